Context: an optimization exercise on an open-source flow, tuned for small area. The choices shown serve that exercise and are no tape-out recipe.
Only simulation tests tie the RTL to the original design; equivalence was not proved.
Runs are listed by start time; runs that overlapped did not see each other's results, and the first one shown may already differ from the original design.
The series may have gaps, and a smaller design here may also do less where the tests do not look.
Power and IR drop assume default switching activity. No driver is modelled on the clock port, so clocking that relies on it looks cheaper here than on a real chip.

==> flow/design.v <==
package com_pkg;
    typedef enum logic [1:0] {
        TLP  = 2'b00,                      
        CFG  = 2'b01,                      
        LOOP = 2'b10,                      
        CMD  = 2'b11                       
    } link_type_e;
    localparam logic [7:0] LINK_MAGIC = 8'h77;    
    typedef struct packed {
        logic [1:0] rsvd;                  
        logic       write;                 
        logic       read;                  
    } link_flags_t;
    typedef struct packed {
        logic [31:0] payload;              
        logic [15:0] addr;                 
        link_flags_t flags;                
        logic [1:0]  ctx;                  
        link_type_e  ltype;                
        logic [7:0]  magic;                
    } link_word_t;
    typedef struct packed {
        logic [31:0] data;
        logic        first;
        logic        last;
    } tlp_beat_t;
    typedef struct packed {
        logic [31:0] data;
        logic [1:0]  ctx;
        link_type_e  tag;                  
    } tx_item_t;
endpackage
package ctl_pkg;
    typedef enum logic {
        READ  = 1'b0,
        WRITE = 1'b1
    } cmd_op_e;
    typedef struct packed {
        cmd_op_e     op;
        logic [15:0] addr;                 
        logic [15:0] mask;                 
        logic [15:0] value;
    } ctl_cmd_t;
    localparam int RO_BITS  = 128;
    localparam int RW_BITS  = 128;
    localparam int RO_BYTES = RO_BITS / 8;        
    localparam int RW_BYTES = RW_BITS / 8;        
    localparam logic [15:0] RO_MAGIC = 16'hab89;  
    localparam logic [15:0] RW_MAGIC = 16'hefcd;  
    localparam int RWPOS_SEND_EN = 17;            
    localparam int RWPOS_SEND_CNT = 32;
    localparam int SEND_CNT_BITS  = 16;
    localparam logic [15:0] SEND_ADDR = 16'hfffe;
    localparam int ADDR_RW_BIT = 15;
    localparam int REG_BITS = 16;
endpackage
`timescale 1ns/1ns
module sync_fifo #(
    parameter int WIDTH = 32,
    parameter int DEPTH = 16                   
) (
    input  logic             clk,
    input  logic             rst,
    input  logic             i_wr_en,
    input  logic [WIDTH-1:0] i_din,
    input  logic             i_rd_en,
    output logic [WIDTH-1:0] o_dout,
    output logic             o_valid,
    output logic             o_afull
);
    localparam int AW = $clog2(DEPTH);
    logic [WIDTH-1:0] mem [DEPTH];
    logic [AW-1:0]    wr_ptr;
    logic [AW-1:0]    rd_ptr;
    logic [AW:0]      count;                   
    logic             do_wr;
    logic             do_rd;
    assign do_wr = i_wr_en && (count != (AW+1)'(DEPTH));    
    assign do_rd = i_rd_en && o_valid;
    assign o_dout  = mem[rd_ptr];
    assign o_valid = (count != '0);
    assign o_afull = (count >= (AW+1)'(DEPTH - 2));         
    always_ff @(posedge clk) begin
        if (do_wr) begin
            mem[wr_ptr] <= i_din;
        end
    end
    always_ff @(posedge clk) begin
        if (rst) begin
            wr_ptr <= '0;
            rd_ptr <= '0;
            count  <= '0;
        end else begin
            if (do_wr) wr_ptr <= wr_ptr + 1'b1;             
            if (do_rd) rd_ptr <= rd_ptr + 1'b1;
            count <= count + (AW+1)'(do_wr) - (AW+1)'(do_rd);
        end
    end
endmodule
`timescale 1ns/1ns
import com_pkg::*;
import ctl_pkg::*;
module rx_router (
    input  logic                clk,
    input  logic                rst,
    input  com_pkg::link_word_t i_host_word,
    input  logic                i_host_valid,
    output com_pkg::tlp_beat_t  o_tlp_tx,
    output logic                o_tlp_tx_valid,
    output com_pkg::tx_item_t   o_loop_item,
    output logic                o_loop_wr,
    output ctl_pkg::ctl_cmd_t   o_cmd,
    output logic                o_cmd_wr
);
    logic word_ok;                             
    logic cmd_rd;
    logic cmd_wr_ok;                           
    assign word_ok   = i_host_valid && (i_host_word.magic == LINK_MAGIC);
    assign cmd_rd    = i_host_word.flags.read;
    assign cmd_wr_ok = i_host_word.flags.write && i_host_word.addr[ADDR_RW_BIT];
    always_ff @(posedge clk) begin
        if (rst) begin
            o_tlp_tx_valid <= 1'b0;
            o_loop_wr      <= 1'b0;
            o_cmd_wr       <= 1'b0;
        end else begin
            o_tlp_tx_valid <= word_ok && (i_host_word.ltype == TLP);
            o_loop_wr      <= word_ok && (i_host_word.ltype == LOOP);
            o_cmd_wr       <= word_ok && (i_host_word.ltype == CMD) && (cmd_rd || cmd_wr_ok);
        end
    end
    always_ff @(posedge clk) begin
        if (i_host_valid) begin
            o_tlp_tx.data  <= i_host_word.payload;
            o_tlp_tx.first <= i_host_word.ctx[1];
            o_tlp_tx.last  <= i_host_word.ctx[0];         
            o_loop_item    <= {i_host_word.payload, i_host_word.ctx, LOOP};
            o_cmd.op       <= cmd_rd ? READ : WRITE;      
            o_cmd.addr     <= i_host_word.addr;
            o_cmd.mask     <= {i_host_word.payload[7:0], i_host_word.payload[15:8]};
            o_cmd.value    <= {i_host_word.payload[23:16], i_host_word.payload[31:24]};
        end
    end
endmodule
`timescale 1ns/1ns
import com_pkg::*;
import ctl_pkg::*;
module ctl_regfile #(
    parameter logic [7:0]  DEVICE_ID     = 8'h00,
    parameter logic [7:0]  VERSION_MAJOR = 8'h00,
    parameter logic [7:0]  VERSION_MINOR = 8'h00,
    parameter logic [31:0] CUSTOM_VALUE  = 32'h0000_0000
) (
    input  logic              clk,
    input  logic              rst,
    input  ctl_pkg::ctl_cmd_t i_cmd,
    input  logic              i_cmd_valid,
    input  logic              i_resp_afull,
    output logic              o_cmd_rd_en,
    output com_pkg::tx_item_t o_resp,
    output logic              o_resp_wr
);
    localparam int RO_IW = $clog2(RO_BITS);
    localparam int RW_IW = $clog2(RW_BITS);
    logic [RO_BITS-1:0]          ro;
    logic [RW_BITS-1:0]          rw;
    logic [RO_BITS+REG_BITS-1:0] ro_pad;       
    logic [RW_BITS+REG_BITS-1:0] rw_pad;
    logic [ADDR_RW_BIT+2:0]      bit_off;      
    logic                        sel_rw;
    logic                        in_range;
    logic [REG_BITS-1:0]         rd_word;
    logic [SEND_CNT_BITS-1:0]    send_cnt;
    logic                        send_go;
    logic                        cmd_read;
    logic                        cmd_write;
    assign ro = {
        CUSTOM_VALUE,                          
        8'h00,                                 
        DEVICE_ID,                             
        VERSION_MINOR,                         
        VERSION_MAJOR,                         
        32'(RO_BYTES),                         
        16'h0000,                              
        RO_MAGIC                               
    };
    assign ro_pad = {{REG_BITS{1'b0}}, ro};
    assign rw_pad = {{REG_BITS{1'b0}}, rw};
    assign o_cmd_rd_en = i_cmd_valid && !i_resp_afull;    
    assign cmd_read    = o_cmd_rd_en && (i_cmd.op == READ);
    assign cmd_write   = o_cmd_rd_en && (i_cmd.op == WRITE);
    assign bit_off  = {i_cmd.addr[ADDR_RW_BIT-1:0], 3'b000};
    assign sel_rw   = i_cmd.addr[ADDR_RW_BIT];
    assign in_range = sel_rw ? (int'(bit_off) < RW_BITS) : (int'(bit_off) < RO_BITS);
    always_comb begin
        rd_word = '0;                          
        if (in_range) begin
            if (sel_rw) begin
                rd_word = rw_pad[bit_off[RW_IW-1:0] +: REG_BITS];
            end else begin
                rd_word = ro_pad[bit_off[RO_IW-1:0] +: REG_BITS];
            end
        end
    end
    assign send_cnt = rw[RWPOS_SEND_CNT +: SEND_CNT_BITS];
    assign send_go  = !o_cmd_rd_en && rw[RWPOS_SEND_EN] && (send_cnt != '0) && !i_resp_afull;
    always_ff @(posedge clk) begin
        if (rst) begin
            o_resp_wr <= 1'b0;
        end else begin
            o_resp_wr <= cmd_read || send_go;     
        end
    end
    always_ff @(posedge clk) begin
        if (send_go) begin
            o_resp <= {SEND_ADDR, send_cnt, 2'b00, CMD};
        end else begin
            o_resp <= {i_cmd.addr, rd_word[7:0], rd_word[15:8], 2'b00, CMD};
        end
    end
    always_ff @(posedge clk) begin
        if (rst) begin
            rw                                  <= '0;    
            rw[15:0]                            <= RW_MAGIC;
            rw[RWPOS_SEND_CNT +: 32]            <= 32'(RW_BYTES);
        end else if (cmd_write && sel_rw) begin
            for (int i = 0; i < REG_BITS; i++) begin
                if (i_cmd.mask[i] && (int'(bit_off) + i < RW_BITS)) begin
                    rw[int'(bit_off) + i] <= i_cmd.value[i];
                end
            end
        end else if (send_go) begin
            rw[RWPOS_SEND_CNT +: SEND_CNT_BITS] <= send_cnt - 1'b1;    
        end
    end
endmodule
`timescale 1ns/1ns
import com_pkg::*;
module tx_mux (
    input  logic                clk,
    input  logic                rst,
    input  com_pkg::tx_item_t   i_tlp,
    input  logic                i_tlp_valid,
    output logic                o_tlp_rd_en,
    input  com_pkg::tx_item_t   i_resp,
    input  logic                i_resp_valid,
    output logic                o_resp_rd_en,
    input  com_pkg::tx_item_t   i_loop,
    input  logic                i_loop_valid,
    output logic                o_loop_rd_en,
    input  logic                i_host_ready,
    output com_pkg::link_word_t o_host_word,
    output logic                o_host_valid
);
    logic     load;                            
    logic     pick_valid;
    com_pkg::tx_item_t pick;
    assign load = !o_host_valid || i_host_ready;
    assign o_tlp_rd_en  = load && i_tlp_valid;
    assign o_resp_rd_en = load && !i_tlp_valid && i_resp_valid;
    assign o_loop_rd_en = load && !i_tlp_valid && !i_resp_valid && i_loop_valid;
    assign pick_valid = i_tlp_valid || i_resp_valid || i_loop_valid;
    always_comb begin
        if (i_tlp_valid)       pick = i_tlp;
        else if (i_resp_valid) pick = i_resp;
        else                   pick = i_loop;
    end
    always_ff @(posedge clk) begin
        if (rst) begin
            o_host_valid <= 1'b0;
        end else if (load) begin
            o_host_valid <= pick_valid;        
        end
    end
    always_ff @(posedge clk) begin
        if (load && pick_valid) begin
            o_host_word <= {pick.data, 16'h0000, 4'h0, pick.ctx, pick.tag, LINK_MAGIC};
        end
    end
endmodule
`timescale 1ns/1ns
import com_pkg::*;
import ctl_pkg::*;
module fifo_ctl_top #(
    parameter logic [7:0]  DEVICE_ID     = 8'h5a,
    parameter logic [7:0]  VERSION_MAJOR = 8'h02,
    parameter logic [7:0]  VERSION_MINOR = 8'h07,
    parameter logic [31:0] CUSTOM_VALUE  = 32'hc0de_1234,
    parameter int          FIFO_DEPTH    = 16
) (
    input  logic                clk,
    input  logic                rst,
    input  com_pkg::link_word_t i_host_word,      
    input  logic                i_host_valid,
    input  logic                i_host_ready,
    output com_pkg::link_word_t o_host_word,      
    output logic                o_host_valid,
    output com_pkg::tlp_beat_t  o_tlp_tx,         
    output logic                o_tlp_tx_valid,
    input  com_pkg::tlp_beat_t  i_tlp_rx,         
    input  logic                i_tlp_rx_valid,
    output logic                o_tlp_rx_rd_en
);
    com_pkg::tx_item_t loop_in,  loop_out;
    logic     loop_wr,  loop_valid,  loop_rd;
    ctl_pkg::ctl_cmd_t cmd_in,   cmd_out;
    logic     cmd_wr,   cmd_valid,   cmd_rd;
    com_pkg::tx_item_t resp_in,  resp_out;
    logic     resp_wr,  resp_valid,  resp_rd,  resp_afull;
    com_pkg::tx_item_t tlp_item;
    assign tlp_item = {i_tlp_rx.data, i_tlp_rx.first, i_tlp_rx.last, TLP};
    rx_router rx_router_i (
        .clk, .rst, .i_host_word, .i_host_valid, .o_tlp_tx, .o_tlp_tx_valid,
        .o_loop_item (loop_in), .o_loop_wr (loop_wr), .o_cmd (cmd_in), .o_cmd_wr (cmd_wr)
    );
    sync_fifo #(.WIDTH(36), .DEPTH(FIFO_DEPTH)) loop_fifo (
        .clk, .rst, .i_wr_en (loop_wr), .i_din (loop_in), .i_rd_en (loop_rd),
        .o_dout (loop_out), .o_valid (loop_valid), .o_afull ()
    );
    sync_fifo #(.WIDTH(49), .DEPTH(FIFO_DEPTH)) cmd_fifo (
        .clk, .rst, .i_wr_en (cmd_wr), .i_din (cmd_in), .i_rd_en (cmd_rd),
        .o_dout (cmd_out), .o_valid (cmd_valid), .o_afull ()
    );
    ctl_regfile #(
        .DEVICE_ID (DEVICE_ID), .VERSION_MAJOR (VERSION_MAJOR),
        .VERSION_MINOR (VERSION_MINOR), .CUSTOM_VALUE (CUSTOM_VALUE)
    ) ctl_regfile_i (
        .clk, .rst, .i_cmd (cmd_out), .i_cmd_valid (cmd_valid), .i_resp_afull (resp_afull),
        .o_cmd_rd_en (cmd_rd), .o_resp (resp_in), .o_resp_wr (resp_wr)
    );
    sync_fifo #(.WIDTH(36), .DEPTH(FIFO_DEPTH)) resp_fifo (
        .clk, .rst, .i_wr_en (resp_wr), .i_din (resp_in), .i_rd_en (resp_rd),
        .o_dout (resp_out), .o_valid (resp_valid), .o_afull (resp_afull)
    );
    tx_mux tx_mux_i (
        .clk, .rst,
        .i_tlp (tlp_item), .i_tlp_valid (i_tlp_rx_valid), .o_tlp_rd_en (o_tlp_rx_rd_en),
        .i_resp (resp_out), .i_resp_valid (resp_valid), .o_resp_rd_en (resp_rd),
        .i_loop (loop_out), .i_loop_valid (loop_valid), .o_loop_rd_en (loop_rd),
        .i_host_ready, .o_host_word, .o_host_valid
    );
endmodule
==> flow/run.sh <==
#!/bin/bash
# synth_recipe.tcl (not shown) runs the flow's synth.tcl, then flattens the netlist and writes it again
# the make line also repeats each setting of config.mk as NAME=value (left out here)
make -C /OpenROAD-flow-scripts/flow DESIGN_CONFIG=/design/flow/config.mk WORK_HOME=/design/flow/orfs CLKGATE_MAP_FILE= SYNTH_SCRIPT=/design/flow/synth_recipe.tcl finish
==> flow/config.mk <==
export PLATFORM = sky130hd
export DESIGN_NAME = fifo_ctl_top
export DESIGN_NICKNAME = fifo_ctl_top
export VERILOG_FILES = /design/flow/design.v
export SDC_FILE = /design/flow/constraint.sdc
export NUM_CORES = 4
export LEC_CHECK = 0
export CAP_MARGIN = 20
export CORE_MARGIN = 2
export CORE_UTILIZATION = 40
export SLEW_MARGIN = 20
==> flow/constraint.sdc <==
create_clock -name core_clock -period 6.5 [get_ports {clk}]
set_input_delay 1.3000 -clock core_clock [delete_from_list [all_inputs] [get_ports {clk}]]
set_output_delay 1.3000 -clock core_clock [all_outputs]
set_load 0.01 [all_outputs]
==> results of run 1 <==
## synthesized netlist by cell type (all sizes together), types with 9 or more instances
cell type	number	area (um^2)
edfxtp	1927	57900
mux4	550	12400
nand2	374	1400
mux2i	237	2380
clkbuf	233	875
dfxtp	216	4320
nor2	180	678
buf	163	995
nand3	128	651
o21ai	115	576
a21oi	103	531
nand4	58	363
inv	57	214
nor3	44	231
ha	43	538
mux2	41	465
nor4	41	345
a22o	40	350
and3	33	206
xor2	32	280
a31oi	30	188
a32o	28	280
xnor2	27	236
o22ai	25	156
a22oi	21	168
nand2b	18	113
and2	16	100
a311oi	15	131
nor2b	15	93.8
a311o	14	140
o211ai	14	105
a2111oi	13	119
a211oi	12	90.1
o21a	11	82.6
a221o	10	100
and4	10	87.6
o221ai	10	93.8
o31ai	10	75.1
or3	10	62.6
a21o	9	67.6
a221oi	9	78.8
## worst max-delay path by stage
| stage | from | end | slack, ns |
|---|---|---|---|
| 2_1_floorplan | flop | ctl_regfile_i.rw[34]$_SDFFE_PP0P_ | 0.02 |
| 3_3_place_gp | flop | ctl_regfile_i.o_resp[15]$_DFF_P_ | 0.80 |
| 3_5_place_dp | flop | ctl_regfile_i.rw[124]$_SDFFE_PP0P_ | 0.91 |
| 4_1_cts | flop | ctl_regfile_i.rw[124]$_SDFFE_PP0P_ | 0.86 |
| 5_1_grt | flop | ctl_regfile_i.rw[26]$_SDFFE_PP0P_ | 0.46 |
| 6_report | flop | ctl_regfile_i.rw[124]$_SDFFE_PP0P_ | 0.72 |
## worst min-delay path, cell delays in order, from the launching register on
cell       delay, ns
dfxtp_1         0.32
nand2_1         0.06
o2bb2ai_1       0.05
## area by class of cell
cell class / count / area share
Timing Repair Buffer: 399 / 0.0361
Clock inverter: 136 / 0.0124
Clock buffer: 274 / 0.0572
Tap cell: 2975 / 0.0363
Multi-Input combinational cell: 2479 / 0.249
Inverter: 57 / 0.00211
Sequential cell: 2143 / 0.607
Antenna cell: 12 / 0.000293
## layout by cell type, fill, tap and decap left out, drive strengths merged, types with 30 or more instances in the layout
cell	count
nand3	128
ha	43
dfxtp	216
mux4	550
a21oi	103
and3	33
o21ai	115
buf	229
a22o	40
nor2	180
mux2i	237
inv	60
xor2	32
clkinv	108
mux2	41
clkdlybuf4s50	170
nor3	44
nand2	374
edfxtp	1927
nand4	58
a31oi	30
nor4	41
clkbuf	274
## logic make-up after synthesis
family,count (synthesis)
adder cells (fa/ha/maj),46
other,2
AO/OA/AOI/OAI,560
flip-flops,2143
AND/OR/NAND/NOR,958
multiplexers,828
XOR/XNOR,59
buffers and inverters,453
## per-stage QoR
stage | total power [mW] | cells
after floorplan | 21.8 | 5075
after global placement | 24.9 | 8032
after detailed placement | 25.0 | 8032
after CTS | 37.4 | 8442
after global routing | 38.5 | 8472
final | 37.2 | 8475
## flip-flops by register name (all words and copies together), names as in the netlist, 32 cells and up, named ones only
| register | cells |
|---|---|
| loop_fifo.mem | 544 |
| ctl_regfile_i.rw | 128 |
| rx_router_i.o_cmd | 49 |
| cmd_fifo.mem | 784 |
| resp_fifo.mem | 512 |
| ctl_regfile_i.o_resp | 32 |
| tx_mux_i.o_host_word | 36 |
## power groups by stage
stage	sequential [mW]	clock, mW	combinational (mW)
floorplan	16.3	0	5.44
global placement	16.6	0	8.29
detailed placement	16.7	0	8.32
CTS	16.4	12.7	8.34
global route	16.4	13.2	8.96
finish	16.3	12.4	8.53
## routing by layer
layer	vias up	GRT usage	wire [um]
met1	26100	0.307	104000
met2	2360	0.322	113000
li1	21000	-	-
met4	4	0.0818	9160
met3	480	0.0380	20000
met5	-	0	27
==> flow_metrics.tcl, run 1 <==
set metrics [dict create \
    h-tree-depth 4 \
    p_comb_frac 0.229 \
    holdCritStartpoint "ctl_regfile_i.rw[111]$_SDFFE_PP0P_" \
    syn_to_final_growth_pct 14.9 \
    fillerInstances 18800 \
    grt_usage 0.213 \
    cts_resized 0 \
    critPathMaxStageDelay_ns 0.80 \
    rsz0062_at_grt "no" \
    final.setup.tns_ns 0 \
    num_vias 49900 \
    tightest_slew_ns 1.12 \
    ys_ff_latch 2143 \
    crit_buf_inv 2 \
    synthSimpleGateAreaFrac 0.0518 \
    hold_end "ctl_regfile_i.rw[111]$_SDFFE_PP0P_" \
    ys.warnings.count 5 \
    postCtsHoldBufs 0 \
    synth_compound_area_frac 0.0446 \
    fmax_ghz 0.173 \
    cts_tree "done" \
    wl_per_cell_um 29.0 \
    dp_hpwl_um 144000 \
    synth_edf_count 1927 \
    cts_root_buf "clkbuf_16" \
    crit_family "simple AND/OR/NAND/NOR gates" \
    cp.required_ns 7.22 \
    core_area_mm2 0.222 \
    arrival_ns 6.50 \
    drt_iter0_drc 6260 \
    min_period_ns 5.78 \
    grt_pass1_wl_um 353000 \
    max_cap_violations 0 \
    synth_xor_area_frac 0.00579 \
    globalplace.congestion 0.955 \
    skew_ns 0.0665 \
    async_reset_ff_frac 0 \
    synth_comb_area_leader "multiplexers" \
    post-route-period-util 0.890 \
    synthFlopType "edfxtp_1" \
    crit_type "flop to flop" \
    clkSinkCount 2143 \
    holdPathStages 2 \
    r2r_end "ctl_regfile_i.rw[124]$_SDFFE_PP0P_" \
    preCtsSetupSlack_ns 0.913 \
    worst_setup_path_end_kind "flop" \
    max-vdd-ir-drop_v 0.000264 \
    power_switching_mw 11.3 \
    drc 0 \
    ioPinCount 204 \
    intPower_mw 25.9 \
    pwr_density_cell_mw_per_mm2 363 \
    grt-ovfl-total 0 \
    holdWs_ns 0.474 \
    vias_per_cell 5.89 \
    seq_area_frac_synth 0.697 \
    fin_area_mm2 0.103 \
    regArea_mm2 0.0622 \
    ant_nets 0 \
    die_area_mm2 0.227 \
    setup_slack_ns 0.716 \
    cts_buffers 219 \
    setup_viol 0 \
    worst-path-max-fanout 27 \
    path_depth 16 \
    dieWidth_um 476 \
    grt_max_degree 87 \
    switching_share 0.304 \
    antenna_found_initial 24 \
    status "timing/DRC/antenna clean" \
    firstDrtPassIters 7 \
    drive_gt1_frac 0.229 \
    start_util 0.402 \
    wl_um 246000 \
    fin_util 0.462 \
    synth_adder_area_share 0.00670 \
    pwr-share-seq 0.438 \
    maxSlewViolCount 0 \
    synthMuxAreaShare 0.171 \
    place_area_mm2 0.0950 \
    insertion_delay_ns 0.88 \
    reg2reg_setup_slack_ns 0.72 \
    cp-start-kind "flop" \
    multi_input_area_mm2 0.0255 \
    grt_pass1_vias 49000 \
    pwr-share-clk 0.333 \
    syn_inst 5049 \
    cpMaxStageDelayCell "nor4b_2" \
    cts.clk_slew.worst_paths_ns 0.06 \
    rr_worst_depth 16 \
    port_buffers 173 \
    synth.distinct_cells 97 \
    postCtsSetupBuffers 0 \
    hold_path.class "flop to flop" \
    power.leakage_nw 32.1 \
    die_h_um 476 \
    cts.path.max_buffers 3 \
    synth.avg_cell_area_um2 17.7 \
    nNetsFinal 5448 \
    rows 173 \
    final-hold-violation-count 0 \
    max_slew_margin 0.248 \
    synthesis.area_mm2 0.0892 \
    path_cells "buf_12, mux2i_1, a22o_1, o21ai_0, nand2_1, inv_1, ha_1, nand4_1, a222oi_1, and3_1, mux2i_1, nor4b_2, and3_1, nand2_1, or3_1, a22o_1" \
]
==> run 2: changes to the inputs <==
==> flow/design.v (replaced) <==
package com_pkg;
    typedef enum logic [1:0] {
        TLP  = 2'b00,                      
        CFG  = 2'b01,                      
        LOOP = 2'b10,                      
        CMD  = 2'b11                       
    } link_type_e;
    localparam logic [7:0] LINK_MAGIC = 8'h77;    
    typedef struct packed {
        logic [1:0] rsvd;                  
        logic       write;                 
        logic       read;                  
    } link_flags_t;
    typedef struct packed {
        logic [31:0] payload;              
        logic [15:0] addr;                 
        link_flags_t flags;                
        logic [1:0]  ctx;                  
        link_type_e  ltype;                
        logic [7:0]  magic;                
    } link_word_t;
    typedef struct packed {
        logic [31:0] data;
        logic        first;
        logic        last;
    } tlp_beat_t;
    typedef struct packed {
        logic [31:0] data;
        logic [1:0]  ctx;
        link_type_e  tag;                  
    } tx_item_t;
endpackage
package ctl_pkg;
    typedef enum logic {
        READ  = 1'b0,
        WRITE = 1'b1
    } cmd_op_e;
    typedef struct packed {
        cmd_op_e     op;
        logic [15:0] addr;                 
        logic [15:0] mask;                 
        logic [15:0] value;
    } ctl_cmd_t;
    localparam int RO_BITS  = 128;
    localparam int RW_BITS  = 128;
    localparam int RO_BYTES = RO_BITS / 8;        
    localparam int RW_BYTES = RW_BITS / 8;        
    localparam logic [15:0] RO_MAGIC = 16'hab89;  
    localparam logic [15:0] RW_MAGIC = 16'hefcd;  
    localparam int RWPOS_SEND_EN = 17;            
    localparam int RWPOS_SEND_CNT = 32;
    localparam int SEND_CNT_BITS  = 16;
    localparam logic [15:0] SEND_ADDR = 16'hfffe;
    localparam int ADDR_RW_BIT = 15;
    localparam int REG_BITS = 16;
endpackage
`timescale 1ns/1ns
module sync_fifo #(
    parameter int WIDTH = 32,
    parameter int DEPTH = 16,                  
    parameter bit EARLY = 1'b1                 
) (
    input  logic             clk,
    input  logic             rst,
    input  logic             i_push,
    input  logic [WIDTH-1:0] i_din,
    input  logic             i_rd_en,
    output logic [WIDTH-1:0] o_dout,
    output logic             o_valid,
    output logic             o_afull
);
    localparam int AW = $clog2(DEPTH);
    logic [WIDTH-1:0] mem [DEPTH];
    logic [AW-1:0]    wr_ptr, wr_ptr_nx;
    logic [AW-1:0]    rd_ptr;
    logic [AW:0]      count, count_nx;
    logic             do_wr;
    logic             do_rd;
    assign do_wr = i_push && (count != (AW+1)'(DEPTH));    
    assign do_rd = i_rd_en && o_valid;
    always_comb begin
        o_dout = '0;
        for (int i = 0; i < DEPTH; i++) begin
            if (rd_ptr == AW'(i)) o_dout = o_dout | mem[i];
        end
    end
    assign o_valid = (count != '0);
    assign o_afull = (count >= (AW+1)'(DEPTH - 2));
    assign wr_ptr_nx = wr_ptr + AW'(do_wr);
    assign count_nx  = count + (AW+1)'(do_wr) - (AW+1)'(do_rd);
    generate
        if (EARLY) begin : g_early
            always_ff @(posedge clk) begin
                if (count_nx != (AW+1)'(DEPTH)) mem[wr_ptr_nx] <= i_din;
            end
        end else begin : g_late
            always_ff @(posedge clk) begin
                if (count != (AW+1)'(DEPTH)) mem[wr_ptr] <= i_din;
            end
        end
    endgenerate
    always_ff @(posedge clk) begin
        if (rst) begin
            wr_ptr <= '0;
            rd_ptr <= '0;
            count  <= '0;
        end else begin
            wr_ptr <= wr_ptr_nx;
            if (do_rd) rd_ptr <= rd_ptr + 1'b1;
            count  <= count_nx;
        end
    end
endmodule
`timescale 1ns/1ns
import com_pkg::*;
import ctl_pkg::*;
module rx_router (
    input  logic                clk,
    input  logic                rst,
    input  com_pkg::link_word_t i_host_word,
    input  logic                i_host_valid,
    output com_pkg::tlp_beat_t  o_tlp_tx,
    output logic                o_tlp_tx_valid,
    output logic [33:0]         o_loop_item,       
    output logic                o_loop_wr,
    output logic [36:0]         o_cmd,             
    output logic                o_cmd_wr
);
    logic        word_ok;
    logic        cmd_rd;
    logic        cmd_wr_ok;
    logic [33:0] stage;
    logic [15:0] mask;
    logic [15:0] value;
    assign word_ok   = i_host_valid && (i_host_word.magic == LINK_MAGIC);
    assign cmd_rd    = i_host_word.flags.read;
    assign cmd_wr_ok = i_host_word.flags.write && i_host_word.addr[ADDR_RW_BIT];
    always_ff @(posedge clk) begin
        if (rst) begin
            o_tlp_tx_valid <= 1'b0;
            o_loop_wr      <= 1'b0;
            o_cmd_wr       <= 1'b0;
        end else begin
            o_tlp_tx_valid <= word_ok && (i_host_word.ltype == TLP);
            o_loop_wr      <= word_ok && (i_host_word.ltype == LOOP);
            o_cmd_wr       <= word_ok && (i_host_word.ltype == CMD) && (cmd_rd || cmd_wr_ok);
        end
    end
    always_ff @(posedge clk) begin
        stage <= {i_host_word.payload, i_host_word.ctx};
    end
    assign o_tlp_tx    = stage;
    assign o_loop_item = stage;
    assign mask  = {i_host_word.payload[7:0], i_host_word.payload[15:8]};
    assign value = {i_host_word.payload[23:16], i_host_word.payload[31:24]};
    always_comb begin
        o_cmd[36]    = !cmd_rd;                            
        o_cmd[35:32] = i_host_word.addr[3:0];
        o_cmd[15:0]  = value;
        if (cmd_rd)                                 o_cmd[31:16] = i_host_word.addr;
        else if (i_host_word.addr[14:4] == 11'd0)   o_cmd[31:16] = mask;
        else                                        o_cmd[31:16] = '0;
    end
endmodule
`timescale 1ns/1ns
import com_pkg::*;
import ctl_pkg::*;
module ctl_regfile (
    input  logic        clk,
    input  logic        rst,
    input  logic [36:0] i_cmd,
    input  logic        i_cmd_valid,
    input  logic        i_resp_afull,
    output logic        o_cmd_rd_en,
    output logic [20:0] o_resp,
    output logic        o_resp_wr
);
    logic [RW_BITS-1:0]       rw;
    logic [7:0]               rw_byte [17];
    logic                     op_wr;
    logic [3:0]               a;
    logic [15:0]              f_mask;
    logic [15:0]              f_value;
    logic [15:0]              f_addr;
    logic                     cmd_read;
    logic                     cmd_write;
    logic                     rd_rw;
    logic [SEND_CNT_BITS-1:0] send_cnt;
    logic                     send_go;
    assign op_wr   = i_cmd[36];
    assign a       = i_cmd[35:32];
    assign f_mask  = i_cmd[31:16];
    assign f_addr  = i_cmd[31:16];
    assign f_value = i_cmd[15:0];
    assign o_cmd_rd_en = i_cmd_valid && !i_resp_afull;
    assign cmd_read    = o_cmd_rd_en && !op_wr;
    assign cmd_write   = o_cmd_rd_en && op_wr;
    always_comb begin
        for (int b = 0; b < 16; b++) rw_byte[b] = rw[8*b +: 8];
        rw_byte[16] = 8'h00;
    end
    assign rd_rw    = f_addr[15] && (f_addr[14:4] == 11'd0);
    assign send_cnt = rw[RWPOS_SEND_CNT +: SEND_CNT_BITS];
    assign send_go  = !o_cmd_rd_en && rw[RWPOS_SEND_EN] && (send_cnt != '0) && !i_resp_afull;
    always_comb begin
        o_resp = '0;
        if (send_go) begin
            o_resp[16]   = 1'b1;
            o_resp[15:0] = send_cnt;
        end else if (rd_rw) begin
            o_resp[20]    = 1'b1;
            o_resp[19:16] = f_addr[3:0];
            o_resp[15:0]  = {rw_byte[f_addr[3:0]], rw_byte[5'(f_addr[3:0]) + 5'd1]};
        end else begin
            o_resp[15:0]  = f_addr;
        end
    end
    always_ff @(posedge clk) begin
        if (rst) o_resp_wr <= 1'b0;
        else     o_resp_wr <= cmd_read || send_go;
    end
    always_ff @(posedge clk) begin
        if (rst) begin
            rw                                  <= '0;
            rw[15:0]                            <= RW_MAGIC;
            rw[RWPOS_SEND_CNT +: 32]            <= 32'(RW_BYTES);
        end else if (cmd_write) begin
            for (int b = 0; b < 16; b++) begin
                for (int k = 0; k < 8; k++) begin
                    if (a == 4'(b) && f_mask[k])
                        rw[8*b + k] <= f_value[k];
                    else if (b > 0 && a == 4'(b - 1) && f_mask[8 + k])
                        rw[8*b + k] <= f_value[8 + k];
                end
            end
        end else if (send_go) begin
            rw[RWPOS_SEND_CNT +: SEND_CNT_BITS] <= send_cnt - 1'b1;
        end
    end
endmodule
`timescale 1ns/1ns
import com_pkg::*;
module tx_mux #(
    parameter logic [7:0]  DEVICE_ID     = 8'h00,
    parameter logic [7:0]  VERSION_MAJOR = 8'h00,
    parameter logic [7:0]  VERSION_MINOR = 8'h00,
    parameter logic [31:0] CUSTOM_VALUE  = 32'h0000_0000
) (
    input  logic                clk,
    input  logic                rst,
    input  com_pkg::tlp_beat_t  i_tlp,
    input  logic                i_tlp_valid,
    output logic                o_tlp_rd_en,
    input  logic [20:0]         i_resp,
    input  logic                i_resp_valid,
    output logic                o_resp_rd_en,
    input  logic [33:0]         i_loop,            
    input  logic                i_loop_valid,
    output logic                o_loop_rd_en,
    input  logic                i_host_ready,
    output com_pkg::link_word_t o_host_word,
    output logic                o_host_valid
);
    logic        load;
    logic        pick_valid;
    logic [31:0] resp_data;
    logic [7:0]  ro_byte [17];
    logic [15:0] ro_val;
    logic [31:0] w_data;
    logic [1:0]  w_ctx;
    logic [1:0]  w_tag;
    assign load = !o_host_valid || i_host_ready;
    assign o_tlp_rd_en  = load && i_tlp_valid;
    assign o_resp_rd_en = load && !i_tlp_valid && i_resp_valid;
    assign o_loop_rd_en = load && !i_tlp_valid && !i_resp_valid && i_loop_valid;
    assign pick_valid = i_tlp_valid || i_resp_valid || i_loop_valid;
    assign ro_byte[0]  = ctl_pkg::RO_MAGIC[7:0];
    assign ro_byte[1]  = ctl_pkg::RO_MAGIC[15:8];
    assign ro_byte[2]  = 8'h00;
    assign ro_byte[3]  = 8'h00;
    assign ro_byte[4]  = 8'(ctl_pkg::RO_BYTES);
    assign ro_byte[5]  = 8'h00;
    assign ro_byte[6]  = 8'h00;
    assign ro_byte[7]  = 8'h00;
    assign ro_byte[8]  = VERSION_MAJOR;
    assign ro_byte[9]  = VERSION_MINOR;
    assign ro_byte[10] = DEVICE_ID;
    assign ro_byte[11] = 8'h00;
    assign ro_byte[12] = CUSTOM_VALUE[7:0];
    assign ro_byte[13] = CUSTOM_VALUE[15:8];
    assign ro_byte[14] = CUSTOM_VALUE[23:16];
    assign ro_byte[15] = CUSTOM_VALUE[31:24];
    assign ro_byte[16] = 8'h00;
    assign ro_val = (i_resp[15:4] == 12'd0)
                  ? {ro_byte[i_resp[3:0]], ro_byte[5'(i_resp[3:0]) + 5'd1]} : 16'h0000;
    always_comb begin
        if (i_resp[20])      resp_data = {12'h800, i_resp[19:16], i_resp[15:0]};
        else if (i_resp[16]) resp_data = {ctl_pkg::SEND_ADDR, i_resp[15:0]};
        else                 resp_data = {i_resp[15:0], ro_val};
    end
    always_comb begin
        if (i_tlp_valid) begin
            w_data = i_tlp.data;
            w_ctx  = {i_tlp.first, i_tlp.last};
            w_tag  = TLP;
        end else if (i_resp_valid) begin
            w_data = resp_data;
            w_ctx  = 2'b00;
            w_tag  = CMD;
        end else begin
            w_data = i_loop[33:2];
            w_ctx  = i_loop[1:0];
            w_tag  = LOOP;
        end
    end
    always_ff @(posedge clk) begin
        if (rst) begin
            o_host_valid <= 1'b0;
        end else if (load) begin
            o_host_valid <= pick_valid;
        end
    end
    logic [31:0] hw_data;
    logic [1:0]  hw_ctx;
    logic [1:0]  hw_tag;
    always_ff @(posedge clk) begin
        if (load && pick_valid) begin
            hw_data <= w_data;
            hw_ctx  <= w_ctx;
            hw_tag  <= w_tag;
        end
    end
    assign o_host_word = {hw_data, 16'h0000, 4'h0, hw_ctx, hw_tag, LINK_MAGIC};
endmodule
`timescale 1ns/1ns
import com_pkg::*;
import ctl_pkg::*;
module fifo_ctl_top #(
    parameter logic [7:0]  DEVICE_ID     = 8'h5a,
    parameter logic [7:0]  VERSION_MAJOR = 8'h02,
    parameter logic [7:0]  VERSION_MINOR = 8'h07,
    parameter logic [31:0] CUSTOM_VALUE  = 32'hc0de_1234,
    parameter int          FIFO_DEPTH    = 16
) (
    input  logic                clk,
    input  logic                rst,
    input  com_pkg::link_word_t i_host_word,      
    input  logic                i_host_valid,
    input  logic                i_host_ready,
    output com_pkg::link_word_t o_host_word,      
    output logic                o_host_valid,
    output com_pkg::tlp_beat_t  o_tlp_tx,         
    output logic                o_tlp_tx_valid,
    input  com_pkg::tlp_beat_t  i_tlp_rx,         
    input  logic                i_tlp_rx_valid,
    output logic                o_tlp_rx_rd_en
);
    logic [33:0] loop_in,  loop_out;
    logic        loop_wr,  loop_valid,  loop_rd;
    logic [36:0] cmd_in,   cmd_out;
    logic        cmd_wr,   cmd_valid,   cmd_rd;
    logic [20:0] resp_in,  resp_out;
    logic        resp_wr,  resp_valid,  resp_rd,  resp_afull;
    rx_router rx_router_i (
        .clk, .rst, .i_host_word, .i_host_valid, .o_tlp_tx, .o_tlp_tx_valid,
        .o_loop_item (loop_in), .o_loop_wr (loop_wr), .o_cmd (cmd_in), .o_cmd_wr (cmd_wr)
    );
    sync_fifo #(.WIDTH(34), .DEPTH(FIFO_DEPTH), .EARLY(1'b0)) loop_fifo (
        .clk, .rst, .i_push (loop_wr), .i_din (loop_in), .i_rd_en (loop_rd),
        .o_dout (loop_out), .o_valid (loop_valid), .o_afull ()
    );
    sync_fifo #(.WIDTH(37), .DEPTH(FIFO_DEPTH), .EARLY(1'b1)) cmd_fifo (
        .clk, .rst, .i_push (cmd_wr), .i_din (cmd_in), .i_rd_en (cmd_rd),
        .o_dout (cmd_out), .o_valid (cmd_valid), .o_afull ()
    );
    ctl_regfile ctl_regfile_i (
        .clk, .rst, .i_cmd (cmd_out), .i_cmd_valid (cmd_valid), .i_resp_afull (resp_afull),
        .o_cmd_rd_en (cmd_rd), .o_resp (resp_in), .o_resp_wr (resp_wr)
    );
    sync_fifo #(.WIDTH(21), .DEPTH(FIFO_DEPTH), .EARLY(1'b1)) resp_fifo (
        .clk, .rst, .i_push (resp_wr), .i_din (resp_in), .i_rd_en (resp_rd),
        .o_dout (resp_out), .o_valid (resp_valid), .o_afull (resp_afull)
    );
    tx_mux #(
        .DEVICE_ID (DEVICE_ID), .VERSION_MAJOR (VERSION_MAJOR),
        .VERSION_MINOR (VERSION_MINOR), .CUSTOM_VALUE (CUSTOM_VALUE)
    ) tx_mux_i (
        .clk, .rst,
        .i_tlp (i_tlp_rx), .i_tlp_valid (i_tlp_rx_valid), .o_tlp_rd_en (o_tlp_rx_rd_en),
        .i_resp (resp_out), .i_resp_valid (resp_valid), .o_resp_rd_en (resp_rd),
        .i_loop (loop_out), .i_loop_valid (loop_valid), .o_loop_rd_en (loop_rd),
        .i_host_ready, .o_host_word, .o_host_valid
    );
endmodule
==> run 2 against run 1 <==
  * Via count is 2.4% lower
  * Combinational power is 36% higher
  * Hold slack worse by 0.0092 ns
  * Utilization is 0.32 points higher
  * Clock skew is 0.041 ns lower
  * Fmax is 9.6% higher
  * First-iteration DRC count is 15% higher
  * Still clean on timing, DRC and antenna
  * Largest power group unchanged
  * Critical path type unchanged
  * Wire length is 1.6% lower
  * Synthesized area is 21% lower
  * Clock power is 21% lower
  * Non-clock buffer count is 30 higher
==> flow_metrics.tcl, run 2 <==
set metrics [dict create \
    status "timing/DRC/antenna clean" \
    nNetsFinal 5432 \
    crit_start "cmd_fifo.rd_ptr[0]$_SDFFE_PP0P_" \
    insertion_delay_ns 0.82 \
    drc 0 \
    skew_ns 0.0254 \
    min_period_ns 5.28 \
    hold_end "ctl_regfile_i.rw[6]$_SDFFE_PP1P_" \
    dp_hpwl_um 146000 \
    worst_setup_path_end_kind "flop" \
    wl_met3_um 24700 \
    tightest_slew_ns 1.14 \
    preCtsSetupSlack_ns 0.599 \
    hold_path.class "flop to flop" \
    antenna_found_initial 17 \
    r2r_end "resp_fifo.mem[8][2]$_DFFE_PP_" \
    final-hold-violation-count 0 \
    grt_pass1_wl_um 342000 \
    met1Wirelength_um 95800 \
    setup_slack_ns 1.22 \
    rr_worst_depth 14 \
    regMostFlops "cmd_fifo.mem" \
    cp-start-kind "flop" \
    rows 154 \
    synth.distinct_cells 95 \
    cts_buffers 174 \
    crit_type "flop to flop" \
    fillerInstances 15400 \
    postCtsHoldBufs 0 \
    layout.cells.most_common_list "1508 x edfxtp_1, 368 x a22oi_1, 310 x nor2_1" \
    num_vias 48700 \
    clkSinkCount 1714 \
    ys.warnings.count 8 \
    post-route-period-util 0.812 \
    seq_area_frac_synth 0.700 \
    max_slew_margin 0.237 \
    arrival_ns 5.82 \
    die_area_mm2 0.180 \
    holdCritStartpoint "ctl_regfile_i.rw[6]$_SDFFE_PP1P_" \
    wl_um 242000 \
    port_buffers 173 \
    synthDominantCellAreaShare 0.641 \
    postCtsSetupBuffers 0 \
    reg.largest.list "cmd_fifo.mem x592, loop_fifo.mem x544, resp_fifo.mem x336" \
    grt_max_degree 69 \
    cts_tree "done" \
    wl_per_cell_um 31.1 \
    cts_resized 0 \
    die_h_um 424 \
    syn_to_final_growth_pct 15.6 \
    synth.avg_cell_area_um2 13.9 \
    worst-path-max-fanout 25 \
    cts.path.max_buffers 3 \
    pwr_density_cell_mw_per_mm2 426 \
    globalplace.congestion 0.949 \
    final.setup.tns_ns 0 \
    synth_edf_count 1508 \
    ys_ff_latch 1714 \
    maxSlewViolCount 0 \
    setup_viol 0 \
    vias_per_cell 6.27 \
    synthesis.area_mm2 0.0706 \
    reg2reg_setup_slack_ns 1.22 \
    worstReg2RegStart "cmd_fifo.rd_ptr[0]$_SDFFE_PP0P_" \
    grt_pass1_vias 46500 \
    dieWidth_um 424 \
    yosysMostFrequentCell "edfxtp_1" \
    cts_root_buf "clkbuf_16" \
    holdPathStages 1 \
    synthFlopType "edfxtp_1" \
    power.leakage_nw 26.6 \
    grt-ovfl-total 0 \
    core_area_mm2 0.176 \
    start_util 0.402 \
    firstDrtPassIters 6 \
    h-tree-depth 4 \
    synth.top_cells.by_area "edfxtp_1 64%, dfxtp_1 5.8%, a22oi_1 3.9%, mux2i_1 2.7%, nor2_1 1.9%" \
    async_reset_ff_frac 0 \
    dr_wl_met2_um 111000 \
    grt_usage 0.263 \
    max_cap_violations 0 \
    highest_layer "met5" \
    ant_nets 0 \
    cp.required_ns 7.04 \
    fmax_ghz 0.190 \
    cts.clk_slew.worst_paths_ns 0.06 \
    synth_common_cells "1508 x edfxtp_1, 368 x a22oi_1, 351 x nor2_1" \
    largest_reg_flops 592 \
    synth_top_cell_by_area "edfxtp_1" \
    final_common_cell "edfxtp_1" \
    rsz0062_at_grt "no" \
    ioPinCount 204 \
    max-vdd-ir-drop_v 0.000315 \
    syn_inst 5075 \
    drt_iter0_drc 7208 \
    drive_gt1_frac 0.126 \
]
## run 2: worst max path at each step
| stage | to | slack (ns) | depth (start not counted) |
|---|---|---|---|
| floorplan | resp_fifo.mem[0][0]$_DFFE_PP_ | 1.21 | 17 |
| detailed placement | resp_fifo.mem[1][12]$_DFFE_PP_ | 0.60 | 18 |
| global placement | resp_fifo.mem[1][18]$_DFFE_PP_ | 0.51 | 18 |
| global route | resp_fifo.mem[8][2]$_DFFE_PP_ | 1.11 | 14 |
| finish | resp_fifo.mem[8][2]$_DFFE_PP_ | 1.22 | 14 |
| CTS | resp_fifo.mem[14][8]$_DFFE_PP_ | 1.20 | 13 |
## run 2: logic make-up (layout without fill, tap and decap cells)
group                    Yosys count  in the layout  synth area share
XOR/XNOR                          27             27           0.00335
buffers and inverters            472            802            0.0288
AND/OR/NAND/NOR                 1135           1135            0.0768
flip-flops                      1714           1714             0.700
multiplexers                     237            237            0.0352
AO/OA/AOI/OAI                   1445           1445             0.148
other                              2             30          0.000106
adder cells (fa/ha/maj)           43             43           0.00794
## run 2: routing by layer
metal  up-vias  global-route usage
met2      2853               0.414
met4         6               0.103
met5         -                   0
met1     24800               0.361
li1      20600                   -
met3       480              0.0476
## run 2: layout make-up
type                            instances  area (um^2)  area share
Antenna cell                            2         5.00   0.0000613
Clock buffer                          226         4720      0.0578
Inverter                               52          195     0.00239
Multi-Input combinational cell       2915        19800       0.242
Timing Repair Buffer                  429         3840      0.0471
Tap cell                             2340         2930      0.0358
Sequential cell                      1714        49400       0.605
Clock inverter                         95          783     0.00959
## run 2: where the power goes
group	total [mW]	internal [mW]	leakage [nW]	switching [mW]
Combinational	11.6	3.48	8.30	8.11
Sequential	13.4	13.1	15.6	0.295
Clock	9.78	5.49	2.69	4.29
Total	34.8	22.1	26.6	12.7
## run 2: stage by stage
step,area (um^2),hold slack [ns],util,total power [mW],instances
CTS,81700,0.459,0.465,34.6,7771
global placement,76200,0.441,0.433,24.8,7450
detailed placement,76200,0.446,0.433,24.9,7450
global route,81700,0.476,0.465,35.8,7771
floorplan,70700,0.428,-,19.7,5101
finish,81700,0.465,0.465,34.8,7773
## run 2: worst max-delay path: stages, from the launching register on
cell,delay (ns)
dfxtp_1,0.47
inv_1,0.13
ha_2,0.47
buf_4,0.34
a222oi_1,0.36
o211ai_1,0.14
a221oi_2,0.73
buf_4,0.39
inv_1,0.25
nor4_1,0.24
nand4_1,0.18
nand4bb_1,0.23
nor4_1,0.70
o21ai_1,0.10
buf_4,0.22
==> run 3: changes to the inputs <==
--- a/flow/design.v
+++ b/flow/design.v
@@ -54,15 +54,18 @@
     localparam int ADDR_RW_BIT = 15;
     localparam int REG_BITS = 16;
+    localparam int CMD_BITS = 31;
 endpackage
 `timescale 1ns/1ns
 module sync_fifo #(
     parameter int WIDTH = 32,
-    parameter int DEPTH = 16,                  
-    parameter bit EARLY = 1'b1                 
+    parameter int DEPTH = 16,
+    parameter int AFULL = 14,                  
+    parameter bit EARLY = 1'b1
 ) (
     input  logic             clk,
     input  logic             rst,
-    input  logic             i_push,
+    input  logic             i_wr,
     input  logic [WIDTH-1:0] i_din,
+    input  logic             i_push,
     input  logic             i_rd_en,
     output logic [WIDTH-1:0] o_dout,
@@ -71,11 +74,17 @@
 );
     localparam int AW = $clog2(DEPTH);
+    localparam int CW = $clog2(DEPTH + 1);
     logic [WIDTH-1:0] mem [DEPTH];
     logic [AW-1:0]    wr_ptr, wr_ptr_nx;
     logic [AW-1:0]    rd_ptr;
-    logic [AW:0]      count, count_nx;
+    logic [CW-1:0]    count, count_nx;
     logic             do_wr;
     logic             do_rd;
-    assign do_wr = i_push && (count != (AW+1)'(DEPTH));    
+    logic [AW-1:0]    wr_slot;
+    logic             wr_ok;
+    function automatic logic [AW-1:0] inc(input logic [AW-1:0] p);
+        inc = (p == AW'(DEPTH - 1)) ? '0 : p + 1'b1;
+    endfunction
+    assign do_wr = i_push && (count != CW'(DEPTH));    
     assign do_rd = i_rd_en && o_valid;
     always_comb begin
@@ -86,18 +95,14 @@
     end
     assign o_valid = (count != '0);
-    assign o_afull = (count >= (AW+1)'(DEPTH - 2));
-    assign wr_ptr_nx = wr_ptr + AW'(do_wr);
-    assign count_nx  = count + (AW+1)'(do_wr) - (AW+1)'(do_rd);
-    generate
-        if (EARLY) begin : g_early
-            always_ff @(posedge clk) begin
-                if (count_nx != (AW+1)'(DEPTH)) mem[wr_ptr_nx] <= i_din;
-            end
-        end else begin : g_late
-            always_ff @(posedge clk) begin
-                if (count != (AW+1)'(DEPTH)) mem[wr_ptr] <= i_din;
-            end
+    assign o_afull = (count >= CW'(AFULL));
+    assign wr_ptr_nx = do_wr ? inc(wr_ptr) : wr_ptr;
+    assign count_nx  = count + CW'(do_wr) - CW'(do_rd);
+    assign wr_slot = EARLY ? wr_ptr_nx : wr_ptr;
+    assign wr_ok   = EARLY ? (count_nx != CW'(DEPTH)) : (count != CW'(DEPTH));
+    always_ff @(posedge clk) begin
+        for (int i = 0; i < DEPTH; i++) begin
+            if (i_wr && wr_ok && wr_slot == AW'(i)) mem[i] <= i_din;
         end
-    endgenerate
+    end
     always_ff @(posedge clk) begin
         if (rst) begin
@@ -107,5 +112,5 @@
         end else begin
             wr_ptr <= wr_ptr_nx;
-            if (do_rd) rd_ptr <= rd_ptr + 1'b1;
+            if (do_rd) rd_ptr <= inc(rd_ptr);
             count  <= count_nx;
         end
@@ -124,5 +129,5 @@
     output logic [33:0]         o_loop_item,       
     output logic                o_loop_wr,
-    output logic [36:0]         o_cmd,             
+    output logic [CMD_BITS-1:0] o_cmd,             
     output logic                o_cmd_wr
 );
@@ -152,13 +157,36 @@
     assign o_tlp_tx    = stage;
     assign o_loop_item = stage;
-    assign mask  = {i_host_word.payload[7:0], i_host_word.payload[15:8]};
+    assign mask  = (i_host_word.addr[14:4] == 11'd0)
+                 ? {i_host_word.payload[7:0], i_host_word.payload[15:8]} : 16'h0000;
     assign value = {i_host_word.payload[23:16], i_host_word.payload[31:24]};
+    logic [24:0] groups;
+    for (genvar j = 0; j < 5; j++) begin : g_enc
+        tri3_enc enc_i (.i_mask (mask[3*j +: 3]), .i_value (value[3*j +: 3]),
+                        .o_code (groups[5*j +: 5]));
+    end
+    always_comb begin
+        o_cmd[30:27] = i_host_word.addr[3:0];
+        o_cmd[26:25] = {mask[15], value[15]};
+        o_cmd[24:0]  = groups;
+        if (cmd_rd) begin
+            o_cmd[4:0]   = 5'b11101;
+            o_cmd[20:5]  = i_host_word.addr;
+        end
+    end
+endmodule
+module tri3_enc (
+    input  logic [2:0] i_mask,
+    input  logic [2:0] i_value,
+    output logic [4:0] o_code
+);
+    logic [1:0] t2;
+    assign t2 = {i_mask[2], i_mask[2] & i_value[2]};
     always_comb begin
-        o_cmd[36]    = !cmd_rd;                            
-        o_cmd[35:32] = i_host_word.addr[3:0];
-        o_cmd[15:0]  = value;
-        if (cmd_rd)                                 o_cmd[31:16] = i_host_word.addr;
-        else if (i_host_word.addr[14:4] == 11'd0)   o_cmd[31:16] = mask;
-        else                                        o_cmd[31:16] = '0;
+        case (i_mask[1:0])
+            2'b11:   o_code = {1'b1, i_value[0], i_value[1], t2};
+            2'b00:   o_code = {1'b0, t2, 2'b01};
+            2'b10:   o_code = {1'b0, 1'b0, i_value[1], t2};
+            default: o_code = {1'b0, 1'b1, i_value[0], t2};
+        endcase
     end
 endmodule
@@ -167,20 +195,23 @@
 import ctl_pkg::*;
 module ctl_regfile (
-    input  logic        clk,
-    input  logic        rst,
-    input  logic [36:0] i_cmd,
-    input  logic        i_cmd_valid,
-    input  logic        i_resp_afull,
-    output logic        o_cmd_rd_en,
-    output logic [20:0] o_resp,
-    output logic        o_resp_wr
+    input  logic                clk,
+    input  logic                rst,
+    input  logic [CMD_BITS-1:0] i_cmd,
+    input  logic                i_cmd_valid,
+    input  logic                i_resp_afull,
+    output logic                o_cmd_rd_en,
+    output logic [20:0]         o_resp,
+    output logic                o_resp_wr,
+    output logic                o_resp_new          
 );
     logic [RW_BITS-1:0]       rw;
     logic [7:0]               rw_byte [17];
-    logic                     op_wr;
+    logic                     op_rd;
     logic [3:0]               a;
     logic [15:0]              f_mask;
     logic [15:0]              f_value;
     logic [15:0]              f_addr;
+    logic [7:0]               d_even;           
+    logic [7:0]               d_odd;
     logic                     cmd_read;
     logic                     cmd_write;
@@ -188,12 +219,15 @@
     logic [SEND_CNT_BITS-1:0] send_cnt;
     logic                     send_go;
-    assign op_wr   = i_cmd[36];
-    assign a       = i_cmd[35:32];
-    assign f_mask  = i_cmd[31:16];
-    assign f_addr  = i_cmd[31:16];
-    assign f_value = i_cmd[15:0];
+    assign op_rd  = i_cmd[4] && (i_cmd[1:0] == 2'b01);
+    assign a      = i_cmd[30:27];
+    assign f_addr = i_cmd[20:5];
+    for (genvar j = 0; j < 5; j++) begin : g_dec
+        tri3_dec dec_i (.i_code (i_cmd[5*j +: 5]), .o_mask (f_mask[3*j +: 3]),
+                        .o_value (f_value[3*j +: 3]));
+    end
+    assign {f_mask[15], f_value[15]} = i_cmd[26:25];
     assign o_cmd_rd_en = i_cmd_valid && !i_resp_afull;
-    assign cmd_read    = o_cmd_rd_en && !op_wr;
-    assign cmd_write   = o_cmd_rd_en && op_wr;
+    assign cmd_read    = o_cmd_rd_en && op_rd;
+    assign cmd_write   = o_cmd_rd_en && !op_rd;
     always_comb begin
         for (int b = 0; b < 16; b++) rw_byte[b] = rw[8*b +: 8];
@@ -203,4 +237,5 @@
     assign send_cnt = rw[RWPOS_SEND_CNT +: SEND_CNT_BITS];
     assign send_go  = !o_cmd_rd_en && rw[RWPOS_SEND_EN] && (send_cnt != '0) && !i_resp_afull;
+    assign o_resp_new = cmd_read || send_go;
     always_comb begin
         o_resp = '0;
@@ -218,6 +253,8 @@
     always_ff @(posedge clk) begin
         if (rst) o_resp_wr <= 1'b0;
-        else     o_resp_wr <= cmd_read || send_go;
+        else     o_resp_wr <= o_resp_new;
     end
+    assign d_even = a[0] ? f_value[15:8] : f_value[7:0];
+    assign d_odd  = a[0] ? f_value[7:0]  : f_value[15:8];
     always_ff @(posedge clk) begin
         if (rst) begin
@@ -228,8 +265,6 @@
             for (int b = 0; b < 16; b++) begin
                 for (int k = 0; k < 8; k++) begin
-                    if (a == 4'(b) && f_mask[k])
-                        rw[8*b + k] <= f_value[k];
-                    else if (b > 0 && a == 4'(b - 1) && f_mask[8 + k])
-                        rw[8*b + k] <= f_value[8 + k];
+                    if ((a == 4'(b) && f_mask[k]) || (b > 0 && a == 4'(b - 1) && f_mask[8 + k]))
+                        rw[8*b + k] <= b[0] ? d_odd[k] : d_even[k];
                 end
             end
@@ -239,4 +274,18 @@
     end
 endmodule
+module tri3_dec (
+    input  logic [4:0] i_code,
+    output logic [2:0] o_mask,
+    output logic [2:0] o_value
+);
+    logic t2_high;                             
+    assign t2_high = !i_code[4] && (i_code[1:0] == 2'b01);
+    assign o_mask[0]  = i_code[4] || (!t2_high && i_code[3]);
+    assign o_value[0] = i_code[4] ? i_code[3] : i_code[2];
+    assign o_mask[1]  = i_code[4] || (!t2_high && !i_code[3]);
+    assign o_value[1] = i_code[2];
+    assign o_mask[2]  = t2_high ? i_code[3] : i_code[1];
+    assign o_value[2] = t2_high ? i_code[2] : i_code[0];
+endmodule
 `timescale 1ns/1ns
 import com_pkg::*;
@@ -358,8 +407,8 @@
     logic [33:0] loop_in,  loop_out;
     logic        loop_wr,  loop_valid,  loop_rd;
-    logic [36:0] cmd_in,   cmd_out;
+    logic [CMD_BITS-1:0] cmd_in, cmd_out;
     logic        cmd_wr,   cmd_valid,   cmd_rd;
     logic [20:0] resp_in,  resp_out;
-    logic        resp_wr,  resp_valid,  resp_rd,  resp_afull;
+    logic        resp_wr,  resp_valid,  resp_rd,  resp_afull,  resp_new;
     rx_router rx_router_i (
         .clk, .rst, .i_host_word, .i_host_valid, .o_tlp_tx, .o_tlp_tx_valid,
@@ -367,17 +416,18 @@
     );
     sync_fifo #(.WIDTH(34), .DEPTH(FIFO_DEPTH), .EARLY(1'b0)) loop_fifo (
-        .clk, .rst, .i_push (loop_wr), .i_din (loop_in), .i_rd_en (loop_rd),
+        .clk, .rst, .i_wr (1'b1), .i_push (loop_wr), .i_din (loop_in), .i_rd_en (loop_rd),
         .o_dout (loop_out), .o_valid (loop_valid), .o_afull ()
     );
-    sync_fifo #(.WIDTH(37), .DEPTH(FIFO_DEPTH), .EARLY(1'b1)) cmd_fifo (
-        .clk, .rst, .i_push (cmd_wr), .i_din (cmd_in), .i_rd_en (cmd_rd),
+    sync_fifo #(.WIDTH(CMD_BITS), .DEPTH(FIFO_DEPTH), .EARLY(1'b1)) cmd_fifo (
+        .clk, .rst, .i_wr (1'b1), .i_push (cmd_wr), .i_din (cmd_in), .i_rd_en (cmd_rd),
         .o_dout (cmd_out), .o_valid (cmd_valid), .o_afull ()
     );
     ctl_regfile ctl_regfile_i (
         .clk, .rst, .i_cmd (cmd_out), .i_cmd_valid (cmd_valid), .i_resp_afull (resp_afull),
-        .o_cmd_rd_en (cmd_rd), .o_resp (resp_in), .o_resp_wr (resp_wr)
+        .o_cmd_rd_en (cmd_rd), .o_resp (resp_in), .o_resp_wr (resp_wr),
+        .o_resp_new (resp_new)
     );
-    sync_fifo #(.WIDTH(21), .DEPTH(FIFO_DEPTH), .EARLY(1'b1)) resp_fifo (
-        .clk, .rst, .i_push (resp_wr), .i_din (resp_in), .i_rd_en (resp_rd),
+    sync_fifo #(.WIDTH(21), .DEPTH(FIFO_DEPTH - 1), .EARLY(1'b1)) resp_fifo (
+        .clk, .rst, .i_wr (resp_new), .i_push (resp_wr), .i_din (resp_in), .i_rd_en (resp_rd),
         .o_dout (resp_out), .o_valid (resp_valid), .o_afull (resp_afull)
     );
==> run 3 against run 2 <==
  * Sequential share of layout area is 0.31 points lower
  * Sequential power is 5% lower
  * Sequential cell count is 118 lower
  * Combinational power is 7% lower
  * Synthesized cell count is 5.5% lower
  * Still clean on timing, DRC and antenna
  * Clock power is 6.0% lower
  * Critical endpoint is now resp_fifo.mem[11][1]$_DFFE_PP_
  * Hold slack better by 0.011 ns
  * Largest power group unchanged
  * Wire length is 10% lower
  * Non-clock buffer count is 34 lower
  * Register-to-register slack worse by 0.24 ns
  * Final cell count is 5.9% lower
  * Fmax is 4.4% lower
==> flow_metrics.tcl, run 3 <==
set metrics [dict create \
    crit_type "flop to flop" \
    reg.largest.list "loop_fifo.mem x544, cmd_fifo.mem x496, resp_fifo.mem x315" \
    rsz0062_at_grt "no" \
    finalPower_mw 32.7 \
    maxSlewViolCount 0 \
    r2r_end "resp_fifo.mem[11][1]$_DFFE_PP_" \
    cp.required_ns 7.06 \
    postCtsHoldBufs 0 \
    reg2reg_setup_slack_ns 0.98 \
    skew_ns 0.0601 \
    port_buffers 173 \
    h-tree-depth 4 \
    rows 149 \
    firstDrtPassIters 6 \
    cts_root_buf "clkbuf_16" \
    cts_buffers 163 \
    clkSinkCount 1596 \
    final-hold-violation-count 0 \
    layout.cells.most_common_list "1391 x edfxtp_1, 338 x nand2_1, 307 x a22oi_1" \
    core_area_mm2 0.164 \
    dieWidth_um 410 \
    cts.path.max_buffers 3 \
    syn_to_final_growth_pct 15.4 \
    post-route-period-util 0.849 \
    worst-path-max-fanout 21 \
    min_period_ns 5.52 \
    synth_top_cell_by_area "edfxtp_1" \
    globalplace.congestion 0.951 \
    cts_resized 0 \
    syn_inst 4794 \
    synth.distinct_cells 99 \
    drc 0 \
    ioPinCount 204 \
    cts_tree "done" \
    worstReg2RegStart "cmd_fifo.rd_ptr[0]$_SDFFE_PP0P_" \
    multi_input_area_mm2 0.0187 \
    holdWs_ns 0.476 \
    max_cap_violations 0 \
    max_slew_margin 0.233 \
    wl_per_cell_um 29.7 \
    ys_ff_latch 1596 \
    fillerInstances 14500 \
    vias_per_cell 6.22 \
    synth_edf_count 1391 \
    regArea_mm2 0.0459 \
    grt-ovfl-total 0 \
    crit_start "cmd_fifo.rd_ptr[0]$_SDFFE_PP0P_" \
    largest_reg_flops 544 \
    ant_nets 0 \
    pwr_density_cell_mw_per_mm2 429 \
    grt_pass1_vias 43500 \
    ys.warnings.count 12 \
    path_cells "inv_1, ha_4, nor2b_1, a22o_1, a222oi_1, and2_1, nor2_1, a32oi_1, o21ai_0, nor4_1, a21oi_1, buf_4" \
    synth.top_cells.by_area "edfxtp_1 63%, dfxtp_1 6.2%, a22oi_1 3.5%, nand2_1 1.9%, mux2i_1 1.8%" \
    wl_um 217000 \
    setup_slack_ns 0.983 \
    postCtsSetupBuffers 0 \
    insertion_delay_ns 0.84 \
    path_depth 12 \
    drt_iter0_drc 6256 \
    synth_common_cells "1391 x edfxtp_1, 338 x nand2_1, 307 x a22oi_1" \
    drive_gt1_frac 0.124 \
    cp-start-kind "flop" \
    synthesis.area_mm2 0.0660 \
    grt_usage 0.252 \
    hold_path.class "flop to flop" \
    crit_buf_inv 2 \
    setup_viol 0 \
    grt_pass1_wl_um 310000 \
    start_util 0.402 \
    seq_area_frac_synth 0.695 \
    regMostFlops "loop_fifo.mem" \
    preCtsSetupSlack_ns 1.01 \
    cp-endpoint "resp_fifo.mem[11][1]$_DFFE_PP_" \
    max-vdd-ir-drop_v 0.000454 \
    power.leakage_nw 25.0 \
    synthFlopType "edfxtp_1" \
    status "timing/DRC/antenna clean" \
    num_vias 45500 \
    critPathMaxStageDelay_ns 0.94 \
    arrival_ns 6.08 \
    synth.avg_cell_area_um2 13.8 \
    crit_family "simple AND/OR/NAND/NOR gates" \
    die_h_um 410 \
    worst_setup_path_end_kind "flop" \
    final_common_cell "edfxtp_1" \
    fin_area_mm2 0.0762 \
    final.setup.tns_ns 0 \
    fmax_ghz 0.181 \
    dp_hpwl_um 131000 \
    grt_max_degree 117 \
    rr_worst_depth 12 \
    place_area_mm2 0.0710 \
    synthDominantCellAreaShare 0.632 \
    holdPathStages 2 \
    cts.clk_slew.worst_paths_ns 0.06 \
    cpMaxStageDelayCell "and2_1" \
    nNetsFinal 5136 \
    tightest_slew_ns 1.15 \
    async_reset_ff_frac 0 \
    antenna_found_initial 7 \
    yosysMostFrequentCell "edfxtp_1" \
    die_area_mm2 0.168 \
]
-- run 3: cell types whose count changed after synthesis, moves of 35 or more --
cell / before / now
mux2i_1: 191 / 120
o21ai_0: 185 / 139
clkbuf_1: 258 / 194
nor2_1: 351 / 297
o22ai_1: 70 / 105
a22oi_1: 368 / 307
edfxtp_1: 1508 / 1391
nand2_1: 257 / 338
-- run 3: power breakdown --
part           switching, mW  internal, mW  leakage, nW
clock network           4.06          5.12         2.50
registers              0.496          12.2         14.6
logic                   7.58          3.25         7.88
total                   12.1          20.6         25.0
-- run 3: logic make-up (layout without fill, tap and decap cells) --
family          after synthesis  count (layout)  synth area share
compound gates             1360            1360             0.150
other cells                   2              31          0.000114
simple gates               1147            1147            0.0822
xor+xnor                     19              19           0.00252
fa+ha+maj                    35              35           0.00697
buf+inv                     445             751            0.0320
flops                      1596            1596             0.695
mux                         190             190            0.0315
-- run 3: per-layer routing --
| layer | up-vias | part of all wire | global-route usage |
|---|---|---|---|
| met5 | - | 0.00026 | 0 |
| met4 | 8 | 0.043 | 0.105 |
| met1 | 23000 | 0.40 | 0.342 |
| met3 | 476 | 0.098 | 0.0498 |
| met2 | 2625 | 0.46 | 0.396 |
| li1 | 19400 | - | - |
-- run 3: through the flow --
step                      utilization  std cells
after global routing            0.464       7316
after CTS                       0.463       7314
after global placement          0.431       7019
after detailed placement        0.432       7021
after floorplan                     -       4820
final                           0.464       7318
-- run 3: worst min-delay path by stage --
stage                                            from                                end
CTS                  ctl_regfile_i.rw[3]$_SDFFE_PP1P_   ctl_regfile_i.rw[3]$_SDFFE_PP1P_
detailed placement   ctl_regfile_i.rw[3]$_SDFFE_PP1P_   ctl_regfile_i.rw[3]$_SDFFE_PP1P_
floorplan            ctl_regfile_i.rw[3]$_SDFFE_PP1P_   ctl_regfile_i.rw[3]$_SDFFE_PP1P_
global route        ctl_regfile_i.rw[84]$_SDFFE_PP0P_  ctl_regfile_i.rw[84]$_SDFFE_PP0P_
global placement     ctl_regfile_i.rw[3]$_SDFFE_PP1P_   ctl_regfile_i.rw[3]$_SDFFE_PP1P_
finish               ctl_regfile_i.rw[3]$_SDFFE_PP1P_   ctl_regfile_i.rw[3]$_SDFFE_PP1P_
-- run 3: final cells by class --
class	count	area share
multi-input cells	2779	0.245
clock inverters	67	0.0101
well taps	2189	0.0359
flip-flops and latches	1596	0.602
clock buffers	226	0.0585
inverters	63	0.00310
repair buffers	395	0.0457
diodes	3	0.0000985
-- run 3: tightest hold or removal path, cell delays in order, from the launching register on --
cell and delay [ns]:
dfxtp_1 0.32, mux2i_1 0.06, nand2_1 0.06
==> run 4: changes to the inputs <==
--- a/flow/design.v
+++ b/flow/design.v
@@ -77,5 +77,5 @@
     logic [WIDTH-1:0] mem [DEPTH];
     logic [AW-1:0]    wr_ptr, wr_ptr_nx;
-    logic [AW-1:0]    rd_ptr;
+    logic [DEPTH-1:0] rd_oh;
     logic [CW-1:0]    count, count_nx;
     logic             do_wr;
@@ -91,5 +91,5 @@
         o_dout = '0;
         for (int i = 0; i < DEPTH; i++) begin
-            if (rd_ptr == AW'(i)) o_dout = o_dout | mem[i];
+            if (rd_oh[i]) o_dout = o_dout | mem[i];
         end
     end
@@ -108,9 +108,9 @@
         if (rst) begin
             wr_ptr <= '0;
-            rd_ptr <= '0;
+            rd_oh  <= DEPTH'(1);
             count  <= '0;
         end else begin
             wr_ptr <= wr_ptr_nx;
-            if (do_rd) rd_ptr <= inc(rd_ptr);
+            if (do_rd) rd_oh <= {rd_oh[DEPTH-2:0], rd_oh[DEPTH-1]};
             count  <= count_nx;
         end
@@ -206,5 +206,4 @@
 );
     logic [RW_BITS-1:0]       rw;
-    logic [7:0]               rw_byte [17];
     logic                     op_rd;
     logic [3:0]               a;
@@ -212,6 +211,12 @@
     logic [15:0]              f_value;
     logic [15:0]              f_addr;
-    logic [7:0]               d_even;           
-    logic [7:0]               d_odd;
+    logic [7:0]               m_par [2];        
+    logic [7:0]               d_par [2];
+    logic [15:0]              byte_we;
+    logic [7:0]               ev_byte [9];      
+    logic [7:0]               od_byte [8];
+    logic [7:0]               rd_ev;
+    logic [7:0]               rd_od;
+    logic [3:0]               ra;
     logic                     cmd_read;
     logic                     cmd_write;
@@ -231,7 +236,13 @@
     assign cmd_write   = o_cmd_rd_en && !op_rd;
     always_comb begin
-        for (int b = 0; b < 16; b++) rw_byte[b] = rw[8*b +: 8];
-        rw_byte[16] = 8'h00;
-    end
+        for (int i = 0; i < 8; i++) begin
+            ev_byte[i] = rw[16*i +: 8];
+            od_byte[i] = rw[16*i + 8 +: 8];
+        end
+        ev_byte[8] = 8'h00;
+    end
+    assign ra    = f_addr[3:0];
+    assign rd_ev = ev_byte[(5'(ra) + 5'd1) >> 1];
+    assign rd_od = od_byte[ra[3:1]];
     assign rd_rw    = f_addr[15] && (f_addr[14:4] == 11'd0);
     assign send_cnt = rw[RWPOS_SEND_CNT +: SEND_CNT_BITS];
@@ -245,6 +256,6 @@
         end else if (rd_rw) begin
             o_resp[20]    = 1'b1;
-            o_resp[19:16] = f_addr[3:0];
-            o_resp[15:0]  = {rw_byte[f_addr[3:0]], rw_byte[5'(f_addr[3:0]) + 5'd1]};
+            o_resp[19:16] = ra;
+            o_resp[15:0]  = ra[0] ? {rd_od, rd_ev} : {rd_ev, rd_od};
         end else begin
             o_resp[15:0]  = f_addr;
@@ -255,6 +266,12 @@
         else     o_resp_wr <= o_resp_new;
     end
-    assign d_even = a[0] ? f_value[15:8] : f_value[7:0];
-    assign d_odd  = a[0] ? f_value[7:0]  : f_value[15:8];
+    assign m_par[0] = a[0] ? f_mask[15:8]  : f_mask[7:0];
+    assign m_par[1] = a[0] ? f_mask[7:0]   : f_mask[15:8];
+    assign d_par[0] = a[0] ? f_value[15:8] : f_value[7:0];
+    assign d_par[1] = a[0] ? f_value[7:0]  : f_value[15:8];
+    always_comb begin
+        for (int b = 0; b < 16; b++)
+            byte_we[b] = cmd_write && ((a == 4'(b)) || (b > 0 && a == 4'(b - 1)));
+    end
     always_ff @(posedge clk) begin
         if (rst) begin
@@ -262,13 +279,11 @@
             rw[15:0]                            <= RW_MAGIC;
             rw[RWPOS_SEND_CNT +: 32]            <= 32'(RW_BYTES);
-        end else if (cmd_write) begin
+        end else begin
             for (int b = 0; b < 16; b++) begin
                 for (int k = 0; k < 8; k++) begin
-                    if ((a == 4'(b) && f_mask[k]) || (b > 0 && a == 4'(b - 1) && f_mask[8 + k]))
-                        rw[8*b + k] <= b[0] ? d_odd[k] : d_even[k];
+                    if (byte_we[b] && m_par[b % 2][k]) rw[8*b + k] <= d_par[b % 2][k];
                 end
             end
-        end else if (send_go) begin
-            rw[RWPOS_SEND_CNT +: SEND_CNT_BITS] <= send_cnt - 1'b1;
+            if (send_go) rw[RWPOS_SEND_CNT +: SEND_CNT_BITS] <= send_cnt - 1'b1;
         end
     end
==> run 4 against run 3 <==
  * Still clean on timing, DRC and antenna
  * Design area down 2.8%
  * Sequential power is essentially flat
  * Critical path depth is 8 higher
  * Synthesized area decreased by 3.2%
  * Global-route usage is 1.3 points lower
  * Sequential share of layout area rose by 2.7 points
  * Register-to-register slack gained 0.40 ns
  * Wire length decreased by 8.2%
  * Clock power up 2.9%
  * Hold slack lost 0.016 ns
  * Non-clock buffer count fell by 53
  * Combinational power is 29% lower
  * Critical endpoint is now cmd_fifo.mem[5][7]$_DFFE_PP_
  * Largest cell class unchanged
  * Largest power group unchanged
  * Highest routed layer unchanged
==> flow_metrics.tcl, run 4 <==
set metrics [dict create \
    status "timing/DRC/antenna clean" \
    port_buffers 173 \
    synth_adder_area_share 0.00603 \
    regMostFlops "loop_fifo.mem" \
    ant_nets 0 \
    maxSlewViolCount 0 \
    clkSinkCount 1631 \
    synthFlopType "edfxtp_1" \
    post-route-period-util 0.787 \
    cts_tree "done" \
    switching_share 0.329 \
    grt_pass1_vias 39700 \
    synthDominantCellAreaShare 0.653 \
    grt_usage 0.239 \
    reg.largest.list "loop_fifo.mem x544, cmd_fifo.mem x496, resp_fifo.mem x315" \
    fmax_ghz 0.196 \
    cts_resized 0 \
    tightest_slew_ns 1.09 \
    hold_path.class "flop to flop" \
    drt_iter0_drc 5118 \
    cp_common_cell "inv_1" \
    met1Wirelength_um 81500 \
    wl_um 200000 \
    crit_family "simple AND/OR/NAND/NOR gates" \
    ys_ff_latch 1631 \
    rows 146 \
    largest_reg_flops 544 \
    setup_slack_ns 1.39 \
    grt_max_degree 113 \
    antenna_found_initial 8 \
    num_vias 41700 \
    dieWidth_um 404 \
    power.leakage_nw 24.2 \
    wl_per_cell_um 29.0 \
    firstDrtPassIters 6 \
    synth_comb_area_leader "compound AO/OA/AOI/OAI gates" \
    worst-path-max-fanout 20 \
    cp.required_ns 6.97 \
    crit_buf_inv 7 \
    setup_viol 0 \
    fin_area_mm2 0.0741 \
    power_switching_mw 9.77 \
    synth.distinct_cells 99 \
    async_reset_ff_frac 0 \
    path_cells "inv_1, ha_1, or3b_2, o21ai_1, buf_4, inv_1, ha_1, inv_1, ha_1, inv_1, fa_1, inv_1, a21oi_1, nor2_1, nor2_1, xnor2_1, a31oi_1, nand2_1, nor2_4, buf_4" \
    yosysMostFrequentCell "edfxtp_1" \
    synth_compound_area_frac 0.136 \
    syn_to_final_growth_pct 15.9 \
    pwr_density_cell_mw_per_mm2 401 \
    cp-start-kind "flop" \
    grt_pass1_wl_um 284000 \
    die_area_mm2 0.163 \
    postCtsSetupBuffers 0 \
    ioPinCount 204 \
    layout.cells.most_common_list "1391 x edfxtp_1, 362 x nand2_1, 331 x a22oi_1" \
    min_period_ns 5.11 \
    cpMaxStageDelayCell "nor2_4" \
    place_area_mm2 0.0686 \
    syn_inst 4442 \
    max-vdd-ir-drop_v 0.000279 \
    synthMuxAreaShare 0.0191 \
    vias_per_cell 6.07 \
    max_slew_margin 0.269 \
    synth_common_cells "1391 x edfxtp_1, 362 x nand2_1, 331 x a22oi_1" \
    postCtsHoldBufs 0 \
    cts.path.max_buffers 3 \
    final-hold-violation-count 0 \
    arrival_ns 5.58 \
    wl_met3_um 18200 \
    drive_gt1_frac 0.121 \
    core_area_mm2 0.159 \
    die_h_um 404 \
    globalplace.congestion 0.871 \
    final_common_cell "edfxtp_1" \
    synth_edf_count 1391 \
    critPathMaxStageDelay_ns 0.84 \
    worst_setup_path_end_kind "flop" \
    grt-ovfl-total 0 \
    holdWs_ns 0.460 \
    highest_layer "met5" \
    synth_top_cell_by_area "edfxtp_1" \
    max_cap_violations 0 \
    cts_buffers 163 \
    cts.clk_slew.worst_paths_ns 0.06 \
    ys.warnings.count 15 \
    drc 0 \
    final.setup.tns_ns 0 \
    synthesis.area_mm2 0.0639 \
    dp_hpwl_um 116000 \
    synthSimpleGateAreaFrac 0.0821 \
    synth.top_cells.by_area "edfxtp_1 65%, dfxtp_1 7.5%, a22oi_1 3.9%, a221oi_1 2.2%, a22o_1 2.2%" \
    crit_type "flop to flop" \
    synth_xor_area_frac 0.00233 \
    cts_root_buf "clkbuf_16" \
    pwr-share-clk 0.319 \
    skew_ns 0.0484 \
    nNetsFinal 4799 \
    seq_area_frac_synth 0.728 \
    dr_wl_met2_um 94500 \
    start_util 0.403 \
    intPower_mw 19.9 \
    insertion_delay_ns 0.82 \
    h-tree-depth 4 \
    preCtsSetupSlack_ns 1.15 \
    p_comb_frac 0.256 \
    synth.avg_cell_area_um2 14.4 \
    pwr-share-seq 0.425 \
    rsz0062_at_grt "no" \
]
-- run 4: changes by cell type after synthesis, moves of 35 or more --
| cell | delta |
|---|---|
| mux2_2 | -43 |
| nand3_1 | -45 |
| a22o_1 | +48 |
| dfxtp_1 | +35 |
| a21oi_1 | -47 |
| o22ai_1 | -100 |
| a221oi_1 | +39 |
| buf_2 | -37 |
-- run 4: routing by layer --
| layer | GRT usage | vias up |
|---|---|---|
| met3 | 0.0426 | 328 |
| met4 | 0.0679 | 8 |
| met5 | 0 | - |
| met1 | 0.330 | 21300 |
| met2 | 0.388 | 2157 |
| li1 | - | 18000 |
-- run 4: power groups by stage --
stage | clock network (mW) | registers [mW] | logic [mW]
after detailed placement | 0 | 12.8 | 7.43
after global placement | 0 | 12.8 | 7.33
final | 9.46 | 12.6 | 7.62
after global routing | 9.99 | 12.7 | 8.11
after floorplan | 0 | 12.8 | 4.48
after CTS | 9.56 | 12.6 | 7.46
-- run 4: worst paths after layout --
path | from | depth (start not counted) | slack (ns) | to
setup / recovery | cmd_fifo.count[3]$_SDFF_PP0_ | 20 | 1.39 | cmd_fifo.mem[5][7]$_DFFE_PP_
hold / removal | ctl_regfile_i.rw[25]$_SDFFE_PP0P_ | 2 | 0.46 | ctl_regfile_i.rw[25]$_SDFFE_PP0P_
setup reg to reg | cmd_fifo.count[3]$_SDFF_PP0_ | 20 | 1.39 | cmd_fifo.mem[5][7]$_DFFE_PP_
hold reg to reg | ctl_regfile_i.rw[25]$_SDFFE_PP0P_ | 2 | 0.46 | ctl_regfile_i.rw[25]$_SDFFE_PP0P_
-- run 4: layout make-up --
type,instances,area [um^2]
Antenna cell,4,10.0
Timing Repair Buffer,342,2990
Clock buffer,224,4500
Multi-Input combinational cell,2479,16300
Tap cell,2072,2590
Fill cell,13700,84400
Clock inverter,78,921
Inverter,50,188
Sequential cell,1631,46600
-- run 4: kinds of logic after synthesis --
logic type / after synthesis
muxes: 110
xor gates and xnor gates: 17
AOI/OAI and AO/OA: 1173
DFF: 1631
adders and majority gates: 29
buffers and inverters: 358
other: 2
and+or+nand+nor: 1122
-- run 4: stage by stage --
step | utilization | instances | power (mW)
6_report | 0.467 | 6880 | 29.7
5_1_grt | 0.467 | 6876 | 30.8
4_1_cts | 0.467 | 6875 | 29.6
3_5_place_dp | 0.433 | 6573 | 20.3
3_3_place_gp | 0.432 | 6571 | 20.1
2_1_floorplan | - | 4468 | 17.3
-- run 4: tightest hold or removal path, cell delays in order (launching register included) --
cell and delay [ns]:
dfxtp_1 0.31, nand2_1 0.05, a21oi_1 0.05
==> run 5: changes to the inputs <==
==> flow/flow/run.sh (new file) <==
#!/bin/bash
set -euo pipefail
export CTS_ARGS="-sink_clustering_enable -repair_clock_nets -dont_use_dummy_load -sink_clustering_size 24 -sink_clustering_max_diameter 80 -buf_list sky130_fd_sc_hd__clkbuf_16"
export BUFFER_PORTS_ARGS="-buffer_cell sky130_fd_sc_hd__buf_1"
bash standard.sh > standard.log 2>&1
==> flow/standard.sh (new file) <==
#!/bin/bash
# synth_recipe.tcl (not shown) runs the flow's synth.tcl, then flattens the netlist and writes it again
# the make line also repeats each setting of config.mk as NAME=value (left out here)
make -C /OpenROAD-flow-scripts/flow DESIGN_CONFIG=/design/flow/config.mk WORK_HOME=/design/flow/orfs CLKGATE_MAP_FILE= SYNTH_SCRIPT=/design/flow/synth_recipe.tcl "${@:-finish}"
--- a/flow/config.mk
+++ b/flow/config.mk
@@ -8,4 +8,4 @@
 export CAP_MARGIN = 20
 export CORE_MARGIN = 2
-export CORE_UTILIZATION = 40
+export CORE_UTILIZATION = 60
 export SLEW_MARGIN = 20
removed: flow/run.sh
==> run 5 against run 4 <==
  * Still clean
  * Wire length down 5.5%
  * Critical path depth down 3
  * Sequential share of layout area up 5.0 points
  * Highest routed layer unchanged
==> flow_metrics.tcl, run 5 <==
set metrics [dict create \
    status "timing/DRC/antenna clean" \
    die_area_mm2 0.109 \
    regMostFlops "loop_fifo.mem" \
    gr-usage-met3 0.0515 \
    nNetsFinal 4710 \
    start_util 0.606 \
    final_common_cell "edfxtp_1" \
    syn_to_final_growth_pct 7.43 \
    cp.required_ns 6.85 \
    wl_um 189000 \
    fillerInstances 7736 \
    hold_path.class "flop to flop" \
    dp_hpwl_um 112000 \
    port_buffers 173 \
    largest_reg_flops 544 \
    postCtsHoldBufs 0 \
    wl_per_cell_um 31.6 \
    synthesis.area_mm2 0.0639 \
    arrival_ns 5.48 \
    synth.top_cells.by_area "edfxtp_1 65%, dfxtp_1 7.5%, a22oi_1 3.9%, a221oi_1 2.2%, a22o_1 2.2%" \
    reg.largest.list "loop_fifo.mem x544, cmd_fifo.mem x496, resp_fifo.mem x315" \
    h-tree-depth 3 \
    ioPinCount 204 \
    ys.warnings.count 15 \
    multi_input_area_mm2 0.0163 \
    max_slew_margin 0.248 \
    cpMaxStageDelayCell "nor4_2" \
    vias_per_cell 6.88 \
    crit_type "flop to flop" \
    worst-path-max-fanout 17 \
    globalplace.congestion 0.893 \
    met2_usage 0.557 \
    max_cap_violations 0 \
    fmax_ghz 0.195 \
    synthDominantCellAreaShare 0.653 \
    min_period_ns 5.13 \
    grt-ovfl-total 0 \
    cts_buffers 80 \
    clkSinkCount 1631 \
    cts_root_buf "clkbuf_16" \
    seq_area_frac_synth 0.728 \
    grt_max_degree 82 \
    synth.avg_cell_area_um2 14.4 \
    cp_common_cell "inv_1" \
    pwr_density_cell_mw_per_mm2 368 \
    cts.clk_slew.worst_paths_ns 0.09 \
    postCtsSetupBuffers 0 \
    cts_tree "done" \
    cts_resized 0 \
    path_cells "inv_1, ha_1, and3_1, buf_4, nor2_1, nand2_1, inv_1, ha_1, inv_1, ha_1, inv_1, fa_1, xor2_1, nor4b_1, or3_1, nor4_2, buf_4" \
    synth_common_cells "1391 x edfxtp_1, 362 x nand2_1, 331 x a22oi_1" \
    regArea_mm2 0.0466 \
    cp-start-kind "flop" \
    async_reset_ff_frac 0 \
    die_h_um 330 \
    post-route-period-util 0.789 \
    skew_ns 0.0845 \
    power.leakage_nw 22.1 \
    ant_nets 0 \
    final-hold-violation-count 0 \
    synth_top_cell_by_area "edfxtp_1" \
    drive_gt1_frac 0.0905 \
    tightest_slew_ns 1.12 \
    antenna_found_initial 3 \
    synthFlopType "edfxtp_1" \
    layout.cells.most_common_list "1391 x edfxtp_1, 362 x nand2_1, 331 x a22oi_1" \
    ys_ff_latch 1631 \
    rsz0062_at_grt "no" \
    grt_busiest_layer "met2" \
    rows 119 \
    drc 0 \
    grt_pass1_vias 38400 \
    setup_viol 0 \
    num_vias 41100 \
    maxSlewViolCount 0 \
    firstDrtPassIters 6 \
    grt_usage 0.343 \
    yosysMostFrequentCell "edfxtp_1" \
    synth_edf_count 1391 \
    insertion_delay_ns 0.70 \
    final.setup.tns_ns 0 \
    drt_iter0_drc 5020 \
    cts.path.max_buffers 3 \
    worst_setup_path_end_kind "flop" \
    grt_use_met1 0.483 \
    synth.distinct_cells 99 \
    final_cells 5971 \
    critPathMaxStageDelay_ns 0.72 \
    dieWidth_um 330 \
    core_area_mm2 0.106 \
    dp.cells 5886 \
    max-vdd-ir-drop_v 0.000310 \
    grt_pass1_wl_um 269000 \
    syn_inst 4442 \
]
## run 5: logic make-up (layout without fill, tap and decap cells)
family          after synthesis  count (layout)  synth area share
flops                      1631            1631             0.728
compound gates             1173            1173             0.136
simple gates               1122            1122            0.0821
buf+inv                     358             466            0.0262
mux                         110             110            0.0191
fa+ha+maj                    29              29           0.00603
xor+xnor                     17              17           0.00233
other cells                   2              32          0.000117
## run 5: metrics by stage
stage	hold slack (ns)	setup slack (ns)	total power [mW]	utilization	cell area, um^2
global route	0.479	0.985	26.2	0.651	68700
global placement	0.446	0.779	19.9	0.631	66600
detailed placement	0.448	0.731	20.0	0.631	66600
CTS	0.462	1.23	25.1	0.650	68600
floorplan	0.437	0.309	17.3	-	64000
finish	0.462	1.37	25.3	0.651	68700
## run 5: area by class of cell
cell class | count | area share
clock buffers | 80 | 0.0291
well taps | 1391 | 0.0253
multi-input cells | 2479 | 0.237
flip-flops and latches | 1631 | 0.679
repair buffers | 336 | 0.0273
inverters | 50 | 0.00273
diodes | 4 | 0.000146
## run 5: critical path, delay by kind of cell (launching register included)
| family | cells | cell delay, ns |
|---|---|---|
| XOR/XNOR | 1 | 0.20 |
| adder cells (fa/ha/maj) | 4 | 1.02 |
| buffers and inverters | 6 | 1.06 |
| flip-flops | 1 | 0.34 |
| AND/OR/NAND/NOR | 6 | 2.14 |
## run 5: metal layers
layer / routed length [um] / up-vias
met1: 75000 / 20900
met2: 89900 / 2189
met4: 6670 / 6
met5: 37 / -
li1: - / 17600
met3: 16900 / 324
## run 5: power by group
part	switching, mW	internal [mW]	total [mW]
Clock	3.10	2.20	5.30
Combinational	5.29	2.12	7.41
Sequential	0.348	12.2	12.6
Total	8.74	16.6	25.3
## run 5: worst paths after layout
check	from	end	slack [ns]	cells past startpoint
hold / removal	ctl_regfile_i.rw[89]$_SDFFE_PP0P_	ctl_regfile_i.rw[89]$_SDFFE_PP0P_	0.46	2
setup / recovery	resp_fifo.count[2]$_SDFF_PP0_	resp_fifo.mem[1][16]$_DFFE_PP_	1.37	17
hold reg to reg	ctl_regfile_i.rw[89]$_SDFFE_PP0P_	ctl_regfile_i.rw[89]$_SDFFE_PP0P_	0.46	2
setup reg to reg	resp_fifo.count[2]$_SDFF_PP0_	resp_fifo.mem[1][16]$_DFFE_PP_	1.37	17
==> run 6: changes to the inputs <==
--- a/flow/design.v
+++ b/flow/design.v
@@ -170,6 +170,6 @@
         o_cmd[24:0]  = groups;
         if (cmd_rd) begin
-            o_cmd[4:0]   = 5'b11101;
-            o_cmd[20:5]  = i_host_word.addr;
+            o_cmd[4:0]   = {1'b1, i_host_word.addr[5:4], 2'b01};
+            o_cmd[14:5]  = i_host_word.addr[15:6];
         end
     end
@@ -226,5 +226,5 @@
     assign op_rd  = i_cmd[4] && (i_cmd[1:0] == 2'b01);
     assign a      = i_cmd[30:27];
-    assign f_addr = i_cmd[20:5];
+    assign f_addr = {i_cmd[14:5], i_cmd[3:2], i_cmd[30:27]};
     for (genvar j = 0; j < 5; j++) begin : g_dec
         tri3_dec dec_i (.i_code (i_cmd[5*j +: 5]), .o_mask (f_mask[3*j +: 3]),
@@ -274,18 +274,26 @@
             byte_we[b] = cmd_write && ((a == 4'(b)) || (b > 0 && a == 4'(b - 1)));
     end
-    always_ff @(posedge clk) begin
-        if (rst) begin
-            rw                                  <= '0;
-            rw[15:0]                            <= RW_MAGIC;
-            rw[RWPOS_SEND_CNT +: 32]            <= 32'(RW_BYTES);
-        end else begin
-            for (int b = 0; b < 16; b++) begin
-                for (int k = 0; k < 8; k++) begin
-                    if (byte_we[b] && m_par[b % 2][k]) rw[8*b + k] <= d_par[b % 2][k];
-                end
+    logic [7:0]  set_par [2];
+    logic [7:0]  clr_par [2];
+    logic [15:0] byte_hit;
+    logic [RW_BITS-1:0] rw_init;
+    logic [RW_BITS-1:0] rw_nx;
+    assign rw_init = {64'h0, 32'(RW_BYTES), 16'h0000, RW_MAGIC};
+    always_comb begin
+        for (int p = 0; p < 2; p++) begin
+            set_par[p] = m_par[p] & d_par[p] & {8{!rst}};
+            clr_par[p] = (m_par[p] & ~d_par[p]) | {8{rst}};
+        end
+        for (int b = 0; b < 16; b++) byte_hit[b] = byte_we[b] || rst;
+        for (int b = 0; b < 16; b++) begin
+            for (int k = 0; k < 8; k++) begin
+                rw_nx[8*b + k] = (byte_hit[b] && set_par[b % 2][k])
+                              || (rw[8*b + k] && !(byte_hit[b] && clr_par[b % 2][k]))
+                              || (rst && rw_init[8*b + k]);
             end
-            if (send_go) rw[RWPOS_SEND_CNT +: SEND_CNT_BITS] <= send_cnt - 1'b1;
         end
+        if (send_go && !rst) rw_nx[RWPOS_SEND_CNT +: SEND_CNT_BITS] = send_cnt - 1'b1;
     end
+    always_ff @(posedge clk) rw <= rw_nx;
 endmodule
 module tri3_dec (
@@ -389,5 +397,5 @@
     logic [1:0]  hw_tag;
     always_ff @(posedge clk) begin
-        if (load && pick_valid) begin
+        if (load) begin                        
             hw_data <= w_data;
             hw_ctx  <= w_ctx;
==> run 6 against run 5 <==
  * Still clean on timing, DRC and antenna
  * Power decreased by 1.6%
  * Register-to-register slack got worse by 0.41 ns
  * Utilization decreased by 0.064 points
  * Die area decreased by 0.56%
  * Final cell count decreased by 1.0%
  * Via count decreased by 0.28%
  * Critical path type unchanged
  * Largest cell class unchanged
  * Highest routed layer unchanged
==> flow_metrics.tcl, run 6 <==
set metrics [dict create \
    cts_root_buf "clkbuf_16" \
    worstReg2RegStart "cmd_fifo.count[3]$_SDFF_PP0_" \
    firstDrtPassIters 7 \
    worst_setup_path_end_kind "flop" \
    drc 0 \
    hold_path.class "flop to flop" \
    seq_area_frac_synth 0.732 \
    dieWidth_um 330 \
    ys.warnings.count 17 \
    layout.cells.most_common_list "1391 x edfxtp_1, 356 x nand2_1, 322 x a22oi_1" \
    dp.cells 5828 \
    arrival_ns 5.89 \
    grt-ovfl-total 0 \
    globalplace.congestion 0.896 \
    final-hold-violation-count 0 \
    drt_iter0_drc 5406 \
    syn_inst 4364 \
    synthFlopType "edfxtp_1" \
    skew_ns 0.0699 \
    vias_per_cell 6.93 \
    largest_reg_flops 544 \
    grt_usage 0.348 \
    multi_input_area_mm2 0.0159 \
    core_area_mm2 0.105 \
    async_reset_ff_frac 0 \
    wl_per_cell_um 32.1 \
    regMostFlops "loop_fifo.mem" \
    synthSimpleGateAreaFrac 0.0746 \
    fillerInstances 7602 \
    synth_adder_area_share 0.00645 \
    r2r_end "cmd_fifo.mem[10][14]$_DFFE_PP_" \
    finalPower_mw 24.9 \
    max_slew_margin 0.223 \
    synth_top_cell_by_area "edfxtp_1" \
    cts_buffers 79 \
    num_vias 41000 \
    port_buffers 173 \
    synth.top_cells.by_area "edfxtp_1 66%, dfxtp_1 7.6%, a22oi_1 3.8%, a22o_1 2.4%, a221oi_1 2.3%" \
    setup_viol 0 \
    syn_to_final_growth_pct 7.63 \
    cts_resized 0 \
    tightest_slew_ns 1.13 \
    crit_type "flop to flop" \
    holdCritStartpoint "ctl_regfile_i.rw[69]$_DFF_P_" \
    post-route-period-util 0.851 \
    die_area_mm2 0.109 \
    synth.avg_cell_area_um2 14.6 \
    power.leakage_nw 22.3 \
    cp-start-kind "flop" \
    fmax_ghz 0.181 \
    synthMuxAreaShare 0.0174 \
    regArea_mm2 0.0466 \
    synthesis.area_mm2 0.0636 \
    synth_edf_count 1391 \
    postCtsSetupBuffers 0 \
    rows 119 \
    pwr_density_cell_mw_per_mm2 364 \
    synthDominantCellAreaShare 0.657 \
    final.setup.tns_ns 0 \
    ys_ff_latch 1631 \
    synth.distinct_cells 98 \
    final_cells 5911 \
    h-tree-depth 3 \
    rsz0062_at_grt "no" \
    yosysMostFrequentCell "edfxtp_1" \
    synth_comb_area_leader "compound AO/OA/AOI/OAI gates" \
    ant_nets 0 \
    cts.clk_slew.worst_paths_ns 0.09 \
    wl_um 190000 \
    start_util 0.604 \
    min_period_ns 5.53 \
    cts.path.max_buffers 3 \
    reg.largest.list "loop_fifo.mem x544, cmd_fifo.mem x496, resp_fifo.mem x315" \
    max_cap_violations 0 \
    reg2reg_setup_slack_ns 0.97 \
    antenna_found_initial 3 \
    final_common_cell "edfxtp_1" \
    nNetsFinal 4652 \
    worst-path-max-fanout 19 \
    clkSinkCount 1631 \
    cts_tree "done" \
    ioPinCount 204 \
    hold_end "ctl_regfile_i.rw[69]$_DFF_P_" \
    max-vdd-ir-drop_v 0.000277 \
    die_h_um 330 \
    dp_hpwl_um 113000 \
    synth_common_cells "1391 x edfxtp_1, 356 x nand2_1, 322 x a22oi_1" \
    synth_xor_area_frac 0.00275 \
    synth_compound_area_frac 0.141 \
    postCtsHoldBufs 0 \
    insertion_delay_ns 0.70 \
    rr_worst_depth 19 \
    grt_max_degree 69 \
    cp.required_ns 6.86 \
    status "timing/DRC/antenna clean" \
    drive_gt1_frac 0.0895 \
    holdPathStages 2 \
    maxSlewViolCount 0 \
    grt_pass1_vias 38600 \
    grt_pass1_wl_um 271000 \
]
[run 6: changes by cell type in the layout (fill, tap and decap cells not counted), sizes merged, moves of 11 or more]
cell / previous run / this run
o21ai: 121 / 184
nor2: 320 / 268
nor3: 119 / 81
a21oi: 165 / 138
nand4: 42 / 66
nand3: 111 / 91
a22o: 164 / 175
and3: 24 / 13
mux2i: 87 / 98
o2bb2ai: 0 / 11
or3: 24 / 13
[run 6: final cells by class]
cell class / instances / share of cell area
Sequential cell: 1631 / 0.681
Multi-Input combinational cell: 2410 / 0.233
Clock buffer: 79 / 0.0289
Timing Repair Buffer: 342 / 0.0287
Tap cell: 1391 / 0.0254
Inverter: 54 / 0.00296
Antenna cell: 4 / 0.000146
[run 6: logic make-up after synthesis]
logic type,Yosys count
compound gates,1218
flops,1631
simple gates,1004
other cells,2
fa+ha+maj,31
xor+xnor,20
mux,109
buf+inv,349
[run 6: stage by stage]
stage	hold WS (ns)	setup WS, ns	cell area, um^2	utilization
3_3_place_gp	0.445	0.883	66400	0.631
6_report	0.466	0.968	68400	0.650
4_1_cts	0.463	1.05	68400	0.650
3_5_place_dp	0.450	0.850	66400	0.631
5_1_grt	0.496	0.777	68400	0.650
2_1_floorplan	0.432	0.0554	63700	-
[run 6: report_power, final]
part	internal [mW]	switching (mW)
combinational	2.03	5.01
sequential	12.2	0.389
clock	2.18	3.06
total	16.4	8.46
[run 6: worst max path at each step]
stage | startpoint | slack (ns) | to | depth (start not counted)
global placement | i_host_ready | 0.88 | resp_fifo.mem[1][14]$_DFFE_PP_ | 15
global route | cmd_fifo.count[3]$_SDFF_PP0_ | 0.78 | cmd_fifo.mem[10][14]$_DFFE_PP_ | 19
CTS | cmd_fifo.count[3]$_SDFF_PP0_ | 1.05 | cmd_fifo.mem[10][14]$_DFFE_PP_ | 19
detailed placement | i_host_ready | 0.85 | resp_fifo.mem[1][12]$_DFFE_PP_ | 15
finish | cmd_fifo.count[3]$_SDFF_PP0_ | 0.97 | cmd_fifo.mem[10][14]$_DFFE_PP_ | 19
floorplan | i_host_ready | 0.06 | resp_fifo.mem[10][0]$_DFFE_PP_ | 14
[run 6: critical path: stages, from the launching register on]
cell and delay (ns):
dfxtp_1 0.33, inv_1 0.08, ha_1 0.16, nor4b_1 0.52
nand2b_1 0.74, clkinv_1 0.23, ha_1 0.34, inv_1 0.05
ha_1 0.15, inv_1 0.06, fa_1 0.43, inv_1 0.08
a21oi_1 0.06, nor2_1 0.10, nor2_1 0.06, xnor2_1 0.16
a31oi_1 0.26, nand2_1 0.28, nor2_4 0.79, buf_4 0.34
[run 6: per-layer routing]
metal  track usage  share of wire  vias up  routed length [um]
li1              -              -    17500                   -
met1         0.497           0.39    20900               74400
met2         0.562           0.47     2258               90200
met3        0.0485          0.099      295               18700
met4         0.105          0.035        4                6570
met5             0        0.00015        -                  28
==> run 7: changes to the inputs <==
==> flow/flow/run.sh (replaced) <==
#!/bin/bash
set -euo pipefail
export CTS_ARGS="-sink_clustering_enable -repair_clock_nets -dont_use_dummy_load -sink_clustering_size 30 -sink_clustering_max_diameter 85 -buf_list sky130_fd_sc_hd__clkbuf_16"
export BUFFER_PORTS_ARGS="-buffer_cell sky130_fd_sc_hd__buf_1"
bash standard.sh > standard.log 2>&1
--- a/flow/config.mk
+++ b/flow/config.mk
@@ -8,4 +8,4 @@
 export CAP_MARGIN = 20
 export CORE_MARGIN = 2
-export CORE_UTILIZATION = 60
+export CORE_UTILIZATION = 75
 export SLEW_MARGIN = 20
==> run 7 against run 6 <==
  * Still clean on timing, DRC and antenna
  * Synthesized area stayed put
  * Clock skew is essentially flat
  * Non-clock buffer count down 19
  * Design area decreased by 1.3%
  * Sequential power is essentially flat
  * Count of clock-buffer cells in the layout is 18 lower
  * Synthesized cell count unchanged
  * Critical path type unchanged
==> flow_metrics.tcl, run 7 <==
set metrics [dict create \
    grt_max_degree 77 \
    firstDrtPassIters 7 \
    post-route-period-util 0.804 \
    syn_to_final_growth_pct 6.25 \
    h-tree-depth 2 \
    port_buffers 173 \
    place_area_mm2 0.0660 \
    maxSlewViolCount 0 \
    max_cap_violations 0 \
    postCtsSetupBuffers 0 \
    wl_um 179000 \
    preCtsSetupSlack_ns 1.00 \
    ys_ff_latch 1631 \
    finalPower_mw 24.1 \
    tightest_slew_ns 1.21 \
    dieWidth_um 295 \
    fin_util 0.806 \
    grt-ovfl-total 0 \
    start_util 0.759 \
    die_h_um 295 \
    setup_viol 0 \
    nNetsFinal 4615 \
    reg.largest.list "loop_fifo.mem x544, cmd_fifo.mem x496, resp_fifo.mem x315" \
    rsz0062_at_grt "no" \
    max-vdd-ir-drop_v 0.000561 \
    regArea_mm2 0.0466 \
    seq_area_frac_synth 0.732 \
    syn_inst 4364 \
    synthFlopType "edfxtp_1" \
    drt_iter0_drc 6286 \
    fillerInstances 4616 \
    ys.warnings.count 17 \
    cp-start-kind "flop" \
    fin_area_mm2 0.0676 \
    power.leakage_nw 22.0 \
    hold_path.class "flop to flop" \
    clkSinkCount 1631 \
    yosysMostFrequentCell "edfxtp_1" \
    synthDominantCellAreaShare 0.657 \
    fmax_ghz 0.191 \
    insertion_delay_ns 0.71 \
    synth_common_cells "1391 x edfxtp_1, 356 x nand2_1, 322 x a22oi_1" \
    ioPinCount 204 \
    worst-path-max-fanout 22 \
    pwr_density_cell_mw_per_mm2 356 \
    drive_gt1_frac 0.0828 \
    num_vias 41600 \
    dp.cells 5551 \
    synth.avg_cell_area_um2 14.6 \
    core_area_mm2 0.0838 \
    layout.cells.most_common_list "1391 x edfxtp_1, 356 x nand2_1, 322 x a22oi_1" \
    cp.required_ns 6.77 \
    crit_family "simple AND/OR/NAND/NOR gates" \
    skew_ns 0.0694 \
    cts.clk_slew.worst_paths_ns 0.11 \
    postCtsHoldBufs 0 \
    final-hold-violation-count 0 \
    cts_buffers 61 \
    drc 0 \
    crit_buf_inv 1 \
    final_common_cell "edfxtp_1" \
    ant_nets 0 \
    final_cells 5617 \
    antenna_found_initial 5 \
    crit_type "flop to flop" \
    multi_input_area_mm2 0.0159 \
    cts_resized 0 \
    globalplace.congestion 0.944 \
    arrival_ns 5.50 \
    min_period_ns 5.23 \
    synth_edf_count 1391 \
    cts_root_buf "clkbuf_16" \
    synthesis.area_mm2 0.0636 \
    grt_pass1_vias 39000 \
    die_area_mm2 0.0871 \
    dp_hpwl_um 107000 \
    path_cells "a22oi_1, nand2_1, nor4_4, inv_2, ha_1, nand2_1, a211oi_1, nor3_1, o22ai_1, a211oi_1, o221a_2, a21oi_1" \
    setup_slack_ns 1.27 \
    grt_usage 0.409 \
    cts_tree "done" \
    regMostFlops "loop_fifo.mem" \
    grt_pass1_wl_um 256000 \
    cpMaxStageDelayCell "nor4_4" \
    final.setup.tns_ns 0 \
    rows 106 \
    cts.path.max_buffers 3 \
    vias_per_cell 7.40 \
    synth.top_cells.by_area "edfxtp_1 66%, dfxtp_1 7.6%, a22oi_1 3.8%, a22o_1 2.4%, a221oi_1 2.3%" \
    wl_per_cell_um 31.8 \
    status "timing/DRC/antenna clean" \
    max_slew_margin 0.185 \
    synth.distinct_cells 98 \
    worst_setup_path_end_kind "flop" \
    synth_top_cell_by_area "edfxtp_1" \
    holdWs_ns 0.463 \
    async_reset_ff_frac 0 \
    largest_reg_flops 544 \
    critPathMaxStageDelay_ns 0.77 \
]
run 7: cell counts after synthesis:
Identical to the previous run, type by type.
run 7: cells by family after synthesis:
group	Yosys count	share of synthesized area
compound gates	1218	0.141
xor+xnor	20	0.00275
fa+ha+maj	31	0.00645
buf+inv	349	0.0251
flops	1631	0.732
mux	109	0.0174
other cells	2	0.000118
simple gates	1004	0.0746
run 7: per-layer routing:
metal | global-route usage | part of all wire | vias up
met5 | 0 | 0.000078 | -
met4 | 0.212 | 0.061 | 2
met3 | 0.0729 | 0.13 | 541
met2 | 0.641 | 0.46 | 3273
met1 | 0.560 | 0.35 | 20300
li1 | - | - | 17400
run 7: power breakdown:
| part | internal [mW] | total [mW] | switching [mW] | leakage [nW] |
|---|---|---|---|---|
| clock | 1.68 | 4.55 | 2.87 | 0.752 |
| combinational | 2.00 | 6.93 | 4.93 | 6.32 |
| sequential | 12.2 | 12.6 | 0.381 | 14.9 |
run 7: final cells by class:
type                       instances  share of cell area
antenna                            4            0.000148
clock buffer                      61              0.0226
inverter                          54             0.00300
multi-input combinational       2410               0.236
sequential                      1631               0.690
tap                             1134              0.0210
timing repair buffer             323              0.0273
run 7: tightest hold or removal path, cell delays in order (launching register included):
cell and delay (ns):
dfxtp_1 0.32, nand2_1 0.05, a21oi_1 0.05
run 7: worst paths after layout:
check,startpoint,endpoint,slack [ns],depth (start not counted)
worst min-delay path,ctl_regfile_i.rw[69]$_DFF_P_,ctl_regfile_i.rw[69]$_DFF_P_,0.46,2
worst max-delay path,cmd_fifo.rd_oh[14]$_SDFFE_PP0P_,resp_fifo.mem[9][5]$_DFFE_PP_,1.27,12
worst min register to register,ctl_regfile_i.rw[69]$_DFF_P_,ctl_regfile_i.rw[69]$_DFF_P_,0.46,2
worst max register to register,cmd_fifo.rd_oh[14]$_SDFFE_PP0P_,resp_fifo.mem[9][5]$_DFFE_PP_,1.27,12
==> run 8: changes to the inputs <==
==> flow/flow/run.sh (replaced) <==
#!/bin/bash
set -euo pipefail
export CTS_ARGS="-sink_clustering_enable -repair_clock_nets -dont_use_dummy_load -sink_clustering_size 28 -sink_clustering_max_diameter 75 -buf_list sky130_fd_sc_hd__clkbuf_16"
export BUFFER_PORTS_ARGS="-buffer_cell sky130_fd_sc_hd__buf_1"
bash standard.sh > standard.log 2>&1
--- a/flow/config.mk
+++ b/flow/config.mk
@@ -8,4 +8,4 @@
 export CAP_MARGIN = 20
 export CORE_MARGIN = 2
-export CORE_UTILIZATION = 75
+export CORE_UTILIZATION = 80
 export SLEW_MARGIN = 20
==> run 8 against run 7 <==
  * Highest routed layer unchanged
  * Critical endpoint is now cmd_fifo.mem[9][2]$_DFFE_PP_
  * Power rose by 2.4%
  * Utilization up 5.3 points
  * Design area increased by 0.25%
  * Die area fell by 6.2%
==> flow_metrics.tcl, run 8 <==
set metrics [dict create \
    cts.path.max_buffers 3 \
    cts_tree "done" \
    rr_worst_depth 20 \
    min_period_ns 5.10 \
    syn_inst 4364 \
    cp.required_ns 6.86 \
    synth.distinct_cells 98 \
    switching_share 0.344 \
    regMostFlops "loop_fifo.mem" \
    rsz0062_at_grt "no" \
    synth_edf_count 1391 \
    crit_start "cmd_fifo.count[3]$_SDFF_PP0_" \
    reg.largest.list "loop_fifo.mem x544, cmd_fifo.mem x496, resp_fifo.mem x315" \
    port_buffers 173 \
    worst_setup_path_end_kind "flop" \
    dp.cells 5475 \
    drc 0 \
    async_reset_ff_frac 0 \
    wl_per_cell_um 34.0 \
    synth.avg_cell_area_um2 14.6 \
    setup_viol 0 \
    power.leakage_nw 22.2 \
    grt_usage 0.458 \
    postCtsSetupBuffers 0 \
    fmax_ghz 0.196 \
    cts_root_buf "clkbuf_16" \
    grt_pass1_wl_um 270000 \
    skew_ns 0.0629 \
    dp_hpwl_um 111000 \
    pwr-share-clk 0.201 \
    syn_to_final_growth_pct 6.52 \
    reg2reg_setup_slack_ns 1.40 \
    layout.cells.most_common_list "1391 x edfxtp_1, 356 x nand2_1, 322 x a22oi_1" \
    ant_nets 0 \
    antenna_found_initial 4 \
    firstDrtPassIters 8 \
    maxSlewViolCount 0 \
    post-route-period-util 0.785 \
    grt_max_degree 69 \
    final.setup.tns_ns 0 \
    hold_end "ctl_regfile_i.rw[5]$_DFF_P_" \
    nNetsFinal 4632 \
    setup_slack_ns 1.40 \
    die_area_mm2 0.0818 \
    synthFlopType "edfxtp_1" \
    seq_area_frac_synth 0.732 \
    final-hold-violation-count 0 \
    synthDominantCellAreaShare 0.657 \
    final_cells 5551 \
    die_h_um 286 \
    vias_per_cell 7.81 \
    tightest_slew_ns 1.27 \
    ioPinCount 204 \
    grt-ovfl-total 0 \
    max_slew_margin 0.143 \
    postCtsHoldBufs 0 \
    max_cap_violations 0 \
    worst-path-max-fanout 17 \
    largest_reg_flops 544 \
    clkSinkCount 1631 \
    r2r_end "cmd_fifo.mem[9][2]$_DFFE_PP_" \
    holdPathStages 2 \
    insertion_delay_ns 0.67 \
    synthesis.area_mm2 0.0636 \
    start_util 0.806 \
    max-vdd-ir-drop_v 0.000321 \
    pwr-share-seq 0.511 \
    ys_ff_latch 1631 \
    worstReg2RegStart "cmd_fifo.count[3]$_SDFF_PP0_" \
    dieWidth_um 286 \
    cts_resized 0 \
    synth_common_cells "1391 x edfxtp_1, 356 x nand2_1, 322 x a22oi_1" \
    status "timing/DRC/antenna clean" \
    crit_type "flop to flop" \
    wl_um 189000 \
    ys.warnings.count 17 \
    holdCritStartpoint "ctl_regfile_i.rw[5]$_DFF_P_" \
    pwr_density_cell_mw_per_mm2 364 \
    num_vias 43400 \
    p_comb_frac 0.288 \
    cp-start-kind "flop" \
    rows 103 \
    intPower_mw 16.2 \
    core_area_mm2 0.0789 \
    synth_top_cell_by_area "edfxtp_1" \
    globalplace.congestion 0.944 \
    drive_gt1_frac 0.0845 \
    cts_buffers 70 \
    cts.clk_slew.worst_paths_ns 0.09 \
    hold_path.class "flop to flop" \
    power_switching_mw 8.49 \
    preCtsSetupSlack_ns 0.896 \
    yosysMostFrequentCell "edfxtp_1" \
    arrival_ns 5.46 \
    synth.top_cells.by_area "edfxtp_1 66%, dfxtp_1 7.6%, a22oi_1 3.8%, a22o_1 2.4%, a221oi_1 2.3%" \
    grt_pass1_vias 41800 \
    final_common_cell "edfxtp_1" \
    drt_iter0_drc 8201 \
    h-tree-depth 3 \
]
run 8: cell type report:
type | instances | area (um^2)
fill | 3525 | 11100
antenna | 5 | 12.5
clock buffer | 70 | 1750
sequential | 1631 | 46600
tap | 1050 | 1310
inverter | 54 | 203
timing repair buffer | 331 | 1880
multi-input combinational | 2410 | 16000
run 8: stage by stage:
step | hold WS (ns) | utilization | cell area, um^2 | power, mW
2_1_floorplan | 0.432 | - | 63700 | 17.0
6_report | 0.475 | 0.859 | 67700 | 24.7
3_3_place_gp | 0.443 | 0.835 | 65900 | 19.2
3_5_place_dp | 0.452 | 0.836 | 65900 | 19.5
5_1_grt | 0.494 | 0.859 | 67700 | 25.2
4_1_cts | 0.473 | 0.858 | 67600 | 24.2
run 8: cells by family (layout without fill, tap and decap cells):
kind of cell | Yosys count | after routing | share of synthesized area
DFF | 1631 | 1631 | 0.732
AOI/OAI and AO/OA | 1218 | 1218 | 0.141
and+or+nand+nor | 1004 | 1004 | 0.0746
buffers and inverters | 349 | 455 | 0.0251
muxes | 109 | 109 | 0.0174
adders and majority gates | 31 | 31 | 0.00645
xor gates and xnor gates | 20 | 20 | 0.00275
other | 2 | 33 | 0.000118
run 8: how the worst max path moves through the flow:
stage | to | cells past startpoint
2_1_floorplan | resp_fifo.mem[10][0]$_DFFE_PP_ | 14
3_3_place_gp | resp_fifo.mem[10][1]$_DFFE_PP_ | 14
3_5_place_dp | resp_fifo.mem[10][1]$_DFFE_PP_ | 14
4_1_cts | resp_fifo.mem[10][1]$_DFFE_PP_ | 16
5_1_grt | cmd_fifo.mem[9][2]$_DFFE_PP_ | 20
6_report | cmd_fifo.mem[9][2]$_DFFE_PP_ | 20
run 8: power by group through the flow:
stage	Sequential, mW	Clock (mW)	Combinational, mW
floorplan	12.7	0	4.24
global placement	12.8	0	6.45
detailed placement	12.8	0	6.67
CTS	12.6	4.87	6.75
global route	12.7	5.19	7.36
finish	12.6	4.95	7.10
run 8: layer usage:
layer,track usage,part of all wire,vias up
met1,0.598,0.31,20600
li1,-,-,17400
met4,0.282,0.077,2
met3,0.112,0.16,886
met5,0,0.000058,-
met2,0.709,0.45,4476
run 8: critical path, stage by stage, from the launching register on:
cell and delay (ns):
dfxtp_1 0.33, inv_1 0.08, ha_1 0.17, nor4b_1 0.65
nand2b_1 0.20, buf_4 0.26, clkinv_1 0.13, ha_1 0.30
inv_1 0.05, ha_1 0.16, inv_1 0.06, fa_1 0.42
inv_1 0.07, a21oi_1 0.06, nor2_1 0.12, nor2_1 0.08
xnor2_1 0.15, nand3_1 0.11, nand3b_1 0.32, nor2_4 0.76
buf_4 0.33

[what the ideal ports hide]
In the flow no input, the clock included, has a driving cell. The finished layouts below were timed again as built, in two steps. Step 1: set_driving_cell puts a clkbuf_16 on clk and a buf_2 on each other input, an assumption about the parent block. Step 2 moves the port delays by t, midway between the first and last clock arrival at a register: inputs arrive t later, outputs are due t later. That takes back most of the time a late clock gives input paths. Three values: ideal ports, drivers, drivers and shift; two values: the first two.
| run | shift t [ns] | slack for setup (ns) | worst hold slack (ns) | slew at the worst register clock pin (ns) | pins driven straight from the clock port |
|---|---|---|---|---|---|
| run 1 | 0.934 | 0.716 / 0.716 / 0.716 | 0.474 / 0.474 / 0.474 | 0.07 / 0.07 | 1 |
| run 2 | 0.885 | 1.224 / 1.224 / 0.697 | 0.465 / 0.465 / 0.465 | 0.07 / 0.07 | 1 |
| run 3 | 0.891 | 0.983 / 0.983 / 0.983 | 0.476 / 0.476 / 0.476 | 0.06 / 0.06 | 1 |
| run 4 | 0.877 | 1.387 / 1.387 / 1.095 | 0.460 / 0.460 / 0.460 | 0.07 / 0.07 | 1 |
| run 5 | 0.734 | 1.373 / 1.373 / 0.886 | 0.462 / 0.462 / 0.462 | 0.10 / 0.10 | 1 |
| run 6 | 0.732 | 0.968 / 0.968 / 0.785 | 0.466 / 0.466 / 0.466 | 0.10 / 0.10 | 1 |
| run 7 | 0.752 | 1.271 / 1.271 / 0.917 | 0.463 / 0.463 / 0.463 | 0.12 / 0.12 | 1 |
| run 8 | 0.716 | 1.397 / 1.397 / 0.774 | 0.475 / 0.475 / 0.475 | 0.11 / 0.11 | 1 |
After both steps every run listed still meets setup and hold. For run 8, which loses most, drivers alone change the setup slack by 0.000 ns; drivers and shift together by -0.623 ns.
